Source: an optimization exercise on an open RTL-to-GDS flow (aim: small area, a short achievable clock period and few clock cycles per item). Production flows keep margins and buffers that such runs may drop.
RTL that was checked went through simulation tests only; none was proved equivalent to the original.
Order is by start time. A run may have started before the one above it ended, and the first run may already hold edits.
Some runs may be left out. An edit can pass the tests and still lose a function that they never use.
The RTL of runs 3 and 4 was laid out without a check of its function.

### flow/design.v
`timescale 1ns / 1ps
`default_nettype none
package hbff_pkg;
  localparam int WORD_LOG2  = 4;
  localparam int WORD_BITS  = 1 << WORD_LOG2;
  localparam int MAP_LOG2   = 12;
  localparam int SPAN_LOG2  = MAP_LOG2 - WORD_LOG2;
  localparam int LEAF_AW    = SPAN_LOG2;
  localparam int LEAF_COUNT = 1 << LEAF_AW;
  localparam int MID_AW     = SPAN_LOG2 - WORD_LOG2;
  localparam int MID_COUNT  = 1 << MID_AW;
  localparam int TOP_ACT    = SPAN_LOG2 % WORD_LOG2;
  typedef logic [WORD_BITS-1:0]  word_t;
  typedef logic [WORD_LOG2-1:0]  bitpos_t;
  typedef logic [MAP_LOG2-1:0]   pos_t;
  typedef logic [LEAF_AW-1:0]    leaf_addr_t;
  typedef logic [MID_AW-1:0]     mid_addr_t;
  typedef logic [2:0]            op_t;
  localparam word_t TOP_FILL = (TOP_ACT == 0) ? '1 :
                               word_t'((1 << (1 << TOP_ACT)) - 1);
  localparam op_t OP_GET  = 3'd0;
  localparam op_t OP_SET  = 3'd1;
  localparam op_t OP_FIND = 3'd2;
  localparam op_t OP_POP  = 3'd3;
  localparam op_t OP_FILL = 3'd4;
  typedef enum logic [2:0] {
    ST_IDLE,
    ST_TOP,
    ST_MID,
    ST_LEAF,
    ST_UP,
    ST_FILL,
    ST_DONE
  } state_t;
  typedef struct packed {
    logic accept;
    logic top_step;
    logic mid_step;
    logic leaf_step;
    logic leaf_get;
    logic leaf_find;
    logic leaf_write;
    logic up_step;
    logic fill_step;
    logic load_out;
  } cmd_t;
  typedef struct packed {
    op_t  in_op;
    op_t  op_q;
    logic top_zero;
  } status_t;
  function automatic bitpos_t tz(word_t w);
    bitpos_t n;
    n = '0;
    for (int i = WORD_BITS - 1; i >= 0; i--) begin
      if (w[i]) n = i[WORD_LOG2-1:0];
    end
    tz = n;
  endfunction
  function automatic word_t put_bit(word_t w, bitpos_t sel, logic b);
    word_t one;
    one = {{(WORD_BITS-1){1'b0}}, 1'b1} << sel;
    put_bit = b ? (w | one) : (w & ~one);
  endfunction
endpackage
`default_nettype wire
`timescale 1ns / 1ps
`default_nettype none
module hbff_ram #(
  parameter int WIDTH = 16,
  parameter int DEPTH = 256
) (
  input  logic                     clk,
  input  logic                     we,
  input  logic [$clog2(DEPTH)-1:0] waddr,
  input  logic [WIDTH-1:0]         wdata,
  input  logic [$clog2(DEPTH)-1:0] raddr,
  output logic [WIDTH-1:0]         rdata
);
  logic [WIDTH-1:0] mem [DEPTH];
  always_ff @(posedge clk) begin
    if (we) mem[waddr] <= wdata;
    rdata <= mem[raddr];
  end
endmodule
`default_nettype wire
`timescale 1ns / 1ps
`default_nettype none
module hbff_ctrl (
  input  logic             clk,
  input  logic             rst,
  input  logic             req_valid,
  output logic             req_ready,
  output logic             rsp_valid,
  input  logic             rsp_ready,
  input  hbff_pkg::status_t status,
  output hbff_pkg::cmd_t    cmd
);
  hbff_pkg::state_t state;
  hbff_pkg::state_t state_next;
  always_ff @(posedge clk) begin
    if (rst) begin
      state     <= hbff_pkg::ST_IDLE;
      rsp_valid <= 1'b0;
    end else begin
      state <= state_next;
      if (cmd.load_out) rsp_valid <= 1'b1;
      else if (rsp_ready) rsp_valid <= 1'b0;
    end
  end
  assign req_ready = (state == hbff_pkg::ST_IDLE);
  always_comb begin
    state_next = state;
    cmd        = '0;
    case (state)
      hbff_pkg::ST_IDLE: begin
        if (req_valid) begin
          cmd.accept = 1'b1;
          case (status.in_op)
            hbff_pkg::OP_GET, hbff_pkg::OP_SET:  state_next = hbff_pkg::ST_LEAF;
            hbff_pkg::OP_FIND, hbff_pkg::OP_POP: state_next = hbff_pkg::ST_TOP;
            hbff_pkg::OP_FILL:         state_next = hbff_pkg::ST_FILL;
            default:         state_next = hbff_pkg::ST_DONE;
          endcase
        end
      end
      hbff_pkg::ST_TOP: begin
        cmd.top_step = 1'b1;
        state_next   = status.top_zero ? hbff_pkg::ST_DONE : hbff_pkg::ST_MID;
      end
      hbff_pkg::ST_MID: begin
        cmd.mid_step = 1'b1;
        state_next   = hbff_pkg::ST_LEAF;
      end
      hbff_pkg::ST_LEAF: begin
        cmd.leaf_step = 1'b1;
        state_next    = hbff_pkg::ST_DONE;
        case (status.op_q)
          hbff_pkg::OP_GET: cmd.leaf_get = 1'b1;
          hbff_pkg::OP_SET: begin
            cmd.leaf_write = 1'b1;
            state_next     = hbff_pkg::ST_UP;
          end
          hbff_pkg::OP_FIND: cmd.leaf_find = 1'b1;
          hbff_pkg::OP_POP: begin
            cmd.leaf_find  = 1'b1;
            cmd.leaf_write = 1'b1;
            state_next     = hbff_pkg::ST_UP;
          end
          default: ;
        endcase
      end
      hbff_pkg::ST_UP: begin
        cmd.up_step = 1'b1;
        state_next  = hbff_pkg::ST_DONE;
      end
      hbff_pkg::ST_FILL: begin
        cmd.fill_step = 1'b1;
        state_next    = hbff_pkg::ST_DONE;
      end
      hbff_pkg::ST_DONE: begin
        if (!rsp_valid || rsp_ready) begin
          cmd.load_out = 1'b1;
          state_next   = hbff_pkg::ST_IDLE;
        end
      end
      default: state_next = hbff_pkg::ST_IDLE;
    endcase
  end
endmodule
`default_nettype wire
`timescale 1ns / 1ps
`default_nettype none
module hbff_dp (
  input  logic              clk,
  input  logic              rst,
  input  hbff_pkg::cmd_t    cmd,
  output hbff_pkg::status_t status,
  input  logic [2:0]        in_op,
  input  logic [11:0]       in_index,
  input  logic              in_value,
  output logic              rsp_bit_state,
  output logic [11:0]       rsp_first_index,
  output logic              rsp_is_empty
);
  hbff_pkg::op_t    op_q;
  logic   value_q;
  hbff_pkg::pos_t   pos;
  logic   res_bit;
  logic   res_empty;
  logic   carry;
  logic   fill;
  logic [hbff_pkg::LEAF_COUNT-1:0] leaf_valid;
  hbff_pkg::word_t  mid_words [hbff_pkg::MID_COUNT];
  hbff_pkg::word_t  top_word;
  hbff_pkg::mid_addr_t  top_sel;
  hbff_pkg::bitpos_t    mid_sel;
  hbff_pkg::leaf_addr_t leaf_addr;
  hbff_pkg::leaf_addr_t raddr;
  hbff_pkg::word_t      rdata;
  hbff_pkg::word_t      mid_word;
  hbff_pkg::word_t      leaf_word;
  hbff_pkg::bitpos_t    leaf_sel;
  hbff_pkg::word_t      leaf_new;
  hbff_pkg::word_t      mid_new;
  assign top_sel   = pos[hbff_pkg::MAP_LOG2-1 -: hbff_pkg::MID_AW];
  assign mid_sel   = pos[hbff_pkg::LEAF_AW-1 -: hbff_pkg::WORD_LOG2];
  assign leaf_addr = pos[hbff_pkg::MAP_LOG2-1 -: hbff_pkg::LEAF_AW];
  assign mid_word  = mid_words[top_sel];
  always_comb begin
    if (cmd.accept) raddr = in_index[hbff_pkg::MAP_LOG2-1 -: hbff_pkg::LEAF_AW];
    else if (cmd.mid_step) raddr = {top_sel, hbff_pkg::tz(mid_word)};
    else raddr = leaf_addr;
  end
  hbff_ram #(
    .WIDTH (hbff_pkg::WORD_BITS),
    .DEPTH (hbff_pkg::LEAF_COUNT)
  ) u_leaf_ram (
    .clk   (clk),
    .we    (cmd.leaf_step && cmd.leaf_write),
    .waddr (leaf_addr),
    .wdata (leaf_new),
    .raddr (raddr),
    .rdata (rdata)
  );
  assign leaf_word = leaf_valid[leaf_addr] ? rdata : {hbff_pkg::WORD_BITS{fill}};
  assign leaf_sel  = cmd.leaf_find ? hbff_pkg::tz(leaf_word) : pos[hbff_pkg::WORD_LOG2-1:0];
  assign leaf_new  = hbff_pkg::put_bit(leaf_word, leaf_sel, cmd.leaf_find ? 1'b0 : value_q);
  assign mid_new   = hbff_pkg::put_bit(mid_word, mid_sel, carry);
  assign status.in_op    = in_op;
  assign status.op_q     = op_q;
  assign status.top_zero = (top_word == '0);
  always_ff @(posedge clk) begin
    if (rst) begin
      leaf_valid <= '0;
      fill       <= 1'b0;
      top_word   <= '0;
      for (int i = 0; i < hbff_pkg::MID_COUNT; i++) mid_words[i] <= '0;
    end else if (cmd.fill_step) begin
      leaf_valid <= '0;
      fill       <= value_q;
      top_word   <= value_q ? hbff_pkg::TOP_FILL : '0;
      for (int i = 0; i < hbff_pkg::MID_COUNT; i++) mid_words[i] <= {hbff_pkg::WORD_BITS{value_q}};
    end else begin
      if (cmd.leaf_step && cmd.leaf_write) leaf_valid[leaf_addr] <= 1'b1;
      if (cmd.up_step) begin
        mid_words[top_sel] <= mid_new;
        top_word[top_sel]  <= (mid_new != '0);
      end
    end
  end
  always_ff @(posedge clk) begin
    if (cmd.accept) begin
      op_q      <= in_op;
      value_q   <= in_value;
      pos       <= in_index;
      res_bit   <= 1'b0;
      res_empty <= 1'b0;
    end
    if (cmd.top_step) begin
      if (top_word == '0) res_empty <= 1'b1;
      else pos[hbff_pkg::MAP_LOG2-1 -: hbff_pkg::MID_AW] <= hbff_pkg::tz(top_word);
    end
    if (cmd.mid_step) pos[hbff_pkg::LEAF_AW-1 -: hbff_pkg::WORD_LOG2] <= hbff_pkg::tz(mid_word);
    if (cmd.leaf_step) begin
      if (cmd.leaf_find) pos[hbff_pkg::WORD_LOG2-1:0] <= leaf_sel;
      if (cmd.leaf_get) res_bit <= leaf_word[pos[hbff_pkg::WORD_LOG2-1:0]];
      carry <= (leaf_new != '0);
    end
  end
  always_ff @(posedge clk) begin
    if (cmd.load_out) begin
      rsp_bit_state   <= res_bit;
      rsp_is_empty    <= res_empty;
      rsp_first_index <= ((op_q == hbff_pkg::OP_FIND || op_q == hbff_pkg::OP_POP) && !res_empty) ? pos : '0;
    end
  end
endmodule
`default_nettype wire
`timescale 1ns / 1ps
`default_nettype none
module hierarchical_bitmap_find_first (
  input  logic        clk,
  input  logic        rst,
  input  logic        req_valid,
  output logic        req_ready,
  input  logic [2:0]  req_op,
  input  logic [11:0] req_index,
  input  logic        req_value,
  output logic        rsp_valid,
  input  logic        rsp_ready,
  output logic        rsp_bit_state,
  output logic [11:0] rsp_first_index,
  output logic        rsp_is_empty
);
  hbff_pkg::cmd_t    cmd;
  hbff_pkg::status_t status;
  hbff_ctrl u_ctrl (
    .clk       (clk),
    .rst       (rst),
    .req_valid (req_valid),
    .req_ready (req_ready),
    .rsp_valid (rsp_valid),
    .rsp_ready (rsp_ready),
    .status    (status),
    .cmd       (cmd)
  );
  hbff_dp u_dp (
    .clk             (clk),
    .rst             (rst),
    .cmd             (cmd),
    .status          (status),
    .in_op           (req_op),
    .in_index        (req_index),
    .in_value        (req_value),
    .rsp_bit_state   (rsp_bit_state),
    .rsp_first_index (rsp_first_index),
    .rsp_is_empty    (rsp_is_empty)
  );
endmodule
`default_nettype wire
### flow/run.sh
#!/bin/bash
# synth_recipe.tcl (not shown) runs the flow's synth.tcl, then flattens the netlist and writes it again
# the make line also repeats each setting of config.mk as NAME=value (left out here)
make -C /OpenROAD-flow-scripts/flow DESIGN_CONFIG=/design/flow/config.mk WORK_HOME=/design/flow/orfs CLKGATE_MAP_FILE= SYNTH_SCRIPT=/design/flow/synth_recipe.tcl finish
### flow/config.mk
export PLATFORM = sky130hd
export DESIGN_NAME = hierarchical_bitmap_find_first
export DESIGN_NICKNAME = hierarchical_bitmap_find_first
export VERILOG_FILES = /design/flow/design.v
export SDC_FILE = /design/flow/constraint.sdc
export NUM_CORES = 4
export LEC_CHECK = 0
export CAP_MARGIN = 20
export CORE_MARGIN = 2
export CORE_UTILIZATION = 30
export PLACE_DENSITY = 0.4
export SLEW_MARGIN = 20
export SYNTH_MEMORY_MAX_BITS = 8192
### flow/constraint.sdc
create_clock -name core_clock -period 10.0 [get_ports {clk}]
set_input_delay 2.0000 -clock core_clock [delete_from_list [all_inputs] [get_ports {clk}]]
set_output_delay 2.0000 -clock core_clock [all_outputs]
set_load 0.01 [all_outputs]
==> results_dict.tcl, run 1 <==
set metrics [dict create \
    ys_ff_latch 4678 \
    grt_pass1_wl_um 1020000 \
    die_y_um 793 \
    hold_path_class "reg -> reg" \
    routed_wl_um 747000 \
    status "finished clean" \
    relSlewSlack 0.143 \
    yosysWarnings 3 \
    cp.required_ns 10.98 \
    mostFrequentLayoutCells "4375 x edfxtp_1, 2659 x nand2_1, 864 x a21oi_1" \
    syn_to_final_growth_pct 16.7 \
    syn-cell-area_mm2 0.187 \
    grt_max_degree 237 \
    synth_edf_count 4375 \
    clockRootBuffer "clkbuf_16" \
    num_io_pins 36 \
    nets 13833 \
    maxSlewViolCount 0 \
    fmax_mhz 123 \
    fillers 60335 \
    wl_per_cell_um 33.2 \
    dr.pass1.iters 5 \
    drc_errors 0 \
    grt_pass1_vias 114955 \
    clk_pin_slew_ns 0.06 \
    worstSetupEndpointType "flip-flop" \
    cp.arrival_ns 9.12 \
    yosysUniqueCellTypes 89 \
    cts.htree.levels 6 \
    synth_top_cell_area_share 0.703 \
    cts_setup_buffers 0 \
    synth_top_cell_by_area "edfxtp_1" \
    r2r_setup_slack_ns 1.86 \
    start_util 0.301 \
    final_layout_size_suffix_gt1_frac 0.144 \
    syn_area_per_cell_um2 13.9 \
    tightest_slew_ns 1.27 \
    rsz0062_at_grt "no" \
    clk_latency_ns 1.12 \
    grt_overflow 0 \
    holdBufCountCts 0 \
    multi_input_area_mm2 0.0469 \
    antenna_found_initial 61 \
    yosys-top-cells-area "edfxtp_1 70%, nand2_1 5.4%, mux2i_1 3.5%, dfxtp_1 3.2%, a21oi_1 2.3%" \
    dpl.hpwl_um 453000 \
    path_max_fanout 51 \
    detail_route.vias_per_cell 5.38 \
    fp.dieW_um 793 \
    finalCritPeriodShare 0.814 \
    grt_usage 0.231 \
    stdcell_area_mm2 0.218 \
    min_period_ns 8.14 \
    core.rowCount 289 \
    drt_iter0_drc 14236 \
    syn-num-nets 13458 \
    seq_area_frac_synth 0.736 \
    tritoncts "built" \
    regArea_mm2 0.137 \
    max_cap_violations 0 \
    numCtsBuffers 541 \
    setup_viol 0 \
    design.core.area_mm2 0.620 \
    worst-setup-path-type "reg -> reg" \
    cts.sinks 4678 \
    ys.flop_type "edfxtp_1" \
    vias 121302 \
    placed_area_mm2 0.201 \
    dieArea_mm2 0.629 \
    synth_cells 13426 \
    place.gp.congestion 0.844 \
    hold_viol 0 \
    ctsLongestPathBuffers 4 \
    port_buffers 35 \
    ctsResizeCount 0 \
    fin_skew_ns 0.0762 \
    synth-async-reset-ratio 0 \
    setup.worst_path.start_class "flip-flop" \
    detail-route-antenna-nets 0 \
    final_common_cell "edfxtp_1" \
]
[per-layer routing]
layer,part of all wire,up-vias,GRT usage
met5,0.00014,-,0
met4,0.024,16,0.0527
met3,0.066,791,0.0337
met2,0.45,4445,0.352
met1,0.46,64457,0.346
li1,-,51593,-
[through the flow]
stage / utilization / setup TNS [ns] / cells / hold slack, ns / setup WS (ns)
6_report: 0.352 / 0 / 22537 / 0.457 / 1.86
5_1_grt: 0.352 / 0 / 22513 / 0.483 / 1.66
4_1_cts: 0.352 / 0 / 22510 / 0.463 / 1.82
3_5_place_dp: 0.325 / 0 / 21550 / 0.448 / 1.10
3_3_place_gp: 0.324 / 0 / 21540 / 0.443 / 0.614
2_1_floorplan: - / -4430.99 / 13426 / 0.408 / -1.84
[area by class of cell]
type	count	share of cell area
sequential	4678	0.631
multi-input combinational	7813	0.215
clock buffer	704	0.0660
tap	8293	0.0476
timing repair buffer	746	0.0303
clock inverter	256	0.00998
inverter	21	0.000362
antenna	26	0.000298
[logic make-up after synthesis]
| group | after synthesis | share of synthesized area |
|---|---|---|
| compound gates | 2233 | 0.0724 |
| flops | 4678 | 0.736 |
| xor+xnor | 6 | 0.000281 |
| simple gates | 4709 | 0.108 |
| mux | 853 | 0.0585 |
| fa+ha+maj | 12 | 0.000804 |
| buf+inv | 935 | 0.0242 |
[sequential cells by signal, summed over array words and instances, names as in the netlist]
name                   cells
u_dp.u_leaf_ram.mem     4096
u_ctrl.rsp_valid           1
u_dp.leaf_valid          256
u_dp.value_q               1
u_dp.res_empty             1
u_dp.rsp_bit_state         1
u_dp.rsp_first_index      12
u_dp.mid_words           256
u_dp.top_word             16
u_ctrl.state               3
u_dp.fill                  1
u_dp.carry                 1
u_dp.rsp_is_empty          1
u_dp.pos                  12
u_dp.res_bit               1
u_dp.u_leaf_ram.rdata     16
u_dp.op_q                  3
[path summary, 6_finish.rpt]
| check | end | from | cells past startpoint |
|---|---|---|---|
| max | u_dp.u_leaf_ram.rdata[15]$_DFF_P_ | u_ctrl.state[0]$_SDFFE_PP0P_ | 17 |
| min | u_dp.leaf_valid[78]$_SDFFE_PP0P_ | u_dp.leaf_valid[78]$_SDFFE_PP0P_ | 2 |
| max reg2reg | u_dp.u_leaf_ram.rdata[15]$_DFF_P_ | u_ctrl.state[0]$_SDFFE_PP0P_ | 17 |
| min reg2reg | u_dp.leaf_valid[78]$_SDFFE_PP0P_ | u_dp.leaf_valid[78]$_SDFFE_PP0P_ | 2 |
[worst max-delay path, stage by stage (launching register included)]
cell and delay, ns:
dfxtp_1 0.54, nor3_1 0.95, nand2_1 0.81, inv_1 0.21, buf_4 0.37, a21oi_1 0.15
inv_1 0.13, o22ai_1 0.20, nor2_4 0.84, buf_4 0.57, buf_4 0.64, nand2_1 0.13
nand3_1 0.12, a21oi_1 0.06, o21ai_0 0.88, o2111ai_1 0.22, nor2_1 0.80, nor4bb_1 0.29
[cells in the mapped netlist (all sizes together), types with 21 or more instances]
cell type	instances
or4	25
nand4	65
nand3	713
mux2i	648
clkbuf	377
edfxtp	4375
a22oi	52
a21oi	874
nand2	2683
a31oi	139
mux4	189
o2111ai	21
dfxtp	303
a311oi	89
and2	24
buf	537
a2111oi	31
o21ai	429
nor4	197
o211ai	22
nor2	694
nor3	76
a32oi	48
o22ai	230
and3	168
a211oi	127
Testbench counts, summed over its fixed seeds: cycles 107,024, items 24,000.
Power of run 1 is not shown: the default activity estimate is doubtful for this run.
==> run 2, diff against run 1 <==
==> flow/design.v (replaced) <==
`timescale 1ns / 1ps
`default_nettype none
package hbff_pkg;
  localparam logic [2:0] OP_GET  = 3'd0;
  localparam logic [2:0] OP_SET  = 3'd1;
  localparam logic [2:0] OP_FIND = 3'd2;
  localparam logic [2:0] OP_POP  = 3'd3;
  localparam logic [2:0] OP_FILL = 3'd4;
  function automatic logic [15:0] low16(input logic [15:0] w);
    logic [15:0] r;
    for (int i = 0; i < 16; i++) r[i] = w[i] & ~(|(w & ((16'd1 << i) - 16'd1)));
    low16 = r;
  endfunction
  function automatic logic [3:0] enc16(input logic [15:0] oh);
    logic [3:0] r;
    r = '0;
    for (int i = 0; i < 16; i++) if (oh[i]) r = r | i[3:0];
    enc16 = r;
  endfunction
endpackage
`default_nettype wire
`timescale 1ns / 1ps
`default_nettype none
module hbff_ram (
  input  logic          clk,
  input  logic          clr,        
  input  logic          fill,       
  input  logic          fill_value,
  input  logic          we,         
  input  logic [11:0]   wr_index,
  input  logic          wr_value,
  input  logic [11:0]   rd_index,
  output logic          rd_bit,
  output logic [4095:0] flags
);
  logic [255:0] row_en;
  logic [15:0]  col_en;
  logic         all;
  logic         d;
  assign all = clr | fill;
  assign d   = ~clr & (fill ? fill_value : wr_value);
  always_comb begin
    for (int r = 0; r < 256; r++) row_en[r] = all | (we & (wr_index[11:4] == r[7:0]));
    for (int c = 0; c < 16; c++)  col_en[c] = all | (wr_index[3:0] == c[3:0]);
  end
  always_ff @(posedge clk) begin
    for (int r = 0; r < 256; r++)
      for (int c = 0; c < 16; c++)
        if (row_en[r] & col_en[c]) flags[r*16 + c] <= d;
  end
  assign rd_bit = flags[rd_index];
endmodule
`default_nettype wire
`timescale 1ns / 1ps
`default_nettype none
module hbff_ctrl (
  input  logic        clk,
  input  logic        rst,
  input  logic        req_valid,
  output logic        req_ready,
  input  logic [2:0]  req_op,
  input  logic [11:0] req_index,
  input  logic        req_value,
  output logic        rsp_valid,
  input  logic        rsp_ready,
  output logic        rsp_bit_state,
  output logic [11:0] rsp_first_index,
  output logic        rsp_is_empty,
  output logic        clr,
  output logic        fill,
  output logic        fill_value,
  output logic        we,
  output logic [11:0] wr_index,
  output logic        wr_value,
  output logic [11:0] rd_index,
  input  logic        rd_bit,
  input  logic        f1_valid,
  input  logic [11:0] f1_index,
  input  logic        f2_valid,
  input  logic [11:0] f2_index
);
  logic        s0_v;
  logic [2:0]  s0_op;
  logic [11:0] s0_idx;
  logic        s0_val;
  logic        rst_q;
  logic        f1v_q, f2v_q;
  logic [11:0] f1_q, f2_q;
  logic        l_empty, l_fill1, l_pop, l_set0, l_set1;
  logic [11:0] l_idx;
  logic        first_v;
  logic [11:0] first_i;
  logic        is_get, is_set, is_find, is_pop, is_fill;
  logic [13:0] ex_d;
  logic        q1_v, q2_v;
  logic [13:0] o_d, q1_d, q2_d;
  logic [1:0]  cnt;
  logic [1:0]  cnt_next;
  logic        acc, take, shift;
  always_comb begin
    if (l_empty) begin
      first_v = 1'b0;
      first_i = f1_q;
    end else if (l_fill1) begin
      first_v = 1'b1;
      first_i = '0;
    end else if (l_pop || (l_set0 && f1v_q && l_idx == f1_q)) begin
      first_v = f2v_q;
      first_i = f2_q;
    end else if (l_set1 && (!f1v_q || l_idx < f1_q)) begin
      first_v = 1'b1;
      first_i = l_idx;
    end else begin
      first_v = f1v_q;
      first_i = f1_q;
    end
  end
  assign is_get  = (s0_op == hbff_pkg::OP_GET);
  assign is_set  = (s0_op == hbff_pkg::OP_SET);
  assign is_find = (s0_op == hbff_pkg::OP_FIND);
  assign is_pop  = (s0_op == hbff_pkg::OP_POP);
  assign is_fill = (s0_op == hbff_pkg::OP_FILL);
  assign clr        = rst_q;
  assign fill       = s0_v & is_fill;
  assign fill_value = s0_val;
  assign we         = s0_v & (is_set | (is_pop & first_v));
  assign wr_index   = is_pop ? first_i : s0_idx;
  assign wr_value   = is_set & s0_val;
  assign rd_index   = s0_idx;
  assign ex_d = {is_get & rd_bit,
                 ((is_find | is_pop) & first_v) ? first_i : 12'd0,
                 (is_find | is_pop) & ~first_v};
  always_ff @(posedge clk) begin
    rst_q  <= rst;
    s0_v   <= req_valid & req_ready & ~rst;
    s0_op  <= req_op;
    s0_idx <= req_index;
    s0_val <= req_value;
    f1v_q   <= f1_valid;
    f1_q    <= f1_index;
    f2v_q   <= f2_valid;
    f2_q    <= f2_index;
    l_empty <= rst_q | (s0_v & is_fill & ~s0_val);
    l_fill1 <= s0_v & is_fill & s0_val;
    l_pop   <= s0_v & is_pop;
    l_set0  <= s0_v & is_set & ~s0_val;
    l_set1  <= s0_v & is_set & s0_val;
    l_idx   <= s0_idx;
  end
  assign acc   = req_valid & req_ready;
  assign take  = rsp_valid & rsp_ready;
  assign shift = ~rsp_valid | rsp_ready;
  assign cnt_next = cnt + {1'b0, acc} - {1'b0, take};
  always_ff @(posedge clk) begin
    if (rst) begin
      rsp_valid <= 1'b0;
      q1_v      <= 1'b0;
      q2_v      <= 1'b0;
      cnt       <= 2'd0;
      req_ready <= 1'b1;
    end else begin
      cnt       <= cnt_next;
      req_ready <= (cnt_next != 2'd3);
      if (shift) begin
        if (q1_v) begin
          rsp_valid <= 1'b1;
          o_d       <= q1_d;
          if (q2_v) begin
            q1_v <= 1'b1;
            q1_d <= q2_d;
            q2_v <= s0_v;
            q2_d <= ex_d;
          end else begin
            q1_v <= s0_v;
            q1_d <= ex_d;
          end
        end else begin
          rsp_valid <= s0_v;
          o_d       <= ex_d;
        end
      end else if (!q1_v) begin
        q1_v <= s0_v;
        q1_d <= ex_d;
      end else if (!q2_v) begin
        q2_v <= s0_v;
        q2_d <= ex_d;
      end
    end
  end
  assign {rsp_bit_state, rsp_first_index, rsp_is_empty} = o_d;
endmodule
`default_nettype wire
`timescale 1ns / 1ps
`default_nettype none
module hbff_dp (
  input  logic [4095:0] flags,
  output logic          f1_valid,
  output logic [11:0]   f1_index,
  output logic          f2_valid,
  output logic [11:0]   f2_index
);
  logic [255:0] nz;
  logic [15:0]  gnz;
  logic [15:0]  lw1 [16];
  logic [15:0]  lw2 [16];
  logic [15:0]  lwm [16];
  logic [15:0]  gh1, gh2;
  logic [15:0]  g_has2;
  logic         g1_has2;
  logic [255:0] oh1, oh2;
  logic [15:0]  word1, word2, word1m, b1, b2, b3;
  logic [3:0]   lo1, lo2a, lo2b;
  always_comb begin
    for (int w = 0; w < 256; w++) nz[w] = |flags[w*16 +: 16];
    for (int g = 0; g < 16; g++) begin
      gnz[g]    = |nz[g*16 +: 16];
      lw1[g]    = hbff_pkg::low16(nz[g*16 +: 16]);
      lwm[g]    = nz[g*16 +: 16] & ~lw1[g];
      lw2[g]    = hbff_pkg::low16(lwm[g]);
      g_has2[g] = |lwm[g];
    end
    gh1 = hbff_pkg::low16(gnz);
    gh2 = hbff_pkg::low16(gnz & ~gh1);
    g1_has2 = |(gh1 & g_has2);
    for (int g = 0; g < 16; g++)
      for (int j = 0; j < 16; j++) begin
        oh1[g*16+j] = gh1[g] & lw1[g][j];
        oh2[g*16+j] = (gh1[g] & lw2[g][j]) | (~g1_has2 & gh2[g] & lw1[g][j]);
      end
    word1 = '0;
    word2 = '0;
    for (int w = 0; w < 256; w++) begin
      word1 = word1 | ({16{oh1[w]}} & flags[w*16 +: 16]);
      word2 = word2 | ({16{oh2[w]}} & flags[w*16 +: 16]);
    end
    lo1 = '0;
    lo2a = '0;
    lo2b = '0;
    for (int g = 0; g < 16; g++) begin
      lo1  = lo1  | ({4{gh1[g]}} & hbff_pkg::enc16(lw1[g]));
      lo2a = lo2a | ({4{gh1[g]}} & hbff_pkg::enc16(lw2[g]));
      lo2b = lo2b | ({4{gh2[g]}} & hbff_pkg::enc16(lw1[g]));
    end
    b1     = hbff_pkg::low16(word1);
    word1m = word1 & ~b1;
    b2     = hbff_pkg::low16(word1m);
    b3     = hbff_pkg::low16(word2);
    f1_valid = |gnz;
    f1_index = {hbff_pkg::enc16(gh1), lo1, hbff_pkg::enc16(b1)};
    if (|word1m) begin
      f2_valid = 1'b1;
      f2_index = {hbff_pkg::enc16(gh1), lo1, hbff_pkg::enc16(b2)};
    end else begin
      f2_valid = |word2;
      f2_index = {g1_has2 ? hbff_pkg::enc16(gh1) : hbff_pkg::enc16(gh2),
                  g1_has2 ? lo2a : lo2b, hbff_pkg::enc16(b3)};
    end
  end
endmodule
`default_nettype wire
`timescale 1ns / 1ps
`default_nettype none
module hierarchical_bitmap_find_first (
  input  logic        clk,
  input  logic        rst,
  input  logic        req_valid,
  output logic        req_ready,
  input  logic [2:0]  req_op,
  input  logic [11:0] req_index,
  input  logic        req_value,
  output logic        rsp_valid,
  input  logic        rsp_ready,
  output logic        rsp_bit_state,
  output logic [11:0] rsp_first_index,
  output logic        rsp_is_empty
);
  logic          clr, fill, fill_value, we, wr_value, rd_bit;
  logic [11:0]   wr_index, rd_index;
  logic [4095:0] flags;
  logic          f1_valid, f2_valid;
  logic [11:0]   f1_index, f2_index;
  hbff_ctrl u_ctrl (
    .clk             (clk),
    .rst             (rst),
    .req_valid       (req_valid),
    .req_ready       (req_ready),
    .req_op          (req_op),
    .req_index       (req_index),
    .req_value       (req_value),
    .rsp_valid       (rsp_valid),
    .rsp_ready       (rsp_ready),
    .rsp_bit_state   (rsp_bit_state),
    .rsp_first_index (rsp_first_index),
    .rsp_is_empty    (rsp_is_empty),
    .clr             (clr),
    .fill            (fill),
    .fill_value      (fill_value),
    .we              (we),
    .wr_index        (wr_index),
    .wr_value        (wr_value),
    .rd_index        (rd_index),
    .rd_bit          (rd_bit),
    .f1_valid        (f1_valid),
    .f1_index        (f1_index),
    .f2_valid        (f2_valid),
    .f2_index        (f2_index)
  );
  hbff_ram u_ram (
    .clk        (clk),
    .clr        (clr),
    .fill       (fill),
    .fill_value (fill_value),
    .we         (we),
    .wr_index   (wr_index),
    .wr_value   (wr_value),
    .rd_index   (rd_index),
    .rd_bit     (rd_bit),
    .flags      (flags)
  );
  hbff_dp u_dp (
    .flags    (flags),
    .f1_valid (f1_valid),
    .f1_index (f1_index),
    .f2_valid (f2_valid),
    .f2_index (f2_index)
  );
endmodule
`default_nettype wire
==> results_dict.tcl, run 2 <==
set metrics [dict create \
    status "aborted with a tool error" \
    numCtsBuffers 496 \
    placed_area_mm2 0.371 \
    ys.flop_type "edfxtp_1" \
    lastStage "5_1_grt" \
    placedCellCount 45037 \
    num_io_pins 36 \
    cts.htree.levels 5 \
    synth_top_cell_by_area "edfxtp_1" \
    yosys-top-cells-area "edfxtp_1 45%, mux4_2 11%, nor2_1 6.7%, a22oi_1 3.7%, nor4_1 3.3%" \
    seq_area_frac_synth 0.456 \
    die_y_um 962 \
    port_buffers 35 \
    grt_overflow 139634 \
    synth_most_common_cell "nor2_1" \
    syn-num-nets 26279 \
    cts.sinks 4205 \
    grt_pass1_vias 461298 \
    grt_max_degree 287 \
    pre_cts_slack_ns -0.911 \
    yosysUniqueCellTypes 114 \
    ctsLongestPathBuffers 5 \
    grt_pass1_wl_um 6900000 \
    holdBufCountCts 0 \
    place.gp.congestion 2.02 \
    synth_cells 26245 \
    ys_ff_latch 4205 \
    synth-async-reset-ratio 0 \
    core.rowCount 352 \
    fp.dieW_um 962 \
    synth_edf_count 4138 \
    error_line "[ERROR GRT-0116] Global routing finished with congestion. Check the congestion regions in the DRC Viewer." \
    ys_top_cells_by_count "4912 x nor2_1, 4138 x edfxtp_1, 2061 x clkbuf_1, 1468 x nand2_1, 1445 x nor4_1" \
    yosysWarnings 6 \
    grt_usage 1.16 \
    start_util 0.300 \
    synth_top_cell_area_share 0.451 \
    clockRootBuffer "clkbuf_16" \
    dpl.hpwl_um 4310000 \
    syn-cell-area_mm2 0.275 \
    syn_area_per_cell_um2 10.5 \
]
==> run 2: changes by cell type after synthesis, moves of 249 or more <==
cell	change
mux4_2	+1176
a22o_1	+558
nor3_1	+472
and4_1	+403
a221oi_1	+586
a22oi_1	+1301
nand4_1	+959
nor2_1	+4221
a32oi_1	+249
clkbuf_1	+1684
nor4_1	+1249
a222oi_1	+722
mux2i_1	-611
nand2_1	-1212
==> run 2: routing by layer <==
metal / global-route usage / GRT overflow
met2: 1.32 / 65784
met5: 0.975 / 1948
met4: 1.08 / 13630
met3: 1.07 / 19822
met1: 1.13 / 38450
==> run 2: kinds of logic after synthesis <==
group	count (synthesis)	synth area share
XOR/XNOR	75	0.00238
AO/OA/AOI/OAI	6496	0.186
flip-flops	4205	0.456
multiplexers	1413	0.113
buffers and inverters	2475	0.0345
adder cells (fa/ha/maj)	39	0.00154
AND/OR/NAND/NOR	11542	0.206
==> run 2: worst min-delay path by stage <==
stage                     depth (start not counted)                  endpoint  slack (ns)
after floorplan                                   0   u_ctrl.l_idx[0]$_DFF_P_        0.33
after global placement                            0  u_ctrl.l_idx[11]$_DFF_P_        0.48
after detailed placement                          0  u_ctrl.l_idx[10]$_DFF_P_        0.49
after CTS                                         0  u_ctrl.l_idx[11]$_DFF_P_        0.49
==> run 2: metrics by stage <==
step	hold WS [ns]	setup TNS, ns	util
after CTS	0.493	0	0.423
after detailed placement	0.485	-7.96	0.404
after global placement	0.482	-48.17	0.402
after floorplan	0.329	-	-
==> run 2: what timing repair did <==
item                                    4_1_cts
pin swaps                                    12
resized for setup                            15
setup buffers                                36
endpoints found under the setup margin       13
hold endpoints to repair                      0
Testbench counts for the RTL of run 2, summed over its fixed seeds: cycles 24,016, items 24,000.
==> run 3, diff against run 2 <==
--- a/flow/design.v
+++ b/flow/design.v
@@ -23,2 +23,49 @@
 `default_nettype none
+module hbff_group (
+  input  logic         clk,
+  input  logic         all,        
+  input  logic         d,          
+  input  logic         gsel_w,     
+  input  logic [15:0]  wrow,       
+  input  logic [15:0]  wcol,       
+  input  logic [15:0]  rrow,       
+  input  logic [15:0]  rcol,       
+  input  logic [15:0]  ja,         
+  input  logic [15:0]  jb,         
+  output logic         nz_any,     
+  output logic         nz_two,     
+  output logic [15:0]  lw1,        
+  output logic [15:0]  lw2,        
+  output logic [15:0]  wa,         
+  output logic [15:0]  wb,         
+  output logic         rbit        
+);
+  logic [255:0] q;
+  logic [15:0] nz, lwm, rw;
+  logic [15:0] row_en;
+  always_comb begin
+    for (int j = 0; j < 16; j++) row_en[j] = all | (gsel_w & wrow[j]);
+  end
+  always_ff @(posedge clk) begin
+    for (int j = 0; j < 16; j++)
+      for (int c = 0; c < 16; c++)
+        if (row_en[j] & (all | wcol[c])) q[j*16 + c] <= d;
+  end
+  always_comb begin
+    for (int j = 0; j < 16; j++) nz[j] = |q[j*16 +: 16];
+    nz_any = |nz;
+    lw1    = hbff_pkg::low16(nz);
+    lwm    = nz & ~lw1;
+    lw2    = hbff_pkg::low16(lwm);
+    nz_two = |lwm;
+    wa = '0;
+    wb = '0;
+    for (int j = 0; j < 16; j++) begin
+      wa = wa | ({16{ja[j]}} & q[j*16 +: 16]);
+      wb = wb | ({16{jb[j]}} & q[j*16 +: 16]);
+      rw[j] = |(rcol & q[j*16 +: 16]);
+    end
+    rbit = |(rrow & rw);
+  end
+endmodule
 module hbff_ram (
@@ -33,8 +80,13 @@
   output logic          rd_bit,
-  output logic [4095:0] flags
+  input  logic [15:0]   ja,
+  input  logic [15:0]   jb,
+  output logic [15:0]   nz_any,
+  output logic [15:0]   nz_two,
+  output logic [255:0]   lw1,
+  output logic [255:0]   lw2,
+  output logic [255:0]   wa,
+  output logic [255:0]   wb
 );
-  logic [255:0] row_en;
-  logic [15:0]  col_en;
-  logic         all;
-  logic         d;
+  logic        all, d;
+  logic [15:0] gsel_w, wrow, wcol, gsel_r, rrow, rcol, rbit;
   assign all = clr | fill;
@@ -42,11 +94,33 @@
   always_comb begin
-    for (int r = 0; r < 256; r++) row_en[r] = all | (we & (wr_index[11:4] == r[7:0]));
-    for (int c = 0; c < 16; c++)  col_en[c] = all | (wr_index[3:0] == c[3:0]);
+    for (int i = 0; i < 16; i++) begin
+      gsel_w[i] = we & (wr_index[11:8] == i[3:0]);
+      wrow[i]   = (wr_index[7:4] == i[3:0]);
+      wcol[i]   = (wr_index[3:0] == i[3:0]);
+      gsel_r[i] = (rd_index[11:8] == i[3:0]);
+      rrow[i]   = (rd_index[7:4] == i[3:0]);
+      rcol[i]   = (rd_index[3:0] == i[3:0]);
+    end
   end
-  always_ff @(posedge clk) begin
-    for (int r = 0; r < 256; r++)
-      for (int c = 0; c < 16; c++)
-        if (row_en[r] & col_en[c]) flags[r*16 + c] <= d;
+  for (genvar g = 0; g < 16; g++) begin : grp
+    hbff_group u_group (
+      .clk    (clk),
+      .all    (all),
+      .d      (d),
+      .gsel_w (gsel_w[g]),
+      .wrow   (wrow),
+      .wcol   (wcol),
+      .rrow   (rrow),
+      .rcol   (rcol),
+      .ja     (ja),
+      .jb     (jb),
+      .nz_any (nz_any[g]),
+      .nz_two (nz_two[g]),
+      .lw1    (lw1[g*16 +: 16]),
+      .lw2    (lw2[g*16 +: 16]),
+      .wa     (wa[g*16 +: 16]),
+      .wb     (wb[g*16 +: 16]),
+      .rbit   (rbit[g])
+    );
   end
-  assign rd_bit = flags[rd_index];
+  assign rd_bit = |(gsel_r & rbit);
 endmodule
@@ -79,3 +153,8 @@
   input  logic        f2_valid,
-  input  logic [11:0] f2_index
+  input  logic        f2_unknown,
+  input  logic [11:0] f2_index,
+  output logic        l_empty,
+  output logic        l_fill1,
+  output logic        l_set1,
+  output logic [11:0] l_idx
 );
@@ -86,7 +165,11 @@
   logic        rst_q;
-  logic        f1v_q, f2v_q;
+  logic        s1_v;
+  logic [2:0]  s1_op;
+  logic [11:0] s1_idx;
+  logic        s1_val;
+  logic        stall, exec, s1_next;
+  logic        f1v_q, f2v_q, f2u_q;
   logic [11:0] f1_q, f2_q;
-  logic        l_empty, l_fill1, l_pop, l_set0, l_set1;
-  logic [11:0] l_idx;
-  logic        first_v;
+  logic        l_pop, l_set0;
+  logic        first_v, first_u;
   logic [11:0] first_i;
@@ -100,2 +183,3 @@
   always_comb begin
+    first_u = 1'b0;
     if (l_empty) begin
@@ -109,2 +193,3 @@
       first_i = f2_q;
+      first_u = f2u_q;
     end else if (l_set1 && (!f1v_q || l_idx < f1_q)) begin
@@ -122,6 +207,8 @@
   assign is_fill = (s0_op == hbff_pkg::OP_FILL);
+  assign stall      = s0_v & (is_find | is_pop) & first_u;
+  assign exec       = s0_v & ~stall;
   assign clr        = rst_q;
-  assign fill       = s0_v & is_fill;
+  assign fill       = exec & is_fill;
   assign fill_value = s0_val;
-  assign we         = s0_v & (is_set | (is_pop & first_v));
+  assign we         = exec & (is_set | (is_pop & first_v));
   assign wr_index   = is_pop ? first_i : s0_idx;
@@ -133,7 +220,25 @@
   always_ff @(posedge clk) begin
-    rst_q  <= rst;
-    s0_v   <= req_valid & req_ready & ~rst;
-    s0_op  <= req_op;
-    s0_idx <= req_index;
-    s0_val <= req_value;
+    rst_q <= rst;
+    if (rst) begin
+      s0_v <= 1'b0;
+      s1_v <= 1'b0;
+    end else if (!stall) begin
+      if (s1_v) begin
+        s0_v   <= 1'b1;
+        s0_op  <= s1_op;
+        s0_idx <= s1_idx;
+        s0_val <= s1_val;
+      end else begin
+        s0_v   <= acc;
+        s0_op  <= req_op;
+        s0_idx <= req_index;
+        s0_val <= req_value;
+      end
+      s1_v <= 1'b0;
+    end else begin
+      s1_v   <= s1_next;
+      s1_op  <= req_op;
+      s1_idx <= req_index;
+      s1_val <= req_value;
+    end
     f1v_q   <= f1_valid;
@@ -141,8 +246,9 @@
     f2v_q   <= f2_valid;
+    f2u_q   <= f2_unknown;
     f2_q    <= f2_index;
-    l_empty <= rst_q | (s0_v & is_fill & ~s0_val);
-    l_fill1 <= s0_v & is_fill & s0_val;
-    l_pop   <= s0_v & is_pop;
-    l_set0  <= s0_v & is_set & ~s0_val;
-    l_set1  <= s0_v & is_set & s0_val;
+    l_empty <= rst_q | (exec & is_fill & ~s0_val);
+    l_fill1 <= exec & is_fill & s0_val;
+    l_pop   <= exec & is_pop;
+    l_set0  <= exec & is_set & ~s0_val;
+    l_set1  <= exec & is_set & s0_val;
     l_idx   <= s0_idx;
@@ -153,2 +259,3 @@
   assign cnt_next = cnt + {1'b0, acc} - {1'b0, take};
+  assign s1_next  = stall & (s1_v | acc);
   always_ff @(posedge clk) begin
@@ -162,3 +269,3 @@
       cnt       <= cnt_next;
-      req_ready <= (cnt_next != 2'd3);
+      req_ready <= (cnt_next != 2'd3) & ~s1_next;
       if (shift) begin
@@ -170,6 +277,6 @@
             q1_d <= q2_d;
-            q2_v <= s0_v;
+            q2_v <= exec;
             q2_d <= ex_d;
           end else begin
-            q1_v <= s0_v;
+            q1_v <= exec;
             q1_d <= ex_d;
@@ -177,3 +284,3 @@
         end else begin
-          rsp_valid <= s0_v;
+          rsp_valid <= exec;
           o_d       <= ex_d;
@@ -181,6 +288,6 @@
       end else if (!q1_v) begin
-        q1_v <= s0_v;
+        q1_v <= exec;
         q1_d <= ex_d;
       end else if (!q2_v) begin
-        q2_v <= s0_v;
+        q2_v <= exec;
         q2_d <= ex_d;
@@ -195,3 +302,15 @@
 module hbff_dp (
-  input  logic [4095:0] flags,
+  input  logic          clk,
+  input  logic [15:0]   nz_any,
+  input  logic [15:0]   nz_two,
+  input  logic [255:0]   lw1,
+  input  logic [255:0]   lw2,
+  input  logic [255:0]   wa,
+  input  logic [255:0]   wb,
+  output logic [15:0]   ja,
+  output logic [15:0]   jb,
+  input  logic          l_empty,    
+  input  logic          l_fill1,    
+  input  logic          l_set1,     
+  input  logic [11:0]   l_idx,
   output logic          f1_valid,
@@ -199,24 +318,12 @@
   output logic          f2_valid,
+  output logic          f2_unknown,
   output logic [11:0]   f2_index
 );
-  logic [255:0] nz;
-  logic [15:0]  gnz;
-  logic [15:0]  lw1 [16];
-  logic [15:0]  lw2 [16];
-  logic [15:0]  lwm [16];
+  logic [15:0]  gnz, g_has2;
   logic [15:0]  gh1, gh2;
-  logic [15:0]  g_has2;
   logic         g1_has2;
-  logic [255:0] oh1, oh2;
-  logic [15:0]  word1, word2, word1m, b1, b2, b3;
-  logic [3:0]   lo1, lo2a, lo2b;
+  logic [15:0]  j1, j2a, j2b;
+  assign gnz    = nz_any;
+  assign g_has2 = nz_two;
   always_comb begin
-    for (int w = 0; w < 256; w++) nz[w] = |flags[w*16 +: 16];
-    for (int g = 0; g < 16; g++) begin
-      gnz[g]    = |nz[g*16 +: 16];
-      lw1[g]    = hbff_pkg::low16(nz[g*16 +: 16]);
-      lwm[g]    = nz[g*16 +: 16] & ~lw1[g];
-      lw2[g]    = hbff_pkg::low16(lwm[g]);
-      g_has2[g] = |lwm[g];
-    end
     gh1 = hbff_pkg::low16(gnz);
@@ -224,34 +331,86 @@
     g1_has2 = |(gh1 & g_has2);
-    for (int g = 0; g < 16; g++)
-      for (int j = 0; j < 16; j++) begin
-        oh1[g*16+j] = gh1[g] & lw1[g][j];
-        oh2[g*16+j] = (gh1[g] & lw2[g][j]) | (~g1_has2 & gh2[g] & lw1[g][j]);
-      end
-    word1 = '0;
-    word2 = '0;
-    for (int w = 0; w < 256; w++) begin
-      word1 = word1 | ({16{oh1[w]}} & flags[w*16 +: 16]);
-      word2 = word2 | ({16{oh2[w]}} & flags[w*16 +: 16]);
+    j1  = '0;
+    j2a = '0;
+    j2b = '0;
+    for (int g = 0; g < 16; g++) begin
+      j1  = j1  | ({16{gh1[g]}} & lw1[g*16 +: 16]);
+      j2a = j2a | ({16{gh1[g]}} & lw2[g*16 +: 16]);
+      j2b = j2b | ({16{gh2[g]}} & lw1[g*16 +: 16]);
     end
-    lo1 = '0;
-    lo2a = '0;
-    lo2b = '0;
+  end
+  logic        w1v, w2v;
+  logic [15:0] g1q, j1q, g2q, j2q;
+  always_ff @(posedge clk) begin
+    w1v <= |gnz;
+    g1q <= gh1;
+    j1q <= j1;
+    w2v <= g1_has2 | (|gh2);
+    g2q <= g1_has2 ? gh1 : gh2;
+    j2q <= g1_has2 ? j2a : j2b;
+  end
+  logic [15:0] a, b, la, lb, am, bm;
+  logic [3:0]  fa, sa, fb, sb;
+  logic [7:0]  w1b, w2b, iw;
+  logic        a1, a2, b1, b2;
+  logic        ins, ins_lo, ins_mid;
+  assign ja = j1q;
+  assign jb = j2q;
+  always_comb begin
+    a = '0;
+    b = '0;
     for (int g = 0; g < 16; g++) begin
-      lo1  = lo1  | ({4{gh1[g]}} & hbff_pkg::enc16(lw1[g]));
-      lo2a = lo2a | ({4{gh1[g]}} & hbff_pkg::enc16(lw2[g]));
-      lo2b = lo2b | ({4{gh2[g]}} & hbff_pkg::enc16(lw1[g]));
+      a = a | ({16{g1q[g]}} & wa[g*16 +: 16]);
+      b = b | ({16{g2q[g]}} & wb[g*16 +: 16]);
     end
-    b1     = hbff_pkg::low16(word1);
-    word1m = word1 & ~b1;
-    b2     = hbff_pkg::low16(word1m);
-    b3     = hbff_pkg::low16(word2);
-    f1_valid = |gnz;
-    f1_index = {hbff_pkg::enc16(gh1), lo1, hbff_pkg::enc16(b1)};
-    if (|word1m) begin
+    w1b = {hbff_pkg::enc16(g1q), hbff_pkg::enc16(j1q)};
+    w2b = {hbff_pkg::enc16(g2q), hbff_pkg::enc16(j2q)};
+    la = hbff_pkg::low16(a);
+    lb = hbff_pkg::low16(b);
+    am = a & ~la;
+    bm = b & ~lb;
+    fa = hbff_pkg::enc16(la);
+    fb = hbff_pkg::enc16(lb);
+    sa = hbff_pkg::enc16(hbff_pkg::low16(am));
+    sb = hbff_pkg::enc16(hbff_pkg::low16(bm));
+    a1 = |a;
+    a2 = |am;
+    b1 = |b;
+    b2 = |bm;
+    iw      = l_idx[11:4];
+    ins     = l_set1 & ~(w1v & (iw == w1b)) & ~(w2v & (iw == w2b));
+    ins_lo  = ins & (~w1v | (iw < w1b));
+    ins_mid = ins & w1v & (iw > w1b) & (~w2v | (iw < w2b));
+    f2_unknown = 1'b0;
+    if (l_empty) begin
+      f1_valid = 1'b0;
+      f1_index = '0;
+      f2_valid = 1'b0;
+      f2_index = '0;
+    end else if (l_fill1) begin
+      f1_valid = 1'b1;
+      f1_index = 12'd0;
+      f2_valid = 1'b1;
+      f2_index = 12'd1;
+    end else if (ins_lo) begin
+      f1_valid = 1'b1;
+      f1_index = l_idx;
+      f2_valid = a1;
+      f2_index = {w1b, fa};
+    end else if (ins_mid) begin
+      f1_valid = 1'b1;
+      f1_index = {w1b, fa};
       f2_valid = 1'b1;
-      f2_index = {hbff_pkg::enc16(gh1), lo1, hbff_pkg::enc16(b2)};
+      f2_index = a2 ? {w1b, sa} : l_idx;
+    end else if (a1) begin
+      f1_valid = 1'b1;
+      f1_index = {w1b, fa};
+      f2_valid = a2 | b1;
+      f2_index = a2 ? {w1b, sa} : {w2b, fb};
+      f2_unknown = ~a2 & ~b1 & w2v;
     end else begin
-      f2_valid = |word2;
-      f2_index = {g1_has2 ? hbff_pkg::enc16(gh1) : hbff_pkg::enc16(gh2),
-                  g1_has2 ? lo2a : lo2b, hbff_pkg::enc16(b3)};
+      f1_valid = b1;
+      f1_index = {w2b, fb};
+      f2_valid = b2;
+      f2_index = {w2b, sb};
+      f2_unknown = b1 & ~b2;
     end
@@ -278,4 +437,10 @@
   logic [11:0]   wr_index, rd_index;
-  logic [4095:0] flags;
-  logic          f1_valid, f2_valid;
+  logic [15:0]   ja, jb, nz_any, nz_two;
+  logic [255:0]   lw1;
+  logic [255:0]   lw2;
+  logic [255:0]   wa;
+  logic [255:0]   wb;
+  logic          f1_valid, f2_valid, f2_unknown;
+  logic          l_empty, l_fill1, l_set1;
+  logic [11:0]   l_idx;
   logic [11:0]   f1_index, f2_index;
@@ -305,3 +470,8 @@
     .f2_valid        (f2_valid),
-    .f2_index        (f2_index)
+    .f2_unknown      (f2_unknown),
+    .f2_index        (f2_index),
+    .l_empty         (l_empty),
+    .l_fill1         (l_fill1),
+    .l_set1          (l_set1),
+    .l_idx           (l_idx)
   );
@@ -317,6 +487,26 @@
     .rd_bit     (rd_bit),
-    .flags      (flags)
+    .ja         (ja),
+    .jb         (jb),
+    .nz_any     (nz_any),
+    .nz_two     (nz_two),
+    .lw1        (lw1),
+    .lw2        (lw2),
+    .wa         (wa),
+    .wb         (wb)
   );
   hbff_dp u_dp (
-    .flags    (flags),
+    .clk        (clk),
+    .nz_any     (nz_any),
+    .nz_two     (nz_two),
+    .lw1        (lw1),
+    .lw2        (lw2),
+    .wa         (wa),
+    .wb         (wb),
+    .ja         (ja),
+    .jb         (jb),
+    .l_empty    (l_empty),
+    .l_fill1    (l_fill1),
+    .l_set1     (l_set1),
+    .l_idx      (l_idx),
+    .f2_unknown (f2_unknown),
     .f1_valid (f1_valid),
--- a/flow/config.mk
+++ b/flow/config.mk
@@ -9,4 +9,6 @@
 export CORE_MARGIN = 2
-export CORE_UTILIZATION = 30
-export PLACE_DENSITY = 0.4
+export CORE_UTILIZATION = 45
+export GPL_TIMING_DRIVEN = 1
+export PLACE_DENSITY = 0.6
+export SETUP_SLACK_MARGIN = 5
 export SLEW_MARGIN = 20
==> results_dict.tcl, run 3 <==
set metrics [dict create \
    placedCellCount 29423 \
    numCtsBuffers 473 \
    yosys-top-cells-area "edfxtp_1 50%, a221oi_1 9.6%, a22o_1 9.6%, o21ai_0 8.6%, clkbuf_1 3.2%" \
    placed_area_mm2 0.264 \
    port_buffers 35 \
    ys.flop_type "edfxtp_1" \
    syn_area_per_cell_um2 10.6 \
    start_util 0.451 \
    fp.dieW_um 749 \
    holdBufCountCts 0 \
    seq_area_frac_synth 0.511 \
    yosysWarnings 4 \
    status "aborted with a tool error" \
    dpl.hpwl_um 1770000 \
    syn-cell-area_mm2 0.250 \
    ys_ff_latch 4289 \
    synth_cells 23503 \
    synth-async-reset-ratio 0 \
    cts.sinks 4289 \
    cts.htree.levels 5 \
    synth_top_cell_by_area "edfxtp_1" \
    syn-num-nets 23553 \
    num_io_pins 36 \
    synth_most_common_cell "o21ai_0" \
    grt_max_degree 256 \
    grt_pass1_vias 343195 \
    die_y_um 749 \
    lastStage "5_1_grt" \
    grt_usage 0.986 \
    ys_top_cells_by_count "4273 x o21ai_0, 4170 x edfxtp_1, 2728 x a221oi_1, 2724 x a22o_1, 2155 x clkbuf_1" \
    synth_edf_count 4170 \
    error_line "[ERROR GRT-0116] Global routing finished with congestion. Check the congestion regions in the DRC Viewer." \
    pre_cts_slack_ns 1.72 \
    place.gp.congestion 1.39 \
    yosysUniqueCellTypes 95 \
    core.rowCount 273 \
    grt_pass1_wl_um 3810000 \
    ctsLongestPathBuffers 4 \
    synth_top_cell_area_share 0.502 \
    clockRootBuffer "clkbuf_16" \
    grt_overflow 11435 \
]
-- run 3: logic make-up after synthesis --
family,share of synthesized area
AO/OA/AOI/OAI,0.335
XOR/XNOR,0.00428
adder cells (fa/ha/maj),0.00327
buffers and inverters,0.0444
flip-flops,0.511
multiplexers,0.00264
AND/OR/NAND/NOR,0.0995
-- run 3: worst max path at each step --
stage | end | start | slack (ns) | cells past startpoint
2_1_floorplan | u_ram.grp[0].u_group.q[0]$_DFFE_PP_ | u_ctrl.s0_op[2]$_DFFE_PP_ | -58.19 | 2
3_3_place_gp | u_dp.j2q[14]$_DFF_P_ | u_ram.grp[2].u_group.q[43]$_DFFE_PP_ | 1.59 | 15
3_5_place_dp | u_dp.j2q[14]$_DFF_P_ | u_ram.grp[2].u_group.q[43]$_DFFE_PP_ | 1.72 | 15
4_1_cts | u_ctrl.f2_q[0]$_SDFF_PP0_ | u_dp.j2q[9]$_DFF_P_ | 4.14 | 16
-- run 3: what timing repair did --
item / CTS
cloned: 97
resized for setup: 2046
pin swaps: 484
setup buffers: 977
setup endpoints to repair: 4190
-- run 3: routing by layer --
layer  track usage  GRT overflow
met1         0.982          2041
met2          1.02          4301
met3         0.967          2301
met4         0.978          2521
met5         0.908           271
-- run 3: stage by stage --
stage               utilization  hold WS (ns)
detailed placement        0.477         0.486
CTS                       0.547         0.517
floorplan                     -         0.346
global placement          0.476         0.495
==> run 4, diff against run 3 <==
--- a/flow/design.v
+++ b/flow/design.v
@@ -30,4 +30,2 @@
   input  logic [15:0]  wcol,       
-  input  logic [15:0]  rrow,       
-  input  logic [15:0]  rcol,       
   input  logic [15:0]  ja,         
@@ -39,7 +37,6 @@
   output logic [15:0]  wa,         
-  output logic [15:0]  wb,         
-  output logic         rbit        
+  output logic [15:0]  wb          
 );
   logic [255:0] q;
-  logic [15:0] nz, lwm, rw;
+  logic [15:0] nz, lwm;
   logic [15:0] row_en;
@@ -65,5 +62,3 @@
       wb = wb | ({16{jb[j]}} & q[j*16 +: 16]);
-      rw[j] = |(rcol & q[j*16 +: 16]);
     end
-    rbit = |(rrow & rw);
   end
@@ -78,4 +73,2 @@
   input  logic          wr_value,
-  input  logic [11:0]   rd_index,
-  output logic          rd_bit,
   input  logic [15:0]   ja,
@@ -90,3 +83,3 @@
   logic        all, d;
-  logic [15:0] gsel_w, wrow, wcol, gsel_r, rrow, rcol, rbit;
+  logic [15:0] gsel_w, wrow, wcol;
   assign all = clr | fill;
@@ -98,5 +91,2 @@
       wcol[i]   = (wr_index[3:0] == i[3:0]);
-      gsel_r[i] = (rd_index[11:8] == i[3:0]);
-      rrow[i]   = (rd_index[7:4] == i[3:0]);
-      rcol[i]   = (rd_index[3:0] == i[3:0]);
     end
@@ -111,4 +101,2 @@
       .wcol   (wcol),
-      .rrow   (rrow),
-      .rcol   (rcol),
       .ja     (ja),
@@ -120,7 +108,5 @@
       .wa     (wa[g*16 +: 16]),
-      .wb     (wb[g*16 +: 16]),
-      .rbit   (rbit[g])
+      .wb     (wb[g*16 +: 16])
     );
   end
-  assign rd_bit = |(gsel_r & rbit);
 endmodule
@@ -149,3 +135,4 @@
   output logic [11:0] rd_index,
-  input  logic        rd_bit,
+  output logic        freeze,
+  input  logic [15:0] rd_word,
   input  logic        f1_valid,
@@ -176,8 +163,12 @@
   logic        is_get, is_set, is_find, is_pop, is_fill;
-  logic [13:0] ex_d;
-  logic        q1_v, q2_v;
-  logic [13:0] o_d, q1_d, q2_d;
-  logic [1:0]  cnt;
-  logic [1:0]  cnt_next;
-  logic        acc, take, shift;
+  logic        r1_v, r1_get, r1_e;
+  logic [3:0]  r1_gs;
+  logic [11:0] r1_f;
+  logic [15:0] r1_g;
+  logic [13:0] in_d;
+  logic [13:0] qd [4];
+  logic [13:0] qd_next [4];
+  logic [2:0]  qn, qn_next;
+  logic [2:0]  cnt, cnt_next;
+  logic        acc, take;
   always_comb begin
@@ -216,5 +207,3 @@
   assign rd_index   = s0_idx;
-  assign ex_d = {is_get & rd_bit,
-                 ((is_find | is_pop) & first_v) ? first_i : 12'd0,
-                 (is_find | is_pop) & ~first_v};
+  assign freeze     = s0_v & is_get;
   always_ff @(posedge clk) begin
@@ -243,13 +232,15 @@
     end
-    f1v_q   <= f1_valid;
-    f1_q    <= f1_index;
-    f2v_q   <= f2_valid;
-    f2u_q   <= f2_unknown;
-    f2_q    <= f2_index;
-    l_empty <= rst_q | (exec & is_fill & ~s0_val);
-    l_fill1 <= exec & is_fill & s0_val;
-    l_pop   <= exec & is_pop;
-    l_set0  <= exec & is_set & ~s0_val;
-    l_set1  <= exec & is_set & s0_val;
-    l_idx   <= s0_idx;
+    if (!freeze) begin
+      f1v_q   <= f1_valid;
+      f1_q    <= f1_index;
+      f2v_q   <= f2_valid;
+      f2u_q   <= f2_unknown;
+      f2_q    <= f2_index;
+      l_empty <= rst_q | (exec & is_fill & ~s0_val);
+      l_fill1 <= exec & is_fill & s0_val;
+      l_pop   <= exec & is_pop;
+      l_set0  <= exec & is_set & ~s0_val;
+      l_set1  <= exec & is_set & s0_val;
+      l_idx   <= s0_idx;
+    end
   end
@@ -257,11 +248,30 @@
   assign take  = rsp_valid & rsp_ready;
-  assign shift = ~rsp_valid | rsp_ready;
-  assign cnt_next = cnt + {1'b0, acc} - {1'b0, take};
+  assign cnt_next = cnt + {2'b0, acc} - {2'b0, take};
   assign s1_next  = stall & (s1_v | acc);
   always_ff @(posedge clk) begin
+    r1_v   <= exec & ~rst;
+    r1_get <= is_get;
+    r1_gs  <= s0_idx[3:0];
+    r1_f   <= ((is_find | is_pop) & first_v) ? first_i : 12'd0;
+    r1_e   <= (is_find | is_pop) & ~first_v;
+    r1_g   <= rd_word;
+  end
+  assign in_d = {r1_get & r1_g[r1_gs], r1_f, r1_e};
+  always_comb begin
+    for (int i = 0; i < 4; i++) begin
+      if (take) begin
+        if (i + 1 < qn) qd_next[i] = qd[i+1];
+        else            qd_next[i] = in_d;
+      end else begin
+        if (i < qn) qd_next[i] = qd[i];
+        else        qd_next[i] = in_d;
+      end
+    end
+    qn_next = qn + {2'b0, r1_v} - {2'b0, take};
+  end
+  always_ff @(posedge clk) begin
     if (rst) begin
       rsp_valid <= 1'b0;
-      q1_v      <= 1'b0;
-      q2_v      <= 1'b0;
-      cnt       <= 2'd0;
+      qn        <= 3'd0;
+      cnt       <= 3'd0;
       req_ready <= 1'b1;
@@ -269,30 +279,9 @@
       cnt       <= cnt_next;
-      req_ready <= (cnt_next != 2'd3) & ~s1_next;
-      if (shift) begin
-        if (q1_v) begin
-          rsp_valid <= 1'b1;
-          o_d       <= q1_d;
-          if (q2_v) begin
-            q1_v <= 1'b1;
-            q1_d <= q2_d;
-            q2_v <= exec;
-            q2_d <= ex_d;
-          end else begin
-            q1_v <= exec;
-            q1_d <= ex_d;
-          end
-        end else begin
-          rsp_valid <= exec;
-          o_d       <= ex_d;
-        end
-      end else if (!q1_v) begin
-        q1_v <= exec;
-        q1_d <= ex_d;
-      end else if (!q2_v) begin
-        q2_v <= exec;
-        q2_d <= ex_d;
-      end
+      req_ready <= (cnt_next != 3'd4) & ~s1_next;
+      qn        <= qn_next;
+      rsp_valid <= (qn_next != 3'd0);
     end
+    for (int i = 0; i < 4; i++) qd[i] <= qd_next[i];
   end
-  assign {rsp_bit_state, rsp_first_index, rsp_is_empty} = o_d;
+  assign {rsp_bit_state, rsp_first_index, rsp_is_empty} = qd[0];
 endmodule
@@ -311,2 +300,5 @@
   output logic [15:0]   jb,
+  input  logic          freeze,
+  input  logic [11:0]   rd_index,
+  output logic [15:0]   rd_word,
   input  logic          l_empty,    
@@ -343,8 +335,10 @@
   always_ff @(posedge clk) begin
-    w1v <= |gnz;
-    g1q <= gh1;
-    j1q <= j1;
-    w2v <= g1_has2 | (|gh2);
-    g2q <= g1_has2 ? gh1 : gh2;
-    j2q <= g1_has2 ? j2a : j2b;
+    if (!freeze) begin
+      w1v <= |gnz;
+      g1q <= gh1;
+      j1q <= j1;
+      w2v <= g1_has2 | (|gh2);
+      g2q <= g1_has2 ? gh1 : gh2;
+      j2q <= g1_has2 ? j2a : j2b;
+    end
   end
@@ -355,4 +349,13 @@
   logic        ins, ins_lo, ins_mid;
-  assign ja = j1q;
+  logic [15:0] ga, rg, rj;
+  always_comb begin
+    for (int i = 0; i < 16; i++) begin
+      rg[i] = (rd_index[11:8] == i[3:0]);
+      rj[i] = (rd_index[7:4] == i[3:0]);
+    end
+  end
+  assign ga = freeze ? rg : g1q;
+  assign ja = freeze ? rj : j1q;
   assign jb = j2q;
+  assign rd_word = a;
   always_comb begin
@@ -361,3 +364,3 @@
     for (int g = 0; g < 16; g++) begin
-      a = a | ({16{g1q[g]}} & wa[g*16 +: 16]);
+      a = a | ({16{ga[g]}} & wa[g*16 +: 16]);
       b = b | ({16{g2q[g]}} & wb[g*16 +: 16]);
@@ -435,3 +438,5 @@
 );
-  logic          clr, fill, fill_value, we, wr_value, rd_bit;
+  logic          clr, fill, fill_value, we, wr_value;
+  logic [15:0]   rd_word;
+  logic          freeze;
   logic [11:0]   wr_index, rd_index;
@@ -466,3 +471,4 @@
     .rd_index        (rd_index),
-    .rd_bit          (rd_bit),
+    .freeze          (freeze),
+    .rd_word         (rd_word),
     .f1_valid        (f1_valid),
@@ -485,4 +491,2 @@
     .wr_value   (wr_value),
-    .rd_index   (rd_index),
-    .rd_bit     (rd_bit),
     .ja         (ja),
@@ -506,2 +510,5 @@
     .jb         (jb),
+    .freeze     (freeze),
+    .rd_index   (rd_index),
+    .rd_word    (rd_word),
     .l_empty    (l_empty),
--- a/flow/config.mk
+++ b/flow/config.mk
@@ -9,5 +9,5 @@
 export CORE_MARGIN = 2
-export CORE_UTILIZATION = 45
+export CORE_UTILIZATION = 40
 export GPL_TIMING_DRIVEN = 1
-export PLACE_DENSITY = 0.6
+export PLACE_DENSITY = 0.55
 export SETUP_SLACK_MARGIN = 5
==> results_dict.tcl, run 4 <==
set metrics [dict create \
    status "aborted with a tool error" \
    lastStage "5_1_grt" \
    error_line "[ERROR GRT-0232] Routing congestion too high. Check the congestion heatmap in the GUI." \
    cts.htree.levels 5 \
    ys.flop_type "edfxtp_1" \
    synth_cells 20704 \
    numCtsBuffers 473 \
    core.rowCount 277 \
    ctsLongestPathBuffers 4 \
    place.gp.congestion 1.20 \
    ys_top_cells_by_count "4339 x o21ai_0, 4252 x edfxtp_1, 1754 x clkbuf_1, 1542 x a221oi_1, 1531 x a22o_1" \
    start_util 0.402 \
    seq_area_frac_synth 0.565 \
    grt_usage 0.759 \
    syn_area_per_cell_um2 11.1 \
    syn-cell-area_mm2 0.229 \
    cts.sinks 4340 \
    placed_area_mm2 0.253 \
    synth_most_common_cell "o21ai_0" \
    clockRootBuffer "clkbuf_16" \
    holdBufCountCts 0 \
    dpl.hpwl_um 1390000 \
    num_io_pins 36 \
    synth_top_cell_area_share 0.557 \
    synth-async-reset-ratio 0 \
    yosysUniqueCellTypes 102 \
    synth_edf_count 4252 \
    port_buffers 35 \
    yosys-top-cells-area "edfxtp_1 56%, o21ai_0 9.5%, a221oi_1 5.9%, a22o_1 5.9%, a22oi_1 3.8%" \
    syn-num-nets 20760 \
    die_y_um 761 \
    ys_ff_latch 4340 \
    synth_top_cell_by_area "edfxtp_1" \
    yosysWarnings 6 \
    grt_overflow 1 \
    fp.dieW_um 761 \
    grt_max_degree 282 \
]
==> run 4: what timing repair did <==
item                                    CTS
setup endpoints to repair              4201
pin swaps                              1040
setup buffers                          1272
resized for setup                      9246
cloned                                  623
endpoints found under the hold margin     0
==> run 4: metrics by stage <==
stage	instances	worst slack [ns]	hold WS, ns
CTS	30381	3.76	0.457
detailed placement	27600	1.87	0.433
global placement	27560	1.70	0.436
floorplan	20704	-58.14	0.366
==> run 4: worst max path at each step <==
stage | start | end | slack, ns | depth (start not counted)
4_1_cts | u_ctrl.s0_op[2]$_DFFE_PP_ | u_ctrl.f2_q[2]$_SDFFCE_PP0P_ | 3.76 | 22
2_1_floorplan | u_ctrl.s0_op[2]$_DFFE_PP_ | u_ram.grp[0].u_group.q[0]$_DFFE_PP_ | -58.14 | 2
3_3_place_gp | u_ctrl.s0_op[1]$_DFFE_PP_ | u_ctrl.f2_q[9]$_SDFFCE_PP0P_ | 1.70 | 17
3_5_place_dp | u_ctrl.s0_op[1]$_DFFE_PP_ | u_ctrl.f2_q[9]$_SDFFCE_PP0P_ | 1.87 | 18
==> run 4: routing by layer <==
metal,GRT overflow,GRT usage
met1,1,0.763
met2,0,0.860
met3,0,0.671
met4,0,0.747
met5,0,0.447
==> run 4: cell families after synthesis <==
group / synth area share
AO/OA/AOI/OAI: 0.277
XOR/XNOR: 0.00466
adder cells (fa/ha/maj): 0.00387
buffers and inverters: 0.0435
flip-flops: 0.565
multiplexers: 0.00510
AND/OR/NAND/NOR: 0.101
==> run 5, diff against run 4 <==
--- a/flow/design.v
+++ b/flow/design.v
@@ -8,6 +8,35 @@
   localparam logic [2:0] OP_FILL = 3'd4;
+  function automatic logic [31:0] scan16(input logic [15:0] w);
+    logic [15:0] any, two;
+    any = w;
+    two = '0;
+    for (int k = 0; k < 4; k++)
+      for (int i = 15; i >= (1 << k); i--) begin
+        two[i] = two[i] | two[i - (1 << k)] | (any[i] & any[i - (1 << k)]);
+        any[i] = any[i] | any[i - (1 << k)];
+      end
+    scan16 = {two, any};
+  endfunction
   function automatic logic [15:0] low16(input logic [15:0] w);
-    logic [15:0] r;
-    for (int i = 0; i < 16; i++) r[i] = w[i] & ~(|(w & ((16'd1 << i) - 16'd1)));
-    low16 = r;
+    logic [31:0] s;
+    s = scan16(w);
+    low16 = w & ~{s[14:0], 1'b0};
+  endfunction
+  function automatic logic [15:0] sec16(input logic [15:0] w);
+    logic [31:0] s;
+    s = scan16(w);
+    sec16 = w & {s[14:0], 1'b0} & ~{s[30:16], 1'b0};
+  endfunction
+  function automatic logic two16(input logic [15:0] w);
+    logic [31:0] s;
+    s = scan16(w);
+    two16 = s[31];
+  endfunction
+  function automatic logic three16(input logic [15:0] w);
+    logic [31:0] s;
+    s = scan16(w);
+    three16 = |(w & {s[30:16], 1'b0});
+  endfunction
+  function automatic logic [15:0] dec16(input logic [3:0] x);
+    dec16 = 16'd1 << x;
   endfunction
@@ -40,3 +69,3 @@
   logic [255:0] q;
-  logic [15:0] nz, lwm;
+  logic [15:0] nz;
   logic [15:0] row_en;
@@ -48,3 +77,3 @@
       for (int c = 0; c < 16; c++)
-        if (row_en[j] & (all | wcol[c])) q[j*16 + c] <= d;
+        if (row_en[j] & wcol[c]) q[j*16 + c] <= d;
   end
@@ -54,5 +83,4 @@
     lw1    = hbff_pkg::low16(nz);
-    lwm    = nz & ~lw1;
-    lw2    = hbff_pkg::low16(lwm);
-    nz_two = |lwm;
+    lw2    = hbff_pkg::sec16(nz);
+    nz_two = hbff_pkg::two16(nz);
     wa = '0;
@@ -71,3 +99,5 @@
   input  logic          we,         
-  input  logic [11:0]   wr_index,
+  input  logic [15:0]   wr_g,       
+  input  logic [15:0]   wr_r,       
+  input  logic [15:0]   wr_c,       
   input  logic          wr_value,
@@ -88,5 +118,5 @@
     for (int i = 0; i < 16; i++) begin
-      gsel_w[i] = we & (wr_index[11:8] == i[3:0]);
-      wrow[i]   = (wr_index[7:4] == i[3:0]);
-      wcol[i]   = (wr_index[3:0] == i[3:0]);
+      gsel_w[i] = we & wr_g[i];
+      wrow[i]   = wr_r[i];
+      wcol[i]   = all | wr_c[i];
     end
@@ -132,9 +162,16 @@
   output logic        we,
-  output logic [11:0] wr_index,
+  output logic [15:0] wr_g,
+  output logic [15:0] wr_r,
+  output logic [15:0] wr_c,
   output logic        wr_value,
-  output logic [11:0] rd_index,
-  output logic        freeze,
+  output logic        freeze,     
+  output logic [15:0] rd_g,       
+  output logic [15:0] rd_j,       
   input  logic [15:0] rd_word,
   input  logic        f1_valid,
+  input  logic        f1_unknown,
   input  logic [11:0] f1_index,
+  input  logic        f1_gt,
+  input  logic        f1_eq,
+  output logic [11:0] cur_idx,
   input  logic        f2_valid,
@@ -145,3 +182,9 @@
   output logic        l_set1,
-  output logic [11:0] l_idx
+  output logic        l_we,
+  output logic        l_wval,
+  output logic [11:0] l_idx,
+  output logic        nl_set1,
+  output logic        nl_we,
+  output logic        nl_wval,
+  output logic [11:0] nl_idx
 );
@@ -157,3 +200,7 @@
   logic        stall, exec, s1_next;
-  logic        f1v_q, f2v_q, f2u_q;
+  logic        nx_v;
+  logic [2:0]  nx_op;
+  logic [11:0] nx_idx;
+  logic        f1v_q, f1u_q, f2v_q, f2u_q;
+  logic        f1gt_q, f1eq_q;    
   logic [11:0] f1_q, f2_q;
@@ -161,2 +208,3 @@
   logic        first_v, first_u;
+  logic [47:0] first_d, dec_f1, dec_f2, dec_l, dec_s;
   logic [11:0] first_i;
@@ -173,17 +221,30 @@
   logic        acc, take;
+  function automatic logic [47:0] dec12(input logic [11:0] x);
+    dec12 = {hbff_pkg::dec16(x[11:8]), hbff_pkg::dec16(x[7:4]), hbff_pkg::dec16(x[3:0])};
+  endfunction
+  assign dec_f1 = dec12(f1_q);
+  assign dec_f2 = dec12(f2_q);
+  assign dec_l  = dec12(l_idx);
+  assign dec_s  = dec12(s0_idx);
   always_comb begin
-    first_u = 1'b0;
+    first_u = f1u_q;
     if (l_empty) begin
+      first_u = 1'b0;
       first_v = 1'b0;
       first_i = f1_q;
+      first_d = dec_f1;
     end else if (l_fill1) begin
+      first_u = 1'b0;
       first_v = 1'b1;
       first_i = '0;
-    end else if (l_pop || (l_set0 && f1v_q && l_idx == f1_q)) begin
+      first_d = dec12(12'd0);
+    end else if (l_pop || (l_set0 && f1v_q && f1eq_q)) begin
       first_v = f2v_q;
       first_i = f2_q;
-      first_u = f2u_q;
-    end else if (l_set1 && (!f1v_q || l_idx < f1_q)) begin
+      first_d = dec_f2;
+      first_u = f1u_q | f2u_q;
+    end else if (l_set1 && (!f1v_q || f1gt_q)) begin
       first_v = 1'b1;
       first_i = l_idx;
+      first_d = dec_l;
     end else begin
@@ -191,2 +252,3 @@
       first_i = f1_q;
+      first_d = dec_f1;
     end
@@ -198,2 +260,7 @@
   assign is_fill = (s0_op == hbff_pkg::OP_FILL);
+  assign cur_idx    = s0_idx;
+  assign nl_set1    = exec & is_set & s0_val;
+  assign nl_we      = we;
+  assign nl_wval    = wr_value;
+  assign nl_idx     = is_pop ? first_i : s0_idx;
   assign stall      = s0_v & (is_find | is_pop) & first_u;
@@ -204,6 +271,14 @@
   assign we         = exec & (is_set | (is_pop & first_v));
-  assign wr_index   = is_pop ? first_i : s0_idx;
+  assign {wr_g, wr_r, wr_c} = is_pop ? first_d : dec_s;
   assign wr_value   = is_set & s0_val;
-  assign rd_index   = s0_idx;
-  assign freeze     = s0_v & is_get;
+  assign nx_v   = s1_v | acc;
+  assign nx_op  = s1_v ? s1_op : req_op;
+  assign nx_idx = s1_v ? s1_idx : req_index;
+  always_ff @(posedge clk) begin
+    freeze <= ~rst & ~stall & nx_v & (nx_op == hbff_pkg::OP_GET);
+    for (int i = 0; i < 16; i++) begin
+      rd_g[i] <= (nx_idx[11:8] == i[3:0]);
+      rd_j[i] <= (nx_idx[7:4] == i[3:0]);
+    end
+  end
   always_ff @(posedge clk) begin
@@ -227,6 +302,8 @@
     end else begin
-      s1_v   <= s1_next;
-      s1_op  <= req_op;
-      s1_idx <= req_index;
-      s1_val <= req_value;
+      s1_v <= s1_next;
+      if (!s1_v) begin
+        s1_op  <= req_op;
+        s1_idx <= req_index;
+        s1_val <= req_value;
+      end
     end
@@ -234,2 +311,5 @@
       f1v_q   <= f1_valid;
+      f1u_q   <= f1_unknown;
+      f1gt_q  <= f1_gt;
+      f1eq_q  <= f1_eq;
       f1_q    <= f1_index;
@@ -242,4 +322,6 @@
       l_set0  <= exec & is_set & ~s0_val;
-      l_set1  <= exec & is_set & s0_val;
-      l_idx   <= s0_idx;
+      l_set1  <= nl_set1;
+      l_we    <= nl_we;
+      l_wval  <= nl_wval;
+      l_idx   <= nl_idx;
     end
@@ -294,6 +376,6 @@
   input  logic [15:0]   nz_two,
-  input  logic [255:0]   lw1,
-  input  logic [255:0]   lw2,
-  input  logic [255:0]   wa,
-  input  logic [255:0]   wb,
+  input  logic [255:0]  lw1,
+  input  logic [255:0]  lw2,
+  input  logic [255:0]  wa,
+  input  logic [255:0]  wb,
   output logic [15:0]   ja,
@@ -301,3 +383,4 @@
   input  logic          freeze,
-  input  logic [11:0]   rd_index,
+  input  logic [15:0]   rd_g,       
+  input  logic [15:0]   rd_j,       
   output logic [15:0]   rd_word,
@@ -306,5 +389,15 @@
   input  logic          l_set1,     
+  input  logic          l_we,       
+  input  logic          l_wval,     
   input  logic [11:0]   l_idx,
+  input  logic          nl_set1,
+  input  logic          nl_we,
+  input  logic          nl_wval,
+  input  logic [11:0]   nl_idx,
+  input  logic [11:0]   cur_idx,    
   output logic          f1_valid,
+  output logic          f1_unknown,
   output logic [11:0]   f1_index,
+  output logic          f1_gt,      
+  output logic          f1_eq,      
   output logic          f2_valid,
@@ -314,5 +407,7 @@
   logic [15:0]  gnz, g_has2;
-  logic [15:0]  gh1, gh2;
-  logic         g1_has2;
-  logic [15:0]  j1, j2a, j2b;
+  logic [15:0]  anyb, twob;        
+  logic [15:0]  sel1, sel2a, sel2b;
+  logic [31:0]  gs;
+  logic         w3;
+  logic [15:0]  j1, j2;
   assign gnz    = nz_any;
@@ -320,15 +415,18 @@
   always_comb begin
-    gh1 = hbff_pkg::low16(gnz);
-    gh2 = hbff_pkg::low16(gnz & ~gh1);
-    g1_has2 = |(gh1 & g_has2);
-    j1  = '0;
-    j2a = '0;
-    j2b = '0;
+    gs   = hbff_pkg::scan16(gnz);
+    anyb = {gs[14:0], 1'b0};
+    for (int g = 0; g < 16; g++)
+      twob[g] = (g > 0) ? (gs[16 + g - 1] | (|(g_has2 & ((16'd1 << g) - 16'd1)))) : 1'b0;
+    sel1  = gnz & ~anyb;
+    sel2a = g_has2 & ~anyb;
+    sel2b = gnz & anyb & ~twob;
+    w3    = hbff_pkg::three16(gnz) | (|g_has2);
+    j1 = '0;
+    j2 = '0;
     for (int g = 0; g < 16; g++) begin
-      j1  = j1  | ({16{gh1[g]}} & lw1[g*16 +: 16]);
-      j2a = j2a | ({16{gh1[g]}} & lw2[g*16 +: 16]);
-      j2b = j2b | ({16{gh2[g]}} & lw1[g*16 +: 16]);
+      j1 = j1 | ({16{sel1[g]}} & lw1[g*16 +: 16]);
+      j2 = j2 | ({16{sel2a[g]}} & lw2[g*16 +: 16]) | ({16{sel2b[g]}} & lw1[g*16 +: 16]);
     end
   end
-  logic        w1v, w2v;
+  logic        w1v, w2v, w3v;
   logic [15:0] g1q, j1q, g2q, j2q;
@@ -337,25 +435,14 @@
       w1v <= |gnz;
-      g1q <= gh1;
+      g1q <= sel1;
       j1q <= j1;
-      w2v <= g1_has2 | (|gh2);
-      g2q <= g1_has2 ? gh1 : gh2;
-      j2q <= g1_has2 ? j2a : j2b;
+      w2v <= |(sel2a | sel2b);
+      w3v <= w3;
+      g2q <= sel2a | sel2b;
+      j2q <= j2;
     end
   end
-  logic [15:0] a, b, la, lb, am, bm;
-  logic [3:0]  fa, sa, fb, sb;
-  logic [7:0]  w1b, w2b, iw;
-  logic        a1, a2, b1, b2;
-  logic        ins, ins_lo, ins_mid;
-  logic [15:0] ga, rg, rj;
-  always_comb begin
-    for (int i = 0; i < 16; i++) begin
-      rg[i] = (rd_index[11:8] == i[3:0]);
-      rj[i] = (rd_index[7:4] == i[3:0]);
-    end
-  end
-  assign ga = freeze ? rg : g1q;
-  assign ja = freeze ? rj : j1q;
+  logic [15:0] ga, a, b;
+  assign ga = freeze ? rd_g : g1q;
+  assign ja = freeze ? rd_j : j1q;
   assign jb = j2q;
-  assign rd_word = a;
   always_comb begin
@@ -367,53 +454,145 @@
     end
-    w1b = {hbff_pkg::enc16(g1q), hbff_pkg::enc16(j1q)};
-    w2b = {hbff_pkg::enc16(g2q), hbff_pkg::enc16(j2q)};
-    la = hbff_pkg::low16(a);
-    lb = hbff_pkg::low16(b);
-    am = a & ~la;
-    bm = b & ~lb;
-    fa = hbff_pkg::enc16(la);
-    fb = hbff_pkg::enc16(lb);
-    sa = hbff_pkg::enc16(hbff_pkg::low16(am));
-    sb = hbff_pkg::enc16(hbff_pkg::low16(bm));
-    a1 = |a;
-    a2 = |am;
-    b1 = |b;
-    b2 = |bm;
-    iw      = l_idx[11:4];
-    ins     = l_set1 & ~(w1v & (iw == w1b)) & ~(w2v & (iw == w2b));
-    ins_lo  = ins & (~w1v | (iw < w1b));
-    ins_mid = ins & w1v & (iw > w1b) & (~w2v | (iw < w2b));
-    f2_unknown = 1'b0;
+  end
+  assign rd_word = a;
+  logic [15:0] a_q, b_q;
+  logic        w1v_q, w2v_q, w3v_q;
+  logic [7:0]  w1_q, w2_q;
+  logic        l2_fill1, l2_set1;
+  logic [11:0] l2_idx;
+  logic [7:0]  w1n, w2n;
+  logic        i0_in, i0_lo, i0_mid, i0_v, i1_in, i1_lo, i1_mid, i1_v;
+  logic        i0lo_q, i0mid_q, i0v_q, i1lo_q, i1mid_q, i1v_q, lt_q, pa_q, pb_q;
+  function automatic logic lo_of(input logic [7:0] w, input logic v1, input logic [7:0] w1);
+    lo_of = ~v1 | (w < w1);
+  endfunction
+  function automatic logic mid_of(input logic [7:0] w, input logic v1, input logic [7:0] w1,
+                                  input logic v2, input logic [7:0] w2);
+    mid_of = v1 & (w > w1) & (~v2 | (w < w2));
+  endfunction
+  always_comb begin
+    w1n    = {hbff_pkg::enc16(g1q), hbff_pkg::enc16(j1q)};
+    w2n    = {hbff_pkg::enc16(g2q), hbff_pkg::enc16(j2q)};
+    i0_in  = (w1v & (l_idx[11:4] == w1n)) | (w2v & (l_idx[11:4] == w2n));
+    i0_lo  = lo_of(l_idx[11:4], w1v, w1n);
+    i0_mid = mid_of(l_idx[11:4], w1v, w1n, w2v, w2n);
+    i0_v   = l_set1 & ~i0_in & ~(nl_we & ~nl_wval & (nl_idx == l_idx));
+    i1_in  = (w1v & (nl_idx[11:4] == w1n)) | (w2v & (nl_idx[11:4] == w2n));
+    i1_lo  = lo_of(nl_idx[11:4], w1v, w1n);
+    i1_mid = mid_of(nl_idx[11:4], w1v, w1n, w2v, w2n);
+    i1_v   = nl_set1 & ~i1_in & ~(i0_v & (nl_idx == l_idx));
+  end
+  always_ff @(posedge clk) begin
+    if (!freeze) begin
+      i0lo_q   <= i0_lo;
+      i0mid_q  <= i0_mid;
+      i0v_q    <= i0_v;
+      i1lo_q   <= i1_lo;
+      i1mid_q  <= i1_mid;
+      i1v_q    <= i1_v;
+      lt_q     <= (l_idx < nl_idx);
+      pa_q     <= nl_we & w1v & (nl_idx[11:4] == w1n);
+      pb_q     <= nl_we & w2v & (nl_idx[11:4] == w2n);
+      a_q      <= a;
+      b_q      <= b;
+      w1v_q    <= w1v;
+      w1_q     <= w1n;
+      w2v_q    <= w2v;
+      w3v_q    <= w3v;
+      w2_q     <= w2n;
+      l2_fill1 <= l_fill1;
+      l2_set1  <= l_set1;
+      l2_idx   <= l_idx;
+    end
+  end
+  logic [15:0] ap, bp, wmask;
+  logic        i0first, ifv, isv;
+  logic [11:0] if_i, is_i;
+  logic        if_lo, if_mid, is_lo, is_mid;
+  logic [9:0]  slot_v;
+  logic [11:0] slot_x [10];
+  logic        got1;
+  logic [9:0]  slot_gt, slot_eq;
+  logic [7:0]  cw;
+  logic [3:0]  cb;
+  always_comb begin
+    wmask = hbff_pkg::dec16(l_idx[3:0]);
+    ap    = pa_q ? ((a_q & ~wmask) | ({16{l_wval}} & wmask)) : a_q;
+    bp    = pb_q ? ((b_q & ~wmask) | ({16{l_wval}} & wmask)) : b_q;
+    i0first = i0v_q & (~i1v_q | lt_q);
+    ifv     = i0v_q | i1v_q;
+    isv     = i0v_q & i1v_q;
+    if_i    = i0first ? l2_idx : l_idx;
+    is_i    = i0first ? l_idx : l2_idx;
+    if_lo   = i0first ? i0lo_q : i1lo_q;
+    if_mid  = i0first ? i0mid_q : i1mid_q;
+    is_lo   = i0first ? i1lo_q : i0lo_q;
+    is_mid  = i0first ? i1mid_q : i0mid_q;
+    slot_v[0] = ifv & if_lo;
+    slot_x[0] = if_i;
+    slot_v[1] = isv & is_lo;
+    slot_x[1] = is_i;
+    slot_v[2] = |ap;
+    slot_x[2] = {w1_q, hbff_pkg::enc16(hbff_pkg::low16(ap))};
+    slot_v[3] = hbff_pkg::two16(ap);
+    slot_x[3] = {w1_q, hbff_pkg::enc16(hbff_pkg::sec16(ap))};
+    slot_v[4] = ifv & if_mid;
+    slot_x[4] = if_i;
+    slot_v[5] = isv & is_mid;
+    slot_x[5] = is_i;
+    slot_v[6] = |bp;
+    slot_x[6] = {w2_q, hbff_pkg::enc16(hbff_pkg::low16(bp))};
+    slot_v[7] = hbff_pkg::two16(bp);
+    slot_x[7] = {w2_q, hbff_pkg::enc16(hbff_pkg::sec16(bp))};
+    slot_v[8] = ifv & ~if_lo & ~if_mid & ~w3v_q;
+    slot_x[8] = if_i;
+    slot_v[9] = isv & ~is_lo & ~is_mid & ~w3v_q;
+    slot_x[9] = is_i;
+    cw = cur_idx[11:4];
+    cb = cur_idx[3:0];
+    for (int s = 0; s < 10; s++) begin
+      slot_gt[s] = (slot_x[s][11:4] > cw) | ((slot_x[s][11:4] == cw) & (slot_x[s][3:0] > cb));
+      slot_eq[s] = (slot_x[s] == cur_idx);
+    end
+    f1_valid = 1'b0;
+    f1_index = '0;
+    f1_gt    = 1'b1;
+    f1_eq    = 1'b0;
+    f2_valid = 1'b0;
+    f2_index = '0;
+    got1     = 1'b0;
+    for (int s = 0; s < 10; s++) begin
+      if (slot_v[s]) begin
+        if (!got1) begin
+          f1_valid = 1'b1;
+          f1_index = slot_x[s];
+          f1_gt    = slot_gt[s];
+          f1_eq    = slot_eq[s];
+        end else if (!f2_valid) begin
+          f2_valid = 1'b1;
+          f2_index = slot_x[s];
+        end
+        got1 = 1'b1;
+      end
+    end
+    f1_unknown = w3v_q & ~f1_valid;
+    f2_unknown = w3v_q & ~f2_valid;
     if (l_empty) begin
-      f1_valid = 1'b0;
-      f1_index = '0;
-      f2_valid = 1'b0;
-      f2_index = '0;
+      f1_gt      = 1'b1;
+      f1_eq      = 1'b0;
+      f1_valid   = 1'b0;
+      f2_valid   = 1'b0;
+      f1_unknown = 1'b0;
+      f2_unknown = 1'b0;
     end else if (l_fill1) begin
-      f1_valid = 1'b1;
-      f1_index = 12'd0;
-      f2_valid = 1'b1;
-      f2_index = 12'd1;
-    end else if (ins_lo) begin
-      f1_valid = 1'b1;
-      f1_index = l_idx;
-      f2_valid = a1;
-      f2_index = {w1b, fa};
-    end else if (ins_mid) begin
-      f1_valid = 1'b1;
-      f1_index = {w1b, fa};
-      f2_valid = 1'b1;
-      f2_index = a2 ? {w1b, sa} : l_idx;
-    end else if (a1) begin
-      f1_valid = 1'b1;
-      f1_index = {w1b, fa};
-      f2_valid = a2 | b1;
-      f2_index = a2 ? {w1b, sa} : {w2b, fb};
-      f2_unknown = ~a2 & ~b1 & w2v;
-    end else begin
-      f1_valid = b1;
-      f1_index = {w2b, fb};
-      f2_valid = b2;
-      f2_index = {w2b, sb};
-      f2_unknown = b1 & ~b2;
+      f1_valid   = 1'b1;
+      f1_index   = 12'd0;
+      f1_gt      = 1'b0;
+      f1_eq      = (cur_idx == 12'd0);
+      f2_valid   = 1'b1;
+      f2_index   = 12'd1;
+      f1_unknown = 1'b0;
+      f2_unknown = 1'b0;
+    end else if (l2_fill1) begin
+      f1_unknown = 1'b1;
+      f2_unknown = 1'b1;
     end
@@ -441,3 +620,4 @@
   logic          freeze;
-  logic [11:0]   wr_index, rd_index;
+  logic [15:0]   wr_g, wr_r, wr_c;
+  logic [15:0]   rd_g, rd_j;
   logic [15:0]   ja, jb, nz_any, nz_two;
@@ -448,3 +628,5 @@
   logic          f1_valid, f2_valid, f2_unknown;
-  logic          l_empty, l_fill1, l_set1;
+  logic          l_empty, l_fill1, l_set1, l_we, l_wval, f1_unknown, f1_gt, f1_eq;
+  logic [11:0]   cur_idx, nl_idx;
+  logic          nl_set1, nl_we, nl_wval;
   logic [11:0]   l_idx;
@@ -468,8 +650,15 @@
     .we              (we),
-    .wr_index        (wr_index),
+    .wr_g            (wr_g),
+    .wr_r            (wr_r),
+    .wr_c            (wr_c),
     .wr_value        (wr_value),
-    .rd_index        (rd_index),
     .freeze          (freeze),
+    .rd_g            (rd_g),
+    .rd_j            (rd_j),
     .rd_word         (rd_word),
     .f1_valid        (f1_valid),
+    .f1_unknown      (f1_unknown),
+    .f1_gt           (f1_gt),
+    .f1_eq           (f1_eq),
+    .cur_idx         (cur_idx),
     .f1_index        (f1_index),
@@ -481,3 +670,9 @@
     .l_set1          (l_set1),
-    .l_idx           (l_idx)
+    .l_we            (l_we),
+    .l_wval          (l_wval),
+    .l_idx           (l_idx),
+    .nl_set1         (nl_set1),
+    .nl_we           (nl_we),
+    .nl_wval         (nl_wval),
+    .nl_idx          (nl_idx)
   );
@@ -489,3 +684,5 @@
     .we         (we),
-    .wr_index   (wr_index),
+    .wr_g       (wr_g),
+    .wr_r       (wr_r),
+    .wr_c       (wr_c),
     .wr_value   (wr_value),
@@ -511,3 +708,4 @@
     .freeze     (freeze),
-    .rd_index   (rd_index),
+    .rd_g       (rd_g),
+    .rd_j       (rd_j),
     .rd_word    (rd_word),
@@ -516,5 +714,15 @@
     .l_set1     (l_set1),
+    .l_we       (l_we),
+    .l_wval     (l_wval),
     .l_idx      (l_idx),
+    .nl_set1    (nl_set1),
+    .nl_we      (nl_we),
+    .nl_wval    (nl_wval),
+    .nl_idx     (nl_idx),
     .f2_unknown (f2_unknown),
     .f1_valid (f1_valid),
+    .f1_unknown (f1_unknown),
+    .f1_gt      (f1_gt),
+    .f1_eq      (f1_eq),
+    .cur_idx    (cur_idx),
     .f1_index (f1_index),
--- a/flow/config.mk
+++ b/flow/config.mk
@@ -9,5 +9,6 @@
 export CORE_MARGIN = 2
-export CORE_UTILIZATION = 40
+export CORE_UTILIZATION = 45
 export GPL_TIMING_DRIVEN = 1
-export PLACE_DENSITY = 0.55
+export MIN_ROUTING_LAYER = met2
+export PLACE_DENSITY = 0.6
 export SETUP_SLACK_MARGIN = 5
==> results_dict.tcl, run 5 <==
set metrics [dict create \
    ctsLongestPathBuffers 4 \
    synth_most_common_cell "nor2_1" \
    synth_top_cell_area_share 0.548 \
    clockRootBuffer "clkbuf_16" \
    synth_top_cell_by_area "edfxtp_1" \
    num_io_pins 36 \
    synth_cells 22326 \
    dpl.hpwl_um 1150000 \
    cts.htree.levels 5 \
    die_y_um 730 \
    placedCellCount 28441 \
    grt_max_degree 254 \
    yosysWarnings 7 \
    yosysUniqueCellTypes 116 \
    grt_overflow 11961 \
    lastStage "5_1_grt" \
    grt_usage 0.984 \
    synth_edf_count 4328 \
    status "aborted with a tool error" \
    ys_ff_latch 4449 \
    seq_area_frac_synth 0.558 \
    fp.dieW_um 730 \
    placed_area_mm2 0.252 \
    grt_pass1_vias 371746 \
    yosys-top-cells-area "edfxtp_1 55%, nor2_1 7.6%, a221oi_1 6.2%, a22o_1 5.9%, a22oi_1 3.4%" \
    start_util 0.452 \
    grt_pass1_wl_um 2520000 \
    ys.flop_type "edfxtp_1" \
    synth-async-reset-ratio 0 \
    syn_area_per_cell_um2 10.6 \
    error_line "[ERROR GRT-0116] Global routing finished with congestion. Check the congestion regions in the DRC Viewer." \
    syn-cell-area_mm2 0.237 \
    cts.sinks 4449 \
    core.rowCount 266 \
    place.gp.congestion 1.46 \
    ys_top_cells_by_count "4795 x nor2_1, 4328 x edfxtp_1, 1677 x clkbuf_1, 1667 x a221oi_1, 1592 x a22o_1" \
    port_buffers 35 \
    syn-num-nets 22449 \
    numCtsBuffers 476 \
]
==> run 5: worst max-delay path by stage <==
stage                                    startpoint                                  end  slack [ns]
4_1_cts        u_ram.grp[5].u_group.q[33]$_DFFE_PP_                u_dp.j2q[7]$_DFFE_PN_        4.65
2_1_floorplan             u_ctrl.s0_op[2]$_DFFE_PP_  u_ram.grp[0].u_group.q[0]$_DFFE_PP_      -10.19
3_5_place_dp   u_ram.grp[8].u_group.q[67]$_DFFE_PP_                u_dp.j2q[7]$_DFFE_PN_        2.22
3_3_place_gp   u_ram.grp[6].u_group.q[51]$_DFFE_PP_                u_dp.j2q[8]$_DFFE_PN_        1.15
==> run 5: per-layer routing <==
layer	GRT overflow	GRT usage
met1	-	-
met4	1301	0.914
met5	1150	0.985
met2	1693	0.963
met3	7817	1.05
==> run 5: repair_timing <==
item / CTS
resized for setup: 1164
hold buffers: 0
cloned: 0
setup buffers: 466
endpoints found under the setup margin: 200
pin swaps: 280
==> run 5: kinds of logic after synthesis <==
kind of cell,after synthesis,synth area share
XOR/XNOR,106,0.00391
flip-flops,4449,0.558
multiplexers,153,0.00712
AO/OA/AOI/OAI,6394,0.209
buffers and inverters,2170,0.0346
AND/OR/NAND/NOR,8900,0.180
adder cells (fa/ha/maj),154,0.00765
==> run 5: stage by stage <==
step / utilization / hold slack (ns) / setup slack, ns
3_3_place_gp: 0.479 / 0.451 / 1.15
4_1_cts: 0.532 / 0.483 / 4.65
2_1_floorplan: - / 0.400 / -10.19
3_5_place_dp: 0.480 / 0.465 / 2.22
Testbench counts for the RTL of run 5, summed over its fixed seeds: cycles 24,826, items 24,000.
==> run 6, diff against run 5 <==
--- a/flow/config.mk
+++ b/flow/config.mk
@@ -9,6 +9,5 @@
 export CORE_MARGIN = 2
-export CORE_UTILIZATION = 45
+export CORE_UTILIZATION = 35
 export GPL_TIMING_DRIVEN = 1
-export MIN_ROUTING_LAYER = met2
-export PLACE_DENSITY = 0.6
+export PLACE_DENSITY = 0.45
 export SETUP_SLACK_MARGIN = 5
==> results_dict.tcl, run 6 <==
set metrics [dict create \
    design.core.area_mm2 0.676 \
    cts.htree.levels 6 \
    tightest_slew_ns 1.52 \
    ys.flop_type "edfxtp_1" \
    hold_path_class "reg -> reg" \
    regArea_mm2 0.132 \
    clk_pin_slew_ns 0.06 \
    fp.dieW_um 828 \
    synth_top_cell_by_area "edfxtp_1" \
    holdPathStages 2 \
    max_cap_violations 1 \
    finalCritPeriodShare 0.554 \
    syn-cell-area_mm2 0.237 \
    mostFrequentLayoutCells "4749 x nor2_1, 4328 x edfxtp_1, 1694 x buf_4" \
    min_period_ns 5.54 \
    fin_tns_setup_ns 0 \
    holdBufCountCts 0 \
    nets 22935 \
    dr.pass1.iters 14 \
    status "complete, but fails checks" \
    final_layout_size_suffix_gt1_frac 0.195 \
    critPathSlowestCell "nor4_1" \
    start_util 0.351 \
    so_faults "capacitance limit, slew limit" \
    clockRootBuffer "clkbuf_16" \
    crit_chain "buf_8 -> mux2_8 -> buf_4 -> a22o_1 -> a221oi_1 -> a31oi_2 -> nor4_1 -> nand4_1 -> buf_4" \
    ys_top_cells_by_count "4795 x nor2_1, 4328 x edfxtp_1, 1677 x clkbuf_1, 1667 x a221oi_1, 1592 x a22o_1" \
    yosys-top-cells-area "edfxtp_1 55%, nor2_1 7.6%, a221oi_1 6.2%, a22o_1 5.9%, a22oi_1 3.4%" \
    num_io_pins 36 \
    wl_per_cell_um 54.3 \
    maxSlewViolCount 2 \
    seq_area_frac_synth 0.558 \
    critical-path-max-stage-delay_ns 1.36 \
    top_regs "u_ram.grp.u_group.q (4096), u_ctrl.qd (56)" \
    worst-setup-path-type "reg -> reg" \
    syn-num-nets 22449 \
    timing.critical_path.buf_inv 3 \
    die_y_um 828 \
    drt_iter0_drc 49685 \
    grt_pass1_wl_um 2240000 \
    clk_latency_ns 1.17 \
    fillers 64656 \
    synth-async-reset-ratio 0 \
    synth_top_cell_area_share 0.548 \
    yosysUniqueCellTypes 116 \
    ys_ff_latch 4449 \
    synth_edf_count 4328 \
    fmax_mhz 181 \
    port_buffers 35 \
    setup.worst_path.start_class "flip-flop" \
    core.rowCount 302 \
    dieArea_mm2 0.685 \
    detail-route-antenna-nets 0 \
    ctsLongestPathBuffers 4 \
    multi_input_area_mm2 0.111 \
    fin_skew_ns 0.0828 \
    hold_viol 0 \
    tritoncts "built" \
    numCtsBuffers 544 \
    cp.arrival_ns 6.38 \
    dpl.hpwl_um 1260000 \
    critical-path-top-delay-family "simple AND/OR/NAND/NOR gates" \
    relSlewSlack -0.0235 \
    routed_wl_um 1760000 \
    worstSetupEndpointType "flip-flop" \
    synth_most_common_cell "nor2_1" \
    drc_errors 0 \
    grt_usage 0.487 \
    final_common_cell "nor2_1" \
    cp.depth 9 \
    cp.required_ns 10.84 \
    grt_overflow 0 \
    cts.sinks 4449 \
    synth_cells 22326 \
    syn_to_final_growth_pct 22.5 \
    path_max_fanout 26 \
    rsz0062_at_grt "yes" \
    grt_pass1_vias 219564 \
    syn_area_per_cell_um2 10.6 \
    place.gp.congestion 1.17 \
    grt_max_degree 255 \
    yosysWarnings 7 \
    antenna_found_initial 239 \
    setup_viol 0 \
    detail_route.vias_per_cell 7.67 \
    cpMostUsedCell "buf_4" \
    largest_register_ffs 4096 \
    vias 248026 \
    worst-r2r-cell-count 9 \
    top_register "u_ram.grp.u_group.q" \
]
run 6: cell counts after synthesis:
No cell type changed its count.
run 6: repair_timing:
| action | 4_1_cts | 5_1_grt |
|---|---|---|
| pin swaps | 307 | 181 |
| gates cloned | 5 | 16 |
| resized for setup | 1265 | 461 |
| setup endpoints to repair | 127 | 209 |
| setup buffers | 520 | 191 |
| hold endpoints to repair | 0 | 0 |
run 6: per-stage QoR:
stage / area, um^2 / utilization / hold WS (ns) / std cells / worst slack, ns
3_3_place_gp: 255000 / 0.378 / 0.452 / 30479 / 1.74
6_report: 291000 / 0.430 / 0.461 / 32354 / 4.46
5_1_grt: 290000 / 0.430 / 0.497 / 32226 / 4.86
3_5_place_dp: 256000 / 0.378 / 0.455 / 30496 / 1.83
2_1_floorplan: 237000 / - / 0.400 / 22326 / -10.19
4_1_cts: 285000 / 0.422 / 0.468 / 32000 / 4.79
run 6: cells by family (layout without fill, tap and decap cells):
logic type      Yosys count  after routing  synth area share
mux                     153            158           0.00712
fa+ha+maj               154            154           0.00765
simple gates           8900           8900             0.180
other cells               0            141                 0
xor+xnor                106            106           0.00391
compound gates         6394           6394             0.209
buf+inv                2170           3084            0.0346
flops                  4449           4449             0.558
run 6: cell type report:
class,instances,area share
antenna,141,0.00121
sequential,4449,0.455
tap,8968,0.0386
inverter,122,0.00168
multi-input combinational,15712,0.381
timing repair buffer,1983,0.0606
clock inverter,308,0.0123
clock buffer,671,0.0489
run 6: final timing paths:
check / startpoint / endpoint / slack [ns]
worst max-delay path: u_ctrl.freeze$_DFF_P_ / u_dp.a_q[1]$_DFFE_PN_ / 4.46
worst min-delay path: u_ctrl.qd[3][13]$_DFF_P_ / u_ctrl.qd[3][13]$_DFF_P_ / 0.46
worst max register to register: u_ctrl.freeze$_DFF_P_ / u_dp.a_q[1]$_DFFE_PN_ / 4.46
worst min register to register: u_ctrl.qd[3][13]$_DFF_P_ / u_ctrl.qd[3][13]$_DFF_P_ / 0.46
run 6: per-layer routing:
metal,global-route usage,share of wire,up-vias
li1,-,-,90860
met1,0.608,0.36,126181
met2,0.658,0.39,24225
met3,0.214,0.15,6614
met4,0.368,0.10,146
met5,0.00147,0.00072,-
run 6: worst reg2reg max path, delay by kind of cell, from the launching register on:
kind,cells,cell delay [ns]
and+or+nand+nor,2,1.58
AOI/OAI and AO/OA,3,1.11
DFF,1,0.52
buffers and inverters,3,1.31
muxes,1,0.74
Power of run 6 is not shown: the default activity estimate is doubtful for this run.
==> run 7, diff against run 6 <==
--- a/flow/config.mk
+++ b/flow/config.mk
@@ -8,6 +8,8 @@
 export CAP_MARGIN = 20
+export CELL_PAD_IN_SITES_DETAIL_PLACEMENT = 1
+export CELL_PAD_IN_SITES_GLOBAL_PLACEMENT = 1
 export CORE_MARGIN = 2
-export CORE_UTILIZATION = 35
+export CORE_UTILIZATION = 40
 export GPL_TIMING_DRIVEN = 1
-export PLACE_DENSITY = 0.45
+export PLACE_DENSITY = 0.5
 export SETUP_SLACK_MARGIN = 5
==> results_dict.tcl, run 7 <==
set metrics [dict create \
    clk_pin_slew_ns 0.07 \
    design.core.area_mm2 0.591 \
    wl_per_cell_um 54.7 \
    dr.pass1.iters 12 \
    largest_register_ffs 4096 \
    synth_edf_count 4328 \
    nets 22680 \
    rsz0062_at_grt "yes" \
    ys_ff_latch 4449 \
    cp.arrival_ns 6.24 \
    setup.worst_path.start_class "flip-flop" \
    cts.sinks 4449 \
    top_register "u_ram.grp.u_group.q" \
    met2_length_um 646000 \
    maxSlewViolCount 79 \
    setup_viol 0 \
    grt_max_degree 268 \
    top_regs "u_ram.grp.u_group.q (4096), u_ctrl.qd (56)" \
    whs_ns 0.484 \
    vias 250116 \
    detail-route-antenna-nets 0 \
    synth_top_cell_area_share 0.548 \
    hold_start "u_ctrl.qd[3][2]$_DFF_P_" \
    final_layout_size_suffix_gt1_frac 0.183 \
    grt_pass1_wl_um 2200000 \
    tritoncts "built" \
    synthAdderAreaFrac 0.00765 \
    num_io_pins 36 \
    yosysWarnings 7 \
    drt_iter0_drc 51503 \
    cts.htree.levels 6 \
    synth_comb_area_leader "compound AO/OA/AOI/OAI gates" \
    max_cap_violations 1 \
    yosys-top-cells-area "edfxtp_1 55%, nor2_1 7.6%, a221oi_1 6.2%, a22o_1 5.9%, a22oi_1 3.4%" \
    worst-r2r-cell-count 8 \
    grt_pass1_vias 228508 \
    r2r_setup_slack_ns 4.44 \
    core.rowCount 282 \
    numCtsBuffers 528 \
    seq_area_frac_synth 0.558 \
    fin_skew_ns 0.109 \
    yosysUniqueCellTypes 116 \
    clockRootBuffer "clkbuf_16" \
    wl_met3_um 283000 \
    relSlewSlack -0.0247 \
    tightest_slew_ns 1.54 \
    synth_cells 22326 \
    dpl.hpwl_um 1210000 \
    finalCritPeriodShare 0.556 \
    synth_most_common_cell "nor2_1" \
    synth_compound_area_frac 0.209 \
    ys.flop_type "edfxtp_1" \
    worst-setup-path-type "reg -> reg" \
    dieArea_mm2 0.600 \
    timing.rr.start "u_dp.j2q[13]$_DFFE_PN_" \
    rr_endpoint "u_dp.b_q[1]$_DFFE_PN_" \
    hold_end "u_ctrl.qd[3][2]$_DFF_P_" \
    place.gp.congestion 1.15 \
    multi_input_area_mm2 0.110 \
    ctsLongestPathBuffers 4 \
    grt_usage 0.539 \
    holdBufCountCts 0 \
    fp.dieW_um 774 \
    mostFrequentLayoutCells "4752 x nor2_1, 4328 x edfxtp_1, 1628 x a221oi_1" \
    final_common_cell "nor2_1" \
    cp.required_ns 10.68 \
    antenna_found_initial 239 \
    synth_mux_area_frac 0.00712 \
    fillers 61760 \
    wl_met1_um 581000 \
    drc_errors 0 \
    die_y_um 774 \
    detail_route.vias_per_cell 8.08 \
    syn-num-nets 22449 \
    top_layer_used "met5" \
    synth_top_cell_by_area "edfxtp_1" \
    start_util 0.402 \
    worstSetupEndpointType "flip-flop" \
    syn_to_final_growth_pct 20.2 \
    grt_overflow 0 \
    holdPathStages 1 \
    fmax_mhz 180 \
    hold_viol 0 \
    status "complete, but fails checks" \
    synth-async-reset-ratio 0 \
    hold_path_class "reg -> reg" \
    routed_wl_um 1690000 \
    path_max_fanout 27 \
    syn_area_per_cell_um2 10.6 \
    ys_top_cells_by_count "4795 x nor2_1, 4328 x edfxtp_1, 1677 x clkbuf_1, 1667 x a221oi_1, 1592 x a22o_1" \
    clk_latency_ns 1.20 \
    synthSimpleGateAreaFrac 0.180 \
    regArea_mm2 0.132 \
    min_period_ns 5.56 \
    syn-cell-area_mm2 0.237 \
    so_faults "capacitance limit, slew limit" \
    fin_tns_setup_ns 0 \
    synth_xor_area_frac 0.00391 \
    port_buffers 35 \
]
==> run 7: cell count changes in the layout (fill, tap and decap cells not counted), sizes merged <==
cell / before / now
buf: 1934 / 1712
clkbuf: 683 / 640
clkinv: 214 / 233
diode: 141 / 155
bufinv: 41 / 34
clkinvlp: 31 / 25
mux2: 82 / 77
inv: 144 / 140
==> run 7: through the flow <==
stage               utilization  area, um^2  std cells  setup WS [ns]
global placement          0.427      252000      29185           1.88
floorplan                     -      237000      22326         -10.19
CTS                       0.478      282000      30697           4.88
global route              0.483      285000      30823           4.68
finish                    0.483      285000      30942           4.44
detailed placement        0.428      253000      29200           2.05
==> run 7: cells by family (layout without fill, tap and decap cells) <==
| family | after synthesis | after routing |
|---|---|---|
| AND/OR/NAND/NOR | 8900 | 8900 |
| XOR/XNOR | 106 | 106 |
| buffers and inverters | 2170 | 2821 |
| flip-flops | 4449 | 4449 |
| adder cells (fa/ha/maj) | 154 | 154 |
| multiplexers | 153 | 153 |
| AO/OA/AOI/OAI | 6394 | 6394 |
| other | 0 | 155 |
==> run 7: worst max path at each step <==
| stage | start | end | cells after the start |
|---|---|---|---|
| 2_1_floorplan | u_ctrl.s0_op[2]$_DFFE_PP_ | u_ram.grp[0].u_group.q[0]$_DFFE_PP_ | 4 |
| 3_3_place_gp | u_ram.grp[6].u_group.q[139]$_DFFE_PP_ | u_dp.j2q[0]$_DFFE_PN_ | 13 |
| 3_5_place_dp | u_ram.grp[6].u_group.q[234]$_DFFE_PP_ | u_dp.j2q[0]$_DFFE_PN_ | 12 |
| 4_1_cts | u_ram.grp[6].u_group.q[63]$_DFFE_PP_ | u_dp.j2q[9]$_DFFE_PN_ | 14 |
| 5_1_grt | u_ram.grp[6].u_group.q[60]$_DFFE_PP_ | u_dp.j2q[0]$_DFFE_PN_ | 19 |
| 6_report | u_dp.j2q[13]$_DFFE_PN_ | u_dp.b_q[1]$_DFFE_PN_ | 8 |
==> run 7: what timing repair did <==
action,CTS,global route
endpoints found under the setup margin,827,655
gates resized for setup,1276,253
pin swaps,348,104
setup buffers,545,76
gates cloned,2,0
==> run 7: worst max-delay path, stage by stage, from the launching register on <==
cell and delay [ns]:
edfxtp_1 0.57, buf_4 0.41, buf_4 0.44, a221oi_1 0.42, nand3_1 0.16, o21ai_0 0.67
nand2_1 0.78, a221oi_1 0.83, nand4b_1 0.70
==> run 7: area by class of cell <==
type / count / share of cell area
inverters: 122 / 0.00169
repair buffers: 1749 / 0.0535
multi-input cells: 15707 / 0.385
well taps: 7810 / 0.0342
clock buffers: 640 / 0.0483
diodes: 155 / 0.00136
flip-flops and latches: 4449 / 0.464
clock inverters: 310 / 0.0120
==> run 7: per-layer routing <==
layer | up-vias | global-route usage
met3 | 7327 | 0.269
met5 | - | 0.0121
met2 | 25958 | 0.720
li1 | 90293 | -
met1 | 126402 | 0.650
met4 | 136 | 0.429
Power of run 7 is not shown: the default activity estimate is doubtful for this run.
==> run 8, diff against run 7 <==
==> flow/design.v: back to that of run 1 <==
--- a/flow/config.mk
+++ b/flow/config.mk
@@ -8,9 +8,7 @@
 export CAP_MARGIN = 20
-export CELL_PAD_IN_SITES_DETAIL_PLACEMENT = 1
-export CELL_PAD_IN_SITES_GLOBAL_PLACEMENT = 1
 export CORE_MARGIN = 2
-export CORE_UTILIZATION = 40
+export CORE_UTILIZATION = 30
 export GPL_TIMING_DRIVEN = 1
-export PLACE_DENSITY = 0.5
-export SETUP_SLACK_MARGIN = 5
+export PLACE_DENSITY = 0.4
+export SETUP_SLACK_MARGIN = 4
 export SLEW_MARGIN = 20
==> results_dict.tcl, run 8 <==
set metrics [dict create \
    drc_errors 0 \
    cp.arrival_ns 7.06 \
    grt_usage 0.240 \
    start_util 0.301 \
    cp.required_ns 10.92 \
    ctsLongestPathBuffers 4 \
    critical-path-max-stage-delay_ns 0.57 \
    synth_most_common_cell "edfxtp_1" \
    synthAdderAreaFrac 0.000804 \
    design.core.area_mm2 0.620 \
    synth-async-reset-ratio 0 \
    grt_pass1_vias 115367 \
    synth_compound_area_frac 0.0724 \
    relSlewSlack 0.122 \
    drt_iter0_drc 15325 \
    status "finished clean" \
    nets 14002 \
    cts.sinks 4678 \
    setup_ws_ns 3.87 \
    critical-path-top-delay-family "simple AND/OR/NAND/NOR gates" \
    path_max_fanout 15 \
    hold_path_class "reg -> reg" \
    ys_top_cells_by_count "4375 x edfxtp_1, 2680 x nand2_1, 872 x a21oi_1, 713 x nand3_1, 691 x nor2_1" \
    mostFrequentLayoutCells "4375 x edfxtp_1, 2642 x nand2_1, 849 x a21oi_1" \
    wl_per_cell_um 34.6 \
    top_regs "u_dp.u_leaf_ram.mem (4096), u_dp.leaf_valid (256), u_dp.mid_words (256)" \
    holdPathStages 2 \
    seq_area_frac_synth 0.736 \
    maxSlewViolCount 0 \
    numCtsBuffers 544 \
    yosys-top-cells-area "edfxtp_1 70%, nand2_1 5.4%, mux2i_1 3.5%, dfxtp_1 3.2%, a21oi_1 2.3%" \
    syn_to_final_growth_pct 19.0 \
    yosysWarnings 3 \
    ys.flop_type "edfxtp_1" \
    largest_register_ffs 4096 \
    dr.pass1.iters 5 \
    critPathSlowestCell "mux4_2" \
    min_period_ns 6.13 \
    finalCritPeriodShare 0.613 \
    worst-setup-path-type "reg -> reg" \
    synth_edf_count 4375 \
    setup.worst_path.start_class "flip-flop" \
    cts.htree.levels 6 \
    synth_top_cell_by_area "edfxtp_1" \
    fin_util 0.359 \
    fmax_mhz 163 \
    stdcell_area_mm2 0.222 \
    syn-num-nets 13458 \
    max_cap_violations 0 \
    final_layout_size_suffix_gt1_frac 0.163 \
    detail_route.vias_per_cell 5.43 \
    timing.critical_path.buf_inv 5 \
    cp.depth 17 \
    clk_latency_ns 1.13 \
    die_y_um 793 \
    syn_area_per_cell_um2 13.9 \
    setup_viol 0 \
    worst-r2r-cell-count 17 \
    worstSetupEndpointType "flip-flop" \
    crit_chain "buf_8 -> mux4_2 -> mux4_2 -> nor2_2 -> o2111a_2 -> o211ai_1 -> buf_4 -> buf_4 -> a21o_4 -> buf_12 -> nand2_1 -> buf_4 -> o32ai_1 -> nor4_2 -> nand4_1 -> o21ai_0 -> nor3_1" \
    pre_cts_slack_ns 1.28 \
    num_io_pins 36 \
    final_common_cell "edfxtp_1" \
    vias 123261 \
    fp.dieW_um 793 \
    routed_wl_um 787000 \
    synth_cells 13426 \
    yosysUniqueCellTypes 89 \
    ys_ff_latch 4678 \
    placed_area_mm2 0.201 \
    cpMostUsedCell "buf_4" \
    place.gp.congestion 0.846 \
    dieArea_mm2 0.629 \
    fin_tns_setup_ns 0 \
    grt_max_degree 157 \
    synth_comb_area_leader "simple AND/OR/NAND/NOR gates" \
    synth_xor_area_frac 0.000281 \
    rsz0062_at_grt "yes" \
    antenna_found_initial 62 \
    grt_pass1_wl_um 1050000 \
    dpl.hpwl_um 463000 \
    syn-cell-area_mm2 0.187 \
    synth_mux_area_frac 0.0585 \
    hold_viol 0 \
    clockRootBuffer "clkbuf_16" \
    port_buffers 35 \
    fin_skew_ns 0.0891 \
    clk_pin_slew_ns 0.06 \
    grt_overflow 0 \
    synth_top_cell_area_share 0.703 \
    synthSimpleGateAreaFrac 0.108 \
    detail-route-antenna-nets 0 \
    core.rowCount 289 \
    tightest_slew_ns 1.32 \
    top_register "u_dp.u_leaf_ram.mem" \
    tritoncts "built" \
]
## run 8: cell count changes in the layout (fill, tap and decap cells not counted), sizes merged, moves of 867 or more
cell    delta
nor2    -4102
nand2   +2031
a221oi  -1651
a22o    -1583
nor4    -1066
a22oi   -1016
buf      -867
## run 8: logic make-up (layout without fill, tap and decap cells)
family | Yosys count | after routing
simple gates | 4709 | 4714
flops | 4678 | 4678
compound gates | 2233 | 2236
buf+inv | 935 | 1897
mux | 853 | 853
fa+ha+maj | 12 | 12
xor+xnor | 6 | 6
other cells | 0 | 28
## run 8: worst reg2reg max path, cell delays in order, from the launching register on
cell      delay (ns)
dfxtp_4         0.41
buf_8           0.20
mux4_2          0.57
mux4_2          0.53
nor2_2          0.26
o2111a_2        0.35
o211ai_1        0.12
buf_4           0.17
buf_4           0.14
a21o_4          0.34
buf_12          0.28
nand2_1         0.51
buf_4           0.44
o32ai_1         0.17
nor4_2          0.49
nand4_1         0.53
o21ai_0         0.39
nor3_1          0.08
## run 8: layer usage
| metal | GRT usage | routed length [um] | vias to the layer above |
|---|---|---|---|
| li1 | - | - | 51974 |
| met1 | 0.335 | 337000 | 65037 |
| met2 | 0.382 | 362000 | 5194 |
| met3 | 0.0394 | 56500 | 1044 |
| met4 | 0.0804 | 31200 | 12 |
| met5 | 0 | 103 | - |
## run 8: final cells by class
cell class	instances	area, um^2
Antenna cell	28	70.1
Clock buffer	693	14500
Clock inverter	279	2660
Fill cell	59700	398000
Inverter	21	85.1
Multi-Input combinational cell	7821	47900
Sequential cell	4678	137000
Tap cell	8293	10400
Timing Repair Buffer	904	9230
## run 8: final timing paths
kind	slack, ns	from	end
worst max register to register	3.87	u_dp.pos[9]$_DFF_P_	u_dp.u_leaf_ram.rdata[0]$_DFF_P_
worst min-delay path	0.45	u_dp.fill$_SDFFE_PP0P_	u_dp.fill$_SDFFE_PP0P_
worst min register to register	0.45	u_dp.fill$_SDFFE_PP0P_	u_dp.fill$_SDFFE_PP0P_
worst max-delay path	3.87	u_dp.pos[9]$_DFF_P_	u_dp.u_leaf_ram.rdata[0]$_DFF_P_
## run 8: metrics by stage
step | instances | hold WS [ns]
final | 22717 | 0.446
after global routing | 22690 | 0.468
after CTS | 22614 | 0.444
after detailed placement | 21542 | 0.435
after global placement | 21526 | 0.425
after floorplan | 13426 | 0.408
## run 8: what timing repair did
action	in CTS	in global routing
pin swaps	29	33
hold buffers	0	0
setup buffers	82	61
gates cloned	18	14
resized for setup	209	106
endpoints found under the setup margin	3406	578
Testbench counts for the RTL of run 8, summed over its fixed seeds: cycles 107,024, items 24,000.
Power of run 8 is not shown: the default activity estimate is doubtful for this run.
==> run 9, diff against run 8 <==
--- a/flow/config.mk
+++ b/flow/config.mk
@@ -12,3 +12,3 @@
 export PLACE_DENSITY = 0.4
-export SETUP_SLACK_MARGIN = 4
+export SETUP_SLACK_MARGIN = 2
 export SLEW_MARGIN = 20
==> results_dict.tcl, run 9 <==
set metrics [dict create \
    status "finished clean" \
    fillers 60027 \
    yosys-top-cells-area "edfxtp_1 70%, nand2_1 5.4%, mux2i_1 3.5%, dfxtp_1 3.2%, a21oi_1 2.3%" \
    dpl.hpwl_um 457000 \
    grt_usage 0.232 \
    fp.dieW_um 793 \
    setup.worst_path.start_class "flip-flop" \
    cp.required_ns 10.96 \
    holdBufCountCts 0 \
    dieArea_mm2 0.629 \
    top_register "u_dp.u_leaf_ram.mem" \
    critical-path-top-delay-family "simple AND/OR/NAND/NOR gates" \
    hold_start "u_dp.leaf_valid[210]$_SDFFE_PP0P_" \
    rr_endpoint "u_dp.u_leaf_ram.rdata[14]$_DFF_P_" \
    largest_register_ffs 4096 \
    r2r_setup_slack_ns 2.13 \
    final_layout_size_suffix_gt1_frac 0.144 \
    grt_pass1_wl_um 1020000 \
    syn-num-nets 13458 \
    final_common_cell "edfxtp_1" \
    ctsLongestPathBuffers 4 \
    grt_overflow 0 \
    vias 121497 \
    path_max_fanout 39 \
    timing.critical_path.buf_inv 3 \
    setup_ws_ns 2.13 \
    hold_viol 0 \
    syn_area_per_cell_um2 13.9 \
    tightest_slew_ns 1.30 \
    max_cap_violations 0 \
    clockRootBuffer "clkbuf_16" \
    port_buffers 35 \
    worst-r2r-cell-count 16 \
    nets 13832 \
    synth_top_cell_area_share 0.703 \
    mostFrequentLayoutCells "4375 x edfxtp_1, 2661 x nand2_1, 866 x a21oi_1" \
    finalCritPeriodShare 0.787 \
    setup_viol 0 \
    maxSlewViolCount 0 \
    hold_end "u_dp.leaf_valid[210]$_SDFFE_PP0P_" \
    fin_util 0.352 \
    hold_path_class "reg -> reg" \
    top_regs "u_dp.u_leaf_ram.mem (4096), u_dp.leaf_valid (256), u_dp.mid_words (256)" \
    drc_errors 0 \
    worstSetupEndpointType "flip-flop" \
    cp.arrival_ns 8.84 \
    cts.sinks 4678 \
    wl_per_cell_um 33.4 \
    crit_chain "buf_12 -> mux4_2 -> a22o_1 -> a221o_1 -> nor4_2 -> o211ai_1 -> a21o_4 -> buf_4 -> nand2_1 -> buf_4 -> a31o_2 -> a31oi_1 -> a32oi_1 -> nand4_1 -> nand4bb_1 -> nor3_1" \
    start_util 0.301 \
    core.rowCount 289 \
    routed_wl_um 753000 \
    critPathSlowestCell "dfxtp_4" \
    placed_area_mm2 0.202 \
    tritoncts "built" \
    holdPathStages 2 \
    drt_iter0_drc 13952 \
    synth-async-reset-ratio 0 \
    critical-path-max-stage-delay_ns 0.87 \
    syn-cell-area_mm2 0.187 \
    clk_latency_ns 1.12 \
    synth_top_cell_by_area "edfxtp_1" \
    grt_pass1_vias 114364 \
    detail_route.vias_per_cell 5.39 \
    yosysWarnings 3 \
    synth_edf_count 4375 \
    worst-setup-path-type "reg -> reg" \
    synth_cells 13426 \
    fmax_mhz 127 \
    min_period_ns 7.87 \
    timing.rr.start "u_dp.pos[8]$_DFF_P_" \
    design.core.area_mm2 0.620 \
    rsz0062_at_grt "yes" \
    synth_most_common_cell "edfxtp_1" \
    pre_cts_slack_ns 1.72 \
    seq_area_frac_synth 0.736 \
    fin_skew_ns 0.100 \
    place.gp.congestion 0.844 \
    detail-route-antenna-nets 0 \
    yosysUniqueCellTypes 89 \
    ys.flop_type "edfxtp_1" \
    cpMostUsedCell "buf_4" \
    ys_top_cells_by_count "4375 x edfxtp_1, 2680 x nand2_1, 872 x a21oi_1, 713 x nand3_1, 691 x nor2_1" \
    die_y_um 793 \
    antenna_found_initial 64 \
    dr.pass1.iters 6 \
    syn_to_final_growth_pct 16.9 \
    grt_max_degree 195 \
    num_io_pins 36 \
    clk_pin_slew_ns 0.06 \
    ys_ff_latch 4678 \
    relSlewSlack 0.127 \
    stdcell_area_mm2 0.218 \
    numCtsBuffers 544 \
    cts.htree.levels 6 \
]
run 9: cell types whose count changed in the layout (fill, tap and decap cells not counted), sizes merged, moves of 9 or more:
cell,before,now
clkinv,226,195
clkbuf,707,719
bufinv,21,12
buf,845,707
bufbuf,10,0
clkinvlp,11,2
run 9: cells by family (layout without fill, tap and decap cells):
logic type / count (synthesis) / in the layout / share of synthesized area
and+or+nand+nor: 4709 / 4709 / 0.108
adders and majority gates: 12 / 12 / 0.000804
muxes: 853 / 853 / 0.0585
other: 0 / 31 / 0
AOI/OAI and AO/OA: 2233 / 2233 / 0.0724
DFF: 4678 / 4678 / 0.736
buffers and inverters: 935 / 1716 / 0.0242
xor gates and xnor gates: 6 / 6 / 0.000281
run 9: repair_timing:
action / in CTS / in global routing
resized for setup: 0 / 1
setup buffers: 0 / 3
endpoints found under the setup margin: 0 / 3
run 9: cell type report:
cell class	instances	area, um^2	share of cell area
Clock inverter	234	1840	0.00845
Tap cell	8293	10400	0.0475
Inverter	21	78.8	0.000361
Sequential cell	4678	137000	0.630
Multi-Input combinational cell	7813	46900	0.215
Antenna cell	31	77.6	0.000355
Timing Repair Buffer	742	6820	0.0312
Clock buffer	719	14800	0.0679
run 9: tightest hold or removal path: stages, from the launching register on:
cell and delay, ns:
dfxtp_1 0.32, a21oi_1 0.04, nor2_1 0.06
run 9: how the worst max path moves through the flow:
stage | start | end | slack (ns) | cells past startpoint
2_1_floorplan | u_dp.pos[4]$_DFFE_PP_ | u_dp.u_leaf_ram.mem[0][1]$_DFFE_PP_ | -1.84 | 12
3_3_place_gp | req_valid | u_dp.u_leaf_ram.rdata[1]$_DFF_P_ | 1.01 | 15
3_5_place_dp | req_valid | u_dp.u_leaf_ram.rdata[4]$_DFF_P_ | 1.72 | 17
4_1_cts | u_dp.pos[8]$_DFF_P_ | u_dp.u_leaf_ram.rdata[9]$_DFF_P_ | 2.01 | 17
5_1_grt | u_dp.pos[8]$_DFF_P_ | u_dp.u_leaf_ram.rdata[9]$_DFF_P_ | 1.95 | 17
6_report | u_dp.pos[8]$_DFF_P_ | u_dp.u_leaf_ram.rdata[14]$_DFF_P_ | 2.13 | 16
run 9: through the flow:
stage	hold slack (ns)	setup TNS (ns)	instances
after floorplan	0.408	-3963.22	13426
after global placement	0.443	0	21523
after detailed placement	0.450	0	21542
after CTS	0.465	0	22495
after global routing	0.484	0	22503
final	0.459	0	22531
run 9: per-layer routing:
metal	vias to the layer above	wire, um	GRT usage
met5	-	68	0
met4	10	16900	0.0485
met3	762	48800	0.0316
met2	4583	338000	0.357
met1	64538	349000	0.349
li1	51604	-	-
Power of run 9 is not shown: the default activity estimate is doubtful for this run.

what the ideal ports hide:
No port has a modelled driver above. Below, the same layouts with a new extraction and two added sets of constraints. Step 1, drivers: a clkbuf_16 drives clk and a buf_2 each remaining input, both assumed. Step 2, shift: input delay + t, output delay - t, t = (earliest + latest rising clock arrival at the registers) / 2. This alone moves slack from input paths to output paths. Slacks: ideal ports / drivers / drivers and shift; pairs: ideal ports / drivers.
run	shift t [ns]	setup WS [ns]	slew at the worst register clock pin (ns)	worst slew at a driven data input, ns
run 1	1.202	1.863 / 1.863 / 0.849	0.06 / 0.06	0.15
run 6	1.282	4.463 / 4.463 / 4.463	0.08 / 0.08	0.12
run 7	1.292	4.442 / 4.442 / 4.442	0.07 / 0.07	0.07
run 8	1.220	3.866 / 3.866 / 2.896	0.07 / 0.07	0.04
run 9	1.196	2.127 / 2.127 / 1.484	0.06 / 0.06	0.04
For run 1, which loses most, drivers alone change the setup slack by 0.000 ns; drivers and shift together by -1.014 ns.
